This design comes from an exercise in tuning for small area on the open sky130 flow, not from production work.
In this exercise RTL edits were held to simulation tests only and were not proved equivalent to the original.
Order is by start time. A run may have started before the one above it ended, and the first run may already hold edits.
Not every run is shown, and edits may drop behaviour that the tests do not exercise.
No activity file was given, so power comes from the tool's default toggle rates.

**design/flow/config.mk**
```make
export PLATFORM = sky130hd
export DESIGN_NAME = testReadoutTop
export DESIGN_NICKNAME = testReadoutTop
export VERILOG_FILES = /design/flow/design.v
export SDC_FILE = /design/flow/constraint.sdc
export NUM_CORES = 4
export LEC_CHECK = 0
export CAP_MARGIN = 20
export CORE_MARGIN = 2
export CORE_UTILIZATION = 40
export SLEW_MARGIN = 20
export SYNTH_MEMORY_MAX_BITS = 16384
```
**design/flow/constraint.sdc**
```tcl
create_clock -name core_clock -period 10.0 [get_ports {clkTMR}]
set_input_delay 2.0000 -clock core_clock [delete_from_list [all_inputs] [get_ports {clkTMR}]]
set_output_delay 2.0000 -clock core_clock [all_outputs]
set_load 0.01 [all_outputs]
```
**design/flow/design.v**
```verilog
`timescale 1ns/10ps
`default_nettype none
package l1Pkg;
    localparam int bufferDepth = 512;
    localparam int l1Latency = 128;
    localparam int startupCycles = 512;
    localparam int periodicCount = 40;
    localparam int prbsWidth = 15;
    localparam logic [30:0] prbsSeed = 31'h2AAAAAAA;
    localparam int l1aThreshold = 819;
    localparam int queueDepth = 16;
    localparam int creditMax = 4;
    typedef logic [8:0] bunchIdT;
    typedef logic [13:0] hitWordT;
    typedef logic [prbsWidth-1:0] prbsWordT;
    typedef logic [15:0] frameWordT;
    typedef logic [4:0] eventNumT;
    typedef struct packed {
        logic valid;
        bunchIdT bunchId;
        hitWordT hit;
    } l1EventT;
endpackage
`default_nettype wire
`timescale 1ns/10ps
`default_nettype none
module prbs31
(
    input  logic clkTMR,
    input  logic reset,
    input  logic pause,
    output l1Pkg::prbsWordT prbsWord
);
    logic [30:0] state;
    logic [30:0] nextState;
    always_comb
    begin
        nextState = state;
        for (int i = 0; i < l1Pkg::prbsWidth; i++)
        begin
            nextState = {nextState[29:0], nextState[30] ^ nextState[27]};
        end
    end
    always_ff @(posedge clkTMR)
    begin
        if (reset)
        begin
            state <= l1Pkg::prbsSeed;
        end
        else if (!pause)
        begin
            state <= nextState;
        end
    end
    assign prbsWord = state[l1Pkg::prbsWidth-1:0];
endmodule
`default_nettype wire
`timescale 1ns/10ps
`default_nettype none
module testL1Generator
(
    input  logic clkTMR,
    input  logic reset,
    input  logic triggerDisable,
    input  logic triggerMode,
    input  l1Pkg::bunchIdT bunchId,
    output logic l1a
);
    l1Pkg::prbsWordT prbsWord;
    logic prbsPause;
    logic countPause;
    assign prbsPause = triggerDisable | ~triggerMode;
    assign countPause = triggerDisable | triggerMode;
    prbs31 prbs31_i
    (
        .clkTMR(clkTMR),
        .reset(reset),
        .pause(prbsPause),
        .prbsWord(prbsWord)
    );
    logic wrapped;
    logic started;
    always_ff @(posedge clkTMR)
    begin
        if (reset)
        begin
            wrapped <= 1'b0;
            started <= 1'b0;
        end
        else
        begin
            if (bunchId == l1Pkg::bunchIdT'(l1Pkg::startupCycles - l1Pkg::l1Latency - 1))
            begin
                wrapped <= 1'b1;
            end
            started <= wrapped;
        end
    end
    logic [5:0] trigCount;
    always_ff @(posedge clkTMR)
    begin
        if (reset)
        begin
            trigCount <= '0;
        end
        else if (!countPause)
        begin
            if (trigCount == 6'(l1Pkg::periodicCount))
            begin
                trigCount <= '0;
            end
            else
            begin
                trigCount <= trigCount + 6'd1;
            end
        end
    end
    assign l1a = started &
        (triggerMode ? (prbsWord < l1Pkg::prbsWordT'(l1Pkg::l1aThreshold))
                     : (trigCount == 6'(l1Pkg::periodicCount)));
endmodule
`default_nettype wire
`timescale 1ns/10ps
`default_nettype none
module hitBuffer
(
    input  logic clkTMR,
    input  logic reset,
    input  l1Pkg::hitWordT hitIn,
    input  logic l1a,
    output l1Pkg::bunchIdT bunchId,
    output l1Pkg::l1EventT l1Event
);
    always_ff @(posedge clkTMR)
    begin
        if (reset)
        begin
            bunchId <= l1Pkg::bunchIdT'(l1Pkg::bufferDepth - l1Pkg::l1Latency);
        end
        else
        begin
            bunchId <= bunchId + l1Pkg::bunchIdT'(1);
        end
    end
    localparam int hitW = 14;
    logic [l1Pkg::l1Latency*hitW-1:0] delayLine;
    always_ff @(posedge clkTMR)
    begin
        delayLine <= {delayLine[(l1Pkg::l1Latency-1)*hitW-1:0], hitIn};
    end
    assign l1Event = {l1a, bunchId, delayLine[l1Pkg::l1Latency*hitW-1 -: hitW]};
endmodule
`default_nettype wire
`timescale 1ns/10ps
`default_nettype none
module eventFramer
(
    input  logic clkTMR,
    input  logic reset,
    input  l1Pkg::l1EventT l1Event,
    input  logic creditReturn,
    output l1Pkg::frameWordT frameOut,
    output logic frameValid,
    output logic overflow
);
    localparam int ptrW = $clog2(l1Pkg::queueDepth);
    l1Pkg::bunchIdT bunchMem [l1Pkg::queueDepth];
    l1Pkg::hitWordT hitMem [l1Pkg::queueDepth];
    logic [ptrW:0] wrCount;
    logic [ptrW:0] rdCount;
    logic [ptrW:0] wrNext;
    logic [ptrW:0] rdNext;
    logic eventValid;
    logic queueFull;
    logic queueEmpty;
    logic fullNext;
    logic push;
    logic pop;
    assign queueEmpty = (wrCount == rdCount);
    assign queueFull = (wrCount[ptrW-1:0] == rdCount[ptrW-1:0]) & (wrCount[ptrW] ^ rdCount[ptrW]);
    assign push = eventValid & ~queueFull;
    assign wrNext = wrCount + (ptrW+1)'(push);
    assign rdNext = rdCount + (ptrW+1)'(pop);
    assign fullNext = (wrNext[ptrW-1:0] == rdNext[ptrW-1:0]) & (wrNext[ptrW] ^ rdNext[ptrW]);
    always_ff @(posedge clkTMR)
    begin
        if (l1Event.valid & ~fullNext)
        begin
            bunchMem[wrNext[ptrW-1:0]] <= l1Event.bunchId;
            hitMem[wrNext[ptrW-1:0]] <= l1Event.hit;
        end
    end
    always_ff @(posedge clkTMR)
    begin
        if (reset)
        begin
            eventValid <= 1'b0;
            wrCount <= '0;
            rdCount <= '0;
            overflow <= 1'b0;
        end
        else
        begin
            eventValid <= l1Event.valid;
            wrCount <= wrNext;
            rdCount <= rdNext;
            if (eventValid && queueFull)
            begin
                overflow <= 1'b1;
            end
        end
    end
    logic dataPhase;
    logic [2:0] credit;
    logic [ptrW-1:0] rdPtr;
    assign rdPtr = rdCount[ptrW-1:0];
    assign frameValid = ~queueEmpty && (credit != '0);
    assign frameOut = dataPhase ? {2'b01, hitMem[rdPtr]}
                                : {2'b10, rdCount, bunchMem[rdPtr]};
    assign pop = frameValid & dataPhase;
    always_ff @(posedge clkTMR)
    begin
        if (reset)
        begin
            dataPhase <= 1'b0;
            credit <= 3'(l1Pkg::creditMax);
        end
        else
        begin
            if (frameValid)
            begin
                dataPhase <= ~dataPhase;
            end
            case ({creditReturn, frameValid})
                2'b10: credit <= credit + 3'd1;
                2'b01: credit <= credit - 3'd1;
                default: credit <= credit;
            endcase
        end
    end
endmodule
`default_nettype wire
`timescale 1ns/10ps
`default_nettype none
module testReadoutTop
(
    input  logic clkTMR,
    input  logic reset,
    input  logic triggerDisable,
    input  logic triggerMode,
    input  l1Pkg::hitWordT hitIn,
    input  logic creditReturn,
    output logic l1a,
    output l1Pkg::frameWordT frameOut,
    output logic frameValid,
    output logic overflow
);
    l1Pkg::l1EventT l1Event;
    l1Pkg::bunchIdT bunchId;
    testL1Generator testL1Generator_i
    (
        .clkTMR(clkTMR),
        .reset(reset),
        .triggerDisable(triggerDisable),
        .triggerMode(triggerMode),
        .bunchId(bunchId),
        .l1a(l1a)
    );
    hitBuffer hitBuffer_i
    (
        .clkTMR(clkTMR),
        .reset(reset),
        .hitIn(hitIn),
        .l1a(l1a),
        .bunchId(bunchId),
        .l1Event(l1Event)
    );
    eventFramer eventFramer_i
    (
        .clkTMR(clkTMR),
        .reset(reset),
        .l1Event(l1Event),
        .creditReturn(creditReturn),
        .frameOut(frameOut),
        .frameValid(frameValid),
        .overflow(overflow)
    );
endmodule
`default_nettype wire
```
**design/flow/run.sh**
```bash
#!/bin/bash
# synth_recipe.tcl (not shown) runs the flow's synth.tcl, then flattens the netlist and writes it again
# the make line also repeats each setting of config.mk as NAME=value (left out here)
make -C /OpenROAD-flow-scripts/flow DESIGN_CONFIG=/design/flow/config.mk WORK_HOME=/design/flow/orfs CLKGATE_MAP_FILE= SYNTH_SCRIPT=/design/flow/synth_recipe.tcl finish
```
==> key figures, run 1 <==
Power
  – Cell Pwr Density: between 200 and 300 nW/um^2
  – Worst VDD drop: 0.0001768 V
  – Leakage: between 20 and 25 nW

Global route
  – Vias in the first global route: approximately 20,000
  – First-pass GRT wire length: 108,100 microns
  – Largest net degree at the start of global routing: about 60
  – Total GRT Usage: 10.10%
  – Initial antenna violation count: 1
  – GR Overflow Total: 0

Drt
  – Routed WL: 66,040 microns
  – DRT iter0 DRCs: roughly 1,300
  – First-pass DRT Iterations: 5
  – Residual DRC: 0
  – Routed length per instance: 13.63 microns
  – Post-DRT Antenna Nets: 0
  – Drt via density: 4.107
  – Vias: 19,900

STA
  – Worst-margin pin slew: 1100 ps
  – Final worst path period share: roughly 64%
  – Final Hold Viols: 0
  – Finish-stage setup viols: 0
  – Final period demand of the worst path: roughly 6400 ps
  – Setup slack after layout: 3570 ps
  – Setup TNS: 0 ps
  – Setup Skew: 33.33 ps
  – Worst rel slew slack: 26.51%
  – Fmax: 155.5 MHz
  – Max-slew violations: 0
  – RSZ-0062 raised after global routing: false

Logic synthesis
  – Number of synthesized register bits: 2,224
  – Synth unique cells: 45
  – Synth top area cells: dfxtp_1 71%, edfxtp_1 21%, mux4_2 3.4%
  – Synth async-reset ratio: 0%
  – Commonest cells in the netlist: 1,856 x dfxtp_1, 368 x edfxtp_1, 80 x mux4_2
  – Sequential element share of the synthesized area: 91.62%
  – Syn_nets: 2,750
  – Cell count after synthesis: 2,722
  – Mapped Area: 52,610 sq um
  – Synth area leader: dfxtp_1
  – Post-synth EDFFs: 368
  – Post-synth top flop: dfxtp_1
  – Synth top area share: 70.62%
  – Average size of a mapped cell: 19.33 sq um
  – Most frequent cell after synthesis: dfxtp_1
  – YS warnings: 4

Placement
  – Count of buffers from port buffering: 37
  – Post-DP Area: roughly 55,000 sq um
  – Place WS: 4391 ps
  – GPL Wtd Cong: 0.7567
  – HPWL Detailed: 31,870 microns

Status
  – Outcome: finished clean

Die
  – Core Footprint: 131,000 sq um
  – Initial Util: approximately two fifths
  – Ports: 38
  – Die Span X: 366.7 microns
  – Rows: 133
  – Die height: 366.7 microns
  – Die area: 134,500 sq um

Final layout
  – Final instance area: a little over 60,000 sq um
  – Number of diodes: 0
  – Area growth from synthesis to layout: 18.07%
  – Layout cell share with drive strength beyond 1: 14.79%
  – # nets final: 2,947
  – Layout Utilization: between 40% and 50%

Critical path
  – Worst-path cell chain: buf_4 > mux4_2 > o22ai_1 > nor4_1 > clkdlybuf4s50_1
  – Critical Path AT: 4430 ps
  – Crit-path slowest cell: dfxtp_2
  – CP top delay family: buffers and inverters
  – Setup CP Type: flip-flop to output pin
  – Crit path from: eventFramer_i.rdCount[2]
  – Crit path buffers/inverters: 2
  – CP Capture Type: output pin
  – Crit-path max FO: 54
  – Req. time, crit path: roughly 8000 ps
  – R2r startpoint: eventFramer_i.rdCount[0]
  – CP max stage delay: 930 ps
  – Worst Setup Start Kind: flip-flop

Worst hold path
  – Hold_sp: hitBuffer_i.delayLine[1628]
  – Hold WC Path Type: flip-flop to flip-flop

Clock network
  – Setup bufs post-CTS: 0
  – Clk sink count: approximately 2,200
  – Post-CTS sizing: 0
  – CTS buffer count: 197
  – Longest Clk Path Bufs: 3
  – Root Buffer: clkbuf_16
  – H-tree Lvls: 4
  – Worst skew pair latency: 780 ps
  – # hold bufs at CTS: 0
  – CTS tree: built
  – CTS clock-pin slew for the worst setup and hold paths: 60 ps

Job
  – Max_cap viols: 0
-- where the power goes --
group | switching, mW | total [mW] | internal (mW)
clock network | 3.17 | 7.77 | 4.61
logic | 0.0206 | 0.0432 | 0.0226
registers | 0.0464 | 9.28 | 9.23
-- path summary, 6_finish.rpt --
check / endpoint / slack, ps / cells after the start
max: frameOut[0] / 3570 / 5
min reg2reg: hitBuffer_i.delayLine[1642] / 300 / 0
min: hitBuffer_i.delayLine[1642] / 300 / 0
max reg2reg: eventFramer_i.bunchMem[10][3] / 5100 / 11
-- per-stage QoR --
| stage | hold WS, ps | power, mW | instances |
|---|---|---|---|
| global placement | 309.5 | 9.513 | 4475 |
| global route | 311.1 | 17.73 | 4845 |
| floorplan | 309.6 | 9.486 | 2722 |
| CTS | 294.5 | 17.35 | 4845 |
| finish | 301.4 | 17.09 | 4845 |
| detailed placement | 312.1 | 9.518 | 4475 |
-- cells by family after synthesis --
| family | Yosys count | synth area share, % |
|---|---|---|
| AO/OA/AOI/OAI | 99 | 1.251 |
| XOR/XNOR | 45 | 0.7491 |
| adder cells (fa/ha/maj) | 9 | 0.2283 |
| buffers and inverters | 55 | 0.5398 |
| flip-flops | 2224 | 91.62 |
| multiplexers | 108 | 3.983 |
| AND/OR/NAND/NOR | 182 | 1.624 |
-- registers in the layout (all words and copies together), names as in the netlist, 5 cells and up --
signal / flops
eventFramer_i.bunchMem: 144
eventFramer_i.hitMem: 224
eventFramer_i.rdCount: 5
eventFramer_i.wrCount: 5
hitBuffer_i.bunchId: 9
hitBuffer_i.delayLine: 1792
testL1Generator_i.prbs31_i.state: 31
testL1Generator_i.trigCount: 6
-- cell usage in the layout (no fill, tap or decap), drive strengths merged, types with 4 or more instances in the layout --
cell type | netlist | layout
dfxtp | 1856 | 1856
edfxtp | 368 | 368
clkbuf | 18 | 273
mux4 | 80 | 80
nor2 | 65 | 65
clkinv | 0 | 57
nand2 | 46 | 46
clkdlybuf4s50 | 0 | 36
o22ai | 34 | 34
xnor2 | 27 | 27
bufinv | 0 | 22
xor2 | 18 | 18
mux2i | 17 | 17
a21oi | 16 | 16
nand3 | 16 | 16
inv | 9 | 16
nor2b | 14 | 14
a211oi | 13 | 13
nand3b | 12 | 12
mux2 | 11 | 11
clkinvlp | 0 | 11
nor4 | 9 | 9
ha | 8 | 8
buf | 28 | 8
a31oi | 7 | 7
a211o | 7 | 7
o21ai | 6 | 6
nand2b | 5 | 5
nor3 | 4 | 4
-- cell type report --
cell class	count	area (sq um)
fill	10920	68840
sequential	2224	48210
clock buffer	273	5722
multi-input combinational	443	4245
tap	1755	2196
clock inverter	97	1295
timing repair buffer	44	417.9
inverter	9	33.78
-- layer usage --
metal,global-route usage (%),wire (microns),vias to the layer above
met1,13.09,30500,9692
met5,0,0,-
met2,15.38,29590,419
li1,-,-,9622
met3,2.799,3667,164
met4,5.476,2280,0
-- worst register-to-register path: cells and delay by family (launching register included) --
family          cells  cell delay, ps
compound gates      2             740
xor+xnor            3             630
fa+ha+maj           2             440
flops               1             920
simple gates        4            1770
==> run 2: changes to the inputs <==
--- a/design/flow/config.mk
+++ b/design/flow/config.mk
@@ -8,5 +8,7 @@
 export CAP_MARGIN = 20
 export CORE_MARGIN = 2
-export CORE_UTILIZATION = 40
+export CORE_UTILIZATION = 60
+export CTS_BUF_LIST = sky130_fd_sc_hd__clkbuf_4 sky130_fd_sc_hd__clkbuf_8
+export CTS_CLUSTER_SIZE = 30
 export SLEW_MARGIN = 20
 export SYNTH_MEMORY_MAX_BITS = 16384
==> run 2 against run 1 <==
Worst hold slack got worse by 23 ps. Clock power decreased by 8.9%. Critical path depth unchanged. Sequential power about the same. Synthesized cell count unchanged. Synthesized area unchanged. Critical path type unchanged. Largest cell class unchanged. Highest routed layer unchanged.
==> key figures, run 2 <==
Global route
  – GR Overflow Total: 0 (unchanged)
  – First-pass GRT wire length: 114,200 microns (+5.7%)
  – Total GRT Usage: 16.09% (+6.0 points)
  – Vias in the first global route: 22,250 (+10%)
  – Largest net degree at the start of global routing: 61 (unchanged)
  – Initial antenna violation count: 1 (unchanged)

Power
  – Sequential share of power: 56.6% (+2.3 points)
  – P_int: 13.32 mW (-3.9%)
  – Worst VDD drop: 0.0001893 V (+7.1%)
  – Switching Share: 18.79% (-0.13 points)
  – Total power: 16.41 mW (-4.0%)
  – Leakage: 23.07 nW (+0.53%)
  – Cell Pwr Density: 269.0 nW/um^2 (-2.2%)
  – Gate power share: 0.3% (about the same)
  – Clock power frac: 43.1% (-2.4 points)
  – Net Sw Power: 3.082 mW (-4.7%)

Critical path
  – R2r startpoint: eventFramer_i.rdCount[0]
  – Worst-path cell chain: buf_4 > mux4_2 > mux2_2 > a221o_1 > clkdlybuf4s50_1
  – Crit-path slowest cell: buf_4
  – Crit-path max FO: 58 (+7.4%)
  – Worst Setup Start Kind: flip-flop
  – CP top delay family: buffers and inverters
  – R2R Setup Slk: 4290 ps (-810 ps)
  – Crit path buffers/inverters: 2 (unchanged)
  – CP Capture Type: output pin
  – CP max stage delay: 870 ps (-60 ps)
  – Crit path from: eventFramer_i.rdCount[0]
  – Req. time, crit path: 8000 ps (about the same)
  – Setup CP Type: flip-flop to output pin
  – Critical Path AT: 4350 ps (-80 ps)

Drt
  – First-pass DRT Iterations: 4 (-1)
  – DRT iter0 DRCs: 1,114 (-14%)
  – Post-DRT Antenna Nets: 0 (unchanged)
  – Routed WL: 68,630 microns (+3.9%)
  – Residual DRC: 0 (unchanged)
  – Vias: 20,680 (+3.9%)
  – Drt via density: 4.666 (+14%)
  – Routed length per instance: 15.49 microns (+14%)

Clock network
  – Setup bufs post-CTS: 0 (unchanged)
  – Root Buffer: clkbuf_8
  – # hold bufs at CTS: 0 (unchanged)
  – H-tree Lvls: 5 (+1)
  – CTS buffer count: 328 (+66%)
  – CTS tree: built
  – Post-CTS sizing: 0 (unchanged)
  – Worst skew pair latency: 900 ps (+120 ps)
  – CTS clock-pin slew for the worst setup and hold paths: 60 ps (about the same)
  – Clk sink count: 2,224 (unchanged)
  – Longest Clk Path Bufs: 4 (+1)

Die
  – Die area: 90,070 sq um (-33%)
  – Die height: 300.1 microns (-18%)
  – Initial Util: 60.55% (+20 points)
  – Rows: 108 (-19%)
  – Die Span X: 300.1 microns (-18%)
  – Ports: 38 (unchanged)
  – Core Footprint: 86,890 sq um (-34%)

STA
  – Setup Skew: 58.79 ps (+25.46 ps)
  – RSZ-0062 raised after global routing: false
  – Setup TNS: 0 ps (unchanged)
  – Finish-stage setup viols: 0 (unchanged)
  – Final Hold Viols: 0 (unchanged)
  – Final worst path period share: 63.47% (-0.82 points)
  – Worst rel slew slack: 30.13% (+3.6 points)
  – Max-slew violations: 0 (unchanged)
  – Fmax: 157.5 MHz (+1.3%)
  – Final period demand of the worst path: 6347 ps (-82.33 ps)
  – Worst-margin pin slew: 1048 ps (-51.69 ps)

Final layout
  – # nets final: 3,076 (+4.4%)
  – Finished Layout Cells: 4,431 (-8.5%)
  – Biggest register: hitBuffer_i.delayLine
  – Number of fill cells: 5,568 (-49%)
  – Most frequent cells in the layout: 1,854 x dfxtp_1, 402 x clkbuf_8, 368 x edfxtp_1, 123 x clkbuf_4, 80 x mux4_2
  – Largest register FFs: 1,792 (unchanged)
  – Area growth from synthesis to layout: 15.93%
  – Layout cell share with drive strength beyond 1: 20.64% (+5.9 points)
  – Most common cell after layout, fill and taps aside: dfxtp_1

Logic synthesis
  – Syn_nets: 2,750 (unchanged)
  – Number of synthesized register bits: 2,224 (unchanged)
  – Cell count after synthesis: 2,722 (unchanged)
  – Most frequent cell after synthesis: dfxtp_1
  – Commonest cells in the netlist: 1,856 x dfxtp_1, 368 x edfxtp_1, 80 x mux4_2
  – Synth top area share: 70.62% (unchanged)
  – Synth unique cells: 45 (unchanged)
  – Synth area leader: dfxtp_1
  – Mapped Area: 52,610 sq um (unchanged)
  – Sequential element share of the synthesized area: 91.62% (unchanged)
  – YS warnings: 4 (unchanged)
  – Synth top area cells: dfxtp_1 71%, edfxtp_1 21%, mux4_2 3.4%
  – Average size of a mapped cell: 19.33 sq um (unchanged)
  – Post-synth EDFFs: 368 (unchanged)
  – Synth async-reset ratio: 0% (unchanged)
  – Post-synth top flop: dfxtp_1

Job
  – Max_cap viols: 0 (unchanged)

Worst hold path
  – Hold WC Path Type: flip-flop to flip-flop
  – Hold_sp: hitBuffer_i.delayLine[1680]

Status
  – Outcome: finished clean

Placement
  – Dpl cells: 3,873 (-13%)
  – Count of buffers from port buffering: 37 (unchanged)
  – GPL Wtd Cong: 0.7558 (-0.12%)
  – HPWL Detailed: 33,890 microns (+6.3%)
==> run 2: cell counts after synthesis <==
No cell type changed its count.
==> run 2: metrics by stage <==
stage / hold WS (ps) / instance area (sq um) / utilization [%] / worst slack [ps]
6_report: 278.2 / 61000 / 70.20 / 3653
2_1_floorplan: 309.6 / 52610 / - / 5603
3_5_place_dp: 312.1 / 54340 / 62.54 / 4272
4_1_cts: 272.8 / 60990 / 70.19 / 3412
3_3_place_gp: 309.5 / 54340 / 62.54 / 4275
5_1_grt: 273.8 / 61000 / 70.20 / 3347
==> run 2: logic make-up after synthesis <==
logic type	count (synthesis)	share of synthesized area, %
compound gates	99	1.251
buf+inv	55	0.5398
simple gates	182	1.624
xor+xnor	45	0.7491
mux	108	3.983
flops	2224	91.62
fa+ha+maj	9	0.2283
==> run 2: path summary, 6_finish.rpt <==
check | cells after the start | endpoint
setup / recovery | 5 | frameOut[9]
hold / removal | 0 | hitBuffer_i.delayLine[1694]
setup reg to reg | 12 | eventFramer_i.hitMem[2][13]
hold reg to reg | 0 | hitBuffer_i.delayLine[1694]
==> run 2: area by class of cell <==
| class | instances | area, sq um | area share [%] |
|---|---|---|---|
| clock buffer | 525 | 6456 | 10.58 |
| antenna | 1 | 2.502 | 0.004103 |
| sequential | 2224 | 48210 | 79.04 |
| multi-input combinational | 443 | 4253 | 6.972 |
| inverter | 9 | 33.78 | 0.05538 |
| tap | 1155 | 1445 | 2.369 |
| timing repair buffer | 42 | 402.9 | 0.6605 |
| clock inverter | 32 | 191.4 | 0.3138 |
==> run 2: layer usage <==
| layer | up-vias | part of all wire [%] | global-route usage [%] | routed length (microns) |
|---|---|---|---|---|
| li1 | 9910 | - | - | - |
| met1 | 10140 | 47 | 21.43 | 32020 |
| met2 | 475 | 45 | 24.35 | 31160 |
| met3 | 152 | 5.3 | 5.065 | 3652 |
| met4 | 0 | 2.6 | 7.464 | 1800 |
| met5 | - | 0 | 0 | 0 |
==> run 2: power by group through the flow <==
stage | logic (mW) | registers (mW) | clock network [mW]
6_report | 0.0433 | 9.28 | 7.08
5_1_grt | 0.0493 | 9.29 | 7.74
4_1_cts | 0.0436 | 9.29 | 7.31
3_5_place_dp | 0.0433 | 9.48 | 0
3_3_place_gp | 0.0413 | 9.47 | 0
2_1_floorplan | 0.0306 | 9.46 | 0
==> run 3: changes to the inputs <==
--- a/design/flow/config.mk
+++ b/design/flow/config.mk
@@ -8,7 +8,8 @@
 export CAP_MARGIN = 20
 export CORE_MARGIN = 2
-export CORE_UTILIZATION = 60
-export CTS_BUF_LIST = sky130_fd_sc_hd__clkbuf_4 sky130_fd_sc_hd__clkbuf_8
-export CTS_CLUSTER_SIZE = 30
+export CORE_UTILIZATION = 70
+export CTS_BUF_LIST = sky130_fd_sc_hd__clkbuf_16
+export CTS_CLUSTER_DIAMETER = 60
+export CTS_CLUSTER_SIZE = 32
 export SLEW_MARGIN = 20
 export SYNTH_MEMORY_MAX_BITS = 16384
==> run 3 against run 2 <==
Clock skew decreased by 39 ps. First-iteration DRC count rose by 19%. Sequential share of layout area is 5.3 points higher. Clock power decreased by 34%. Global-route usage rose by 2.6 points. Worst hold slack better by 41 ps. Utilization grew 6.6 points. Count of clock-buffer cells in the layout is 431 lower. Register-to-register slack improved by 550 ps. Largest cell class unchanged.
==> key figures, run 3 <==
Status
  – Outcome: finished clean

Logic synthesis
  – Cell count after synthesis: 2,722 (unchanged)
  – Synth area leader: dfxtp_1
  – Average size of a mapped cell: 19.33 sq um (unchanged)
  – Commonest cells in the netlist: 1,856 x dfxtp_1, 368 x edfxtp_1, 80 x mux4_2
  – Most frequent cell after synthesis: dfxtp_1
  – Post-synth EDFFs: 368 (unchanged)
  – Number of synthesized register bits: 2,224 (unchanged)
  – Synth top area cells: dfxtp_1 71%, edfxtp_1 21%, mux4_2 3.4%
  – YS warnings: 4 (unchanged)
  – Synth unique cells: 45 (unchanged)
  – Sequential element share of the synthesized area: 91.62% (unchanged)
  – Post-synth top flop: dfxtp_1
  – Synth top area share: 70.62% (unchanged)
  – Syn_nets: 2,750 (unchanged)
  – Synth async-reset ratio: 0% (unchanged)
  – Mapped Area: 52,610 sq um (unchanged)

Die
  – Die area: 77,370 sq um (-14%)
  – Die height: 278.2 microns (-7.3%)
  – Rows: 100 (-7.4%)
  – Core Footprint: 74,450 sq um (-14%)
  – Die Span X: 278.2 microns (-7.3%)
  – Ports: 38 (unchanged)
  – Initial Util: 70.67% (+10 points)

Clock network
  – Clk sink count: 2,224 (unchanged)
  – # hold bufs at CTS: 0 (unchanged)
  – Longest Clk Path Bufs: 3 (-1)
  – CTS tree: built
  – H-tree Lvls: 3 (-2)
  – Worst skew pair latency: 680 ps (-220 ps)
  – CTS clock-pin slew for the worst setup and hold paths: 100 ps (+40 ps)
  – Root Buffer: clkbuf_16
  – Post-CTS sizing: 0 (unchanged)
  – CTS buffer count: 93 (-72%)
  – Setup bufs post-CTS: 0 (unchanged)

Critical path
  – CP Capture Type: output pin
  – Critical Path AT: 4140 ps (-210 ps)
  – CP max stage delay: 1000 ps (+130 ps)
  – Crit path from: eventFramer_i.rdCount[0]
  – Crit-path max FO: 60 (+3.4%)
  – Crit-path slowest cell: dfxtp_4
  – Worst Setup Start Kind: flip-flop
  – Setup CP Type: flip-flop to output pin
  – R2r startpoint: eventFramer_i.rdCount[0]
  – Req. time, crit path: 8000 ps (about the same)
  – R2R Setup Slk: 4840 ps (+550 ps)
  – Worst-path cell chain: buf_6 > mux4_2 > mux2_2 > a221o_1 > clkdlybuf4s50_1

STA
  – Setup Skew: 20.03 ps (-38.75 ps)
  – Worst rel slew slack: 29.30% (-0.82 points)
  – RSZ-0062 raised after global routing: false
  – Final period demand of the worst path: 6143 ps (-204.7 ps)
  – Fmax: 162.8 MHz (+3.3%)
  – Final worst path period share: 61.43% (-2.0 points)
  – Final Hold Viols: 0 (unchanged)
  – Finish-stage setup viols: 0 (unchanged)
  – Worst-margin pin slew: 1060 ps (+12.35 ps)
  – Max-slew violations: 0 (unchanged)
  – Setup slack after layout: 3857 ps (+204.7 ps)
  – Setup TNS: 0 ps (unchanged)

Final layout
  – Layout cell share with drive strength beyond 1: 9.230% (-11 points)
  – # nets final: 2,840 (-7.7%)
  – Biggest register: hitBuffer_i.delayLine
  – Most frequent cells in the layout: 1,854 x dfxtp_1, 368 x edfxtp_1, 94 x clkbuf_16, 80 x mux4_2, 49 x nor2_1
  – Most common cell after layout, fill and taps aside: dfxtp_1
  – Largest register FFs: 1,792 (unchanged)
  – Final instance area: 57,190 sq um (-6.2%)
  – Layout Utilization: 76.83% (+6.6 points)
  – Area growth from synthesis to layout: 8.709%
  – Multi-input logic area: 4250 sq um (about the same)
  – Number of diodes: 0 (-1)
  – Number of fill cells: 3,914 (-30%)
  – Sequential cell area: 48,210 sq um (unchanged)

Drt
  – Drt via density: 5.015 (+7.5%)
  – Vias: 19,260 (-6.9%)
  – Routed length per instance: 18.28 microns (+18%)
  – Routed WL: 70,190 microns (+2.3%)
  – First-pass DRT Iterations: 5 (+1)
  – Residual DRC: 0 (unchanged)
  – Post-DRT Antenna Nets: 0 (unchanged)
  – DRT iter0 DRCs: 1,325 (+19%)

Placement
  – Place WS: 4172 ps (-99.31 ps)
  – Count of buffers from port buffering: 37 (unchanged)
  – Post-DP Area: 54,090 sq um (-0.46%)
  – HPWL Detailed: 34,520 microns (+1.9%)
  – GPL Wtd Cong: 0.7928 (+4.9%)

Job
  – Max_cap viols: 0 (unchanged)

Global route
  – Largest net degree at the start of global routing: 61 (unchanged)
  – Vias in the first global route: 20,170 (-9.3%)
  – Initial antenna violation count: 0 (-1)
  – First-pass GRT wire length: 112,000 microns (-2.0%)
  – GR Overflow Total: 0 (unchanged)
  – Total GRT Usage: 18.67% (+2.6 points)

Power
  – Leakage: 21.03 nW (-8.9%)
  – Total power: 13.99 mW (-15%)
  – Cell Pwr Density: 244.7 nW/um^2 (-9.0%)
  – Worst VDD drop: 0.0002006 V (+5.9%)

Worst hold path
  – Hold_sp: hitBuffer_i.delayLine[1462]
  – Hold WC Path Type: flip-flop to flip-flop
[run 3: cell counts after synthesis]
Identical to the previous run, type by type.
[run 3: power breakdown]
group / internal (mW) / switching [mW]
clock network: 1.95 / 2.72
registers: 9.22 / 0.0588
logic: 0.0226 / 0.0215
[run 3: logic make-up (layout without fill, tap and decap cells)]
group                    after synthesis  count (layout)  synth area share [%]
multiplexers                         108             108                 3.983
flip-flops                          2224            2224                 91.62
AND/OR/NAND/NOR                      182             182                 1.624
AO/OA/AOI/OAI                         99              99                 1.251
adder cells (fa/ha/maj)                9               9                0.2283
XOR/XNOR                              45              45                0.7491
buffers and inverters                 55             204                0.5398
[run 3: routing by layer]
metal / track usage [%] / wire length (microns)
met5: 0 / 0
met4: 6.071 / 2025
met3: 2.821 / 2704
met2: 30.99 / 33950
met1: 25.79 / 31510
[run 3: per-stage QoR]
step / hold slack, ps / cells
2_1_floorplan: 309.6 / 2722
3_3_place_gp: 309.9 / 3685
3_5_place_dp: 312.1 / 3685
4_1_cts: 315.9 / 3839
5_1_grt: 317.9 / 3840
6_report: 319.3 / 3840
[run 3: final cells by class]
cell class | count | area share [%]
Sequential cell | 2224 | 84.29
Tap cell | 969 | 2.120
Multi-Input combinational cell | 443 | 7.431
Inverter | 9 | 0.05907
Clock buffer | 94 | 4.113
Clock inverter | 60 | 1.273
Timing Repair Buffer | 41 | 0.7110
[run 3: final timing paths]
| kind | to | cells after the start |
|---|---|---|
| hold reg to reg | hitBuffer_i.delayLine[1476] | 0 |
| hold / removal | hitBuffer_i.delayLine[1476] | 0 |
| setup / recovery | frameOut[9] | 5 |
| setup reg to reg | eventFramer_i.hitMem[2][5] | 11 |
[run 3: worst max-delay path, delay by kind of cell, from the launching register on]
family / cells / cell delay (ps)
flip-flops: 1 / 1000
multiplexers: 2 / 880
AO/OA/AOI/OAI: 1 / 360
buffers and inverters: 2 / 1190
==> run 4: changes to the inputs <==
--- a/design/flow/config.mk
+++ b/design/flow/config.mk
@@ -9,7 +9,7 @@
 export CORE_MARGIN = 2
 export CORE_UTILIZATION = 70
-export CTS_BUF_LIST = sky130_fd_sc_hd__clkbuf_16
+export CTS_BUF_LIST = sky130_fd_sc_hd__clkbuf_8
 export CTS_CLUSTER_DIAMETER = 60
-export CTS_CLUSTER_SIZE = 32
+export CTS_CLUSTER_SIZE = 18
 export SLEW_MARGIN = 20
 export SYNTH_MEMORY_MAX_BITS = 16384
==> run 4 against run 3 <==
Power is 6.0% lower. Highest routed layer unchanged. Still clean. Non-clock buffer count is the same. Critical endpoint unchanged. Worst hold slack got worse by 11 ps.
==> key figures, run 4 <==
Status
  – Outcome: finished clean

Clock network
  – CTS buffer count: 141 (+52%)
  – Longest Clk Path Bufs: 3 (unchanged)
  – Worst skew pair latency: 810 ps (+130 ps)
  – Post-CTS sizing: 0 (unchanged)
  – CTS tree: built
  – H-tree Lvls: 4 (+1)
  – Root Buffer: clkbuf_8
  – Setup bufs post-CTS: 0 (unchanged)
  – CTS clock-pin slew for the worst setup and hold paths: 110 ps (about the same)
  – Clk sink count: 2,224 (unchanged)
  – # hold bufs at CTS: 0 (unchanged)

Final layout
  – Most frequent cells in the layout: 1,854 x dfxtp_1, 368 x edfxtp_1, 143 x clkbuf_8, 80 x mux4_2, 49 x nor2_1
  – Multi-input logic area: 4250 sq um (unchanged)
  – Sequential cell area: 48,210 sq um (unchanged)
  – Layout cell share with drive strength beyond 1: 9.514% (+0.28 points)
  – Biggest register: hitBuffer_i.delayLine
  – Largest register FFs: 1,792 (unchanged)
  – # nets final: 2,888 (+1.7%)
  – Number of fill cells: 4,159 (+6.3%)
  – Area growth from synthesis to layout: 7.194%
  – Most common cell after layout, fill and taps aside: dfxtp_1

Logic synthesis
  – Commonest cells in the netlist: 1,856 x dfxtp_1, 368 x edfxtp_1, 80 x mux4_2
  – Cell count after synthesis: 2,722 (unchanged)
  – Sequential element share of the synthesized area: 91.62% (unchanged)
  – Synth top area cells: dfxtp_1 71%, edfxtp_1 21%, mux4_2 3.4%
  – Post-synth EDFFs: 368 (unchanged)
  – Average size of a mapped cell: 19.33 sq um (unchanged)
  – Post-synth top flop: dfxtp_1
  – Syn_nets: 2,750 (unchanged)
  – Number of synthesized register bits: 2,224 (unchanged)
  – Most frequent cell after synthesis: dfxtp_1
  – Synth top area share: 70.62% (unchanged)
  – Synth async-reset ratio: 0% (unchanged)
  – Synth unique cells: 45 (unchanged)
  – Synth area leader: dfxtp_1
  – Mapped Area: 52,610 sq um (unchanged)
  – YS warnings: 4 (unchanged)

Die
  – Rows: 100 (unchanged)
  – Die height: 278.2 microns (unchanged)
  – Die Span X: 278.2 microns (unchanged)
  – Die area: 77,370 sq um (unchanged)
  – Core Footprint: 74,450 sq um (unchanged)
  – Ports: 38 (unchanged)
  – Initial Util: 70.67% (unchanged)

Drt
  – Vias: 19,280 (+0.093%)
  – Drt via density: 4.980 (-0.71%)
  – Routed length per instance: 16.95 microns (-7.3%)
  – Post-DRT Antenna Nets: 0 (unchanged)
  – DRT iter0 DRCs: 1,201 (-9.4%)
  – First-pass DRT Iterations: 5 (unchanged)
  – Routed WL: 65,600 microns (-6.5%)
  – Residual DRC: 0 (unchanged)

Critical path
  – CP max stage delay: 1010 ps (about the same)
  – Worst Setup Start Kind: flip-flop
  – CP Capture Type: output pin
  – Req. time, crit path: 8000 ps (about the same)
  – Crit-path max FO: 60 (unchanged)
  – Worst-path cell chain: buf_6 > mux4_2 > mux2_2 > a221o_1 > clkdlybuf4s50_1
  – Setup CP Type: flip-flop to output pin
  – Critical Path AT: 4280 ps (+140 ps)
  – Crit-path slowest cell: dfxtp_4

STA
  – Fmax: 159.2 MHz (-2.2%)
  – Hold WS: 308.6 ps (-10.76 ps)
  – Worst-margin pin slew: 1054 ps (-6.414 ps)
  – Worst rel slew slack: 29.73% (+0.43 points)
  – Final period demand of the worst path: 6283 ps (+140.7 ps)
  – RSZ-0062 raised after global routing: false
  – Max-slew violations: 0 (unchanged)
  – Setup TNS: 0 ps (unchanged)
  – Setup Skew: 42.07 ps (+22.04 ps)
  – Final Hold Viols: 0 (unchanged)
  – Finish-stage setup viols: 0 (unchanged)
  – Final worst path period share: 62.83% (+1.4 points)

Placement
  – GPL Wtd Cong: 0.7928 (unchanged)
  – HPWL Detailed: 34,520 microns (unchanged)
  – Count of buffers from port buffering: 37 (unchanged)

Global route
  – Total GRT Usage: 17.52% (-1.2 points)
  – First-pass GRT wire length: 105,900 microns (-5.5%)
  – GR Overflow Total: 0 (unchanged)
  – Largest net degree at the start of global routing: 61 (unchanged)
  – Initial antenna violation count: 1 (+1)
  – Vias in the first global route: 20,080 (-0.47%)

Worst hold path
  – Hold WC Path Type: flip-flop to flip-flop

Power
  – Worst VDD drop: 0.0001924 V (-4.1%)
  – Cell Pwr Density: 233.3 nW/um^2 (-4.7%)
  – Total power: 13.16 mW (-6.0%)
  – Leakage: 20.76 nW (-1.3%)

Job
  – Max_cap viols: 0 (unchanged)
[run 4: changes by cell type in the layout (fill, tap and decap cells not counted), moves of 2 or more]
| cell | change |
|---|---|
| bufinv_16 | -3 |
| clkbuf_16 | -94 |
| clkbuf_8 | +143 |
| clkinv_2 | -5 |
| clkinv_4 | -7 |
| clkinv_8 | -4 |
| inv_1 | +20 |
| inv_12 | -2 |
| inv_16 | -3 |
| inv_6 | -9 |
| inv_8 | -4 |
[run 4: cells by family after synthesis]
| group | count (synthesis) | synth area share, % |
|---|---|---|
| flops | 2224 | 91.62 |
| simple gates | 182 | 1.624 |
| mux | 108 | 3.983 |
| compound gates | 99 | 1.251 |
| buf+inv | 55 | 0.5398 |
| xor+xnor | 45 | 0.7491 |
| fa+ha+maj | 9 | 0.2283 |
[run 4: worst max-delay path: cells and delay by family, from the launching register on]
family,cells,cell delay (ps)
AO/OA/AOI/OAI,1,370
multiplexers,2,880
flip-flops,1,1010
buffers and inverters,2,1200
[run 4: final timing paths]
check	startpoint	to	slack [ps]	cells after the start
max	eventFramer_i.rdCount[0]	frameOut[9]	3720	5
min reg2reg	hitBuffer_i.delayLine[1777]	hitBuffer_i.delayLine[1791]	310	0
min	hitBuffer_i.delayLine[1777]	hitBuffer_i.delayLine[1791]	310	0
max reg2reg	eventFramer_i.rdCount[0]	eventFramer_i.hitMem[2][0]	4800	11
[run 4: per-stage QoR]
step	cell area, sq um	utilization [%]	worst slack [ps]	std cells
6_report	56400	75.76	3717	3871
5_1_grt	56400	75.76	3397	3871
4_1_cts	56370	75.72	3237	3869
3_5_place_dp	54090	72.66	4172	3685
3_3_place_gp	54090	72.66	4221	3685
2_1_floorplan	52610	-	5603	2722
[run 4: per-layer routing]
| layer | global-route usage (%) | up-vias | part of all wire, % | wire length, microns |
|---|---|---|---|---|
| met5 | 0 | - | 0 | 0 |
| met4 | 6.584 | 0 | 2.5 | 1653 |
| met3 | 3.475 | 133 | 4.9 | 3218 |
| met2 | 27.80 | 370 | 46 | 30430 |
| met1 | 24.41 | 9421 | 46 | 30290 |
| li1 | - | 9353 | - | - |
[run 4: area by class of cell]
| cell class | count | share of cell area (%) |
|---|---|---|
| flip-flops and latches | 2224 | 85.48 |
| multi-input cells | 443 | 7.536 |
| clock buffers | 143 | 3.490 |
| well taps | 969 | 2.150 |
| repair buffers | 41 | 0.7210 |
| clock inverters | 41 | 0.5546 |
| inverters | 9 | 0.05990 |
| diodes | 1 | 0.004437 |
[run 4: where the power goes]
| group | internal, mW | switching [mW] | leakage, nW | total [mW] |
|---|---|---|---|---|
| sequential | 9.22 | 0.0516 | 18.3 | 9.27 |
| combinational | 0.0226 | 0.0211 | 1.25 | 0.0437 |
| clock | 1.37 | 2.47 | 1.26 | 3.84 |
==> run 5: changes to the inputs <==
==> design/flow/flow/run.sh (new file) <==
#!/bin/bash
set -o pipefail
export CTS_ARGS="-sink_clustering_enable -repair_clock_nets -dont_use_dummy_load -buf_list sky130_fd_sc_hd__clkbuf_8 -sink_clustering_size 18 -sink_clustering_max_diameter 60"
export BUFFER_PORTS_ARGS="-buffer_cell sky130_fd_sc_hd__buf_1"
bash standard.sh finish > standard_flow.log 2>&1
==> design/flow/standard.sh (new file) <==
#!/bin/bash
# synth_recipe.tcl (not shown) runs the flow's synth.tcl, then flattens the netlist and writes it again
# the make line also repeats each setting of config.mk as NAME=value (left out here)
make -C /OpenROAD-flow-scripts/flow DESIGN_CONFIG=/design/flow/config.mk WORK_HOME=/design/flow/orfs CLKGATE_MAP_FILE= SYNTH_SCRIPT=/design/flow/synth_recipe.tcl "${@:-finish}"
removed: design/flow/run.sh
==> run 5 against run 4 <==
Sequential power barely moved. Sequential cell count did not move. Final area fell by 0.92%. Synthesized cell count did not move. Worst setup slack improved by 600 ps. Cell count fell by 0.67%. Power fell by 1.8%. Utilization fell by 0.70 points. Largest power group unchanged. Synthesized area did not move. Largest cell class unchanged. Non-clock buffer count rose by 16. Sequential share of layout area rose by 0.79 points. Die area did not move.
==> key figures, run 5 <==
Clock network
  – H-tree Lvls: 4 (unchanged)
  – CTS clock-pin slew for the worst setup and hold paths: 100 ps (about the same)
  – CTS tree: built
  – CTS buffer count: 142 (+0.71%)
  – Root Buffer: clkbuf_8
  – Clk sink count: 2,224 (unchanged)
  – Worst skew pair latency: 790 ps (-20 ps)
  – # hold bufs at CTS: 0 (unchanged)
  – Post-CTS sizing: 0 (unchanged)
  – Setup bufs post-CTS: 0 (unchanged)
  – Longest Clk Path Bufs: 3 (unchanged)

STA
  – Max-slew violations: 0 (unchanged)
  – Setup TNS: 0 ps (unchanged)
  – Final period demand of the worst path: 5683 ps (-600.7 ps)
  – Finish-stage setup viols: 0 (unchanged)
  – Setup Skew: 79.32 ps (+37.25 ps)
  – Final worst path period share: 56.83% (-6.0 points)
  – Fmax: 176.0 MHz (+11%)
  – RSZ-0062 raised after global routing: false
  – Worst rel slew slack: 39.32% (+9.6 points)
  – Final Hold Viols: 0 (unchanged)
  – Worst-margin pin slew: 910.3 ps (-143.8 ps)

Job
  – Max_cap viols: 0 (unchanged)

Die
  – Core Footprint: 74,450 sq um (unchanged)
  – Initial Util: 70.67% (unchanged)
  – Die area: 77,370 sq um (unchanged)
  – Ports: 38 (unchanged)
  – Die Span X: 278.2 microns (unchanged)
  – Rows: 100 (unchanged)
  – Die height: 278.2 microns (unchanged)

Final layout
  – Biggest register: hitBuffer_i.delayLine
  – Most frequent cells in the layout: 1,854 x dfxtp_1, 368 x edfxtp_1, 142 x clkbuf_8, 80 x mux4_2, 49 x nor2_1
  – Layout cell share with drive strength beyond 1: 9.600% (+0.086 points)
  – Number of fill cells: 4,186 (+0.65%)
  – Final instance area: 55,880 sq um (-0.92%)
  – Area growth from synthesis to layout: 6.209%
  – # nets final: 2,905 (+0.59%)
  – Largest register FFs: 1,792 (unchanged)
  – Most common cell after layout, fill and taps aside: dfxtp_1

Logic synthesis
  – Mapped Area: 52,610 sq um (unchanged)
  – Cell count after synthesis: 2,722 (unchanged)
  – Synth top area share: 70.62% (unchanged)
  – Synth unique cells: 45 (unchanged)
  – YS warnings: 4 (unchanged)
  – Post-synth top flop: dfxtp_1
  – Average size of a mapped cell: 19.33 sq um (unchanged)
  – Number of synthesized register bits: 2,224 (unchanged)
  – Sequential element share of the synthesized area: 91.62% (unchanged)
  – Most frequent cell after synthesis: dfxtp_1
  – Synth area leader: dfxtp_1
  – Commonest cells in the netlist: 1,856 x dfxtp_1, 368 x edfxtp_1, 80 x mux4_2
  – Synth async-reset ratio: 0% (unchanged)
  – Synth top area cells: dfxtp_1 71%, edfxtp_1 21%, mux4_2 3.4%
  – Post-synth EDFFs: 368 (unchanged)
  – Syn_nets: 2,750 (unchanged)

Drt
  – DRT iter0 DRCs: 1,042 (-13%)
  – Vias: 19,300 (+0.11%)
  – Post-DRT Antenna Nets: 0 (unchanged)
  – Routed length per instance: 16.95 microns (about the same)
  – Drt via density: 5.019 (+0.79%)
  – First-pass DRT Iterations: 5 (unchanged)
  – Routed WL: 65,160 microns (-0.66%)
  – Residual DRC: 0 (unchanged)

Critical path
  – Worst Setup Start Kind: flip-flop
  – R2R cell count: 13 (+2)
  – Setup CP Type: flip-flop to output pin
  – Req. time, crit path: 8000 ps (about the same)
  – Crit-path max FO: 58 (-3.3%)
  – CP Capture Type: output pin
  – Critical Path AT: 3680 ps (-600 ps)

Status
  – Outcome: finished clean

Placement
  – Post-DP Area: 53,920 sq um (-0.32%)
  – HPWL Detailed: 35,630 microns (+3.2%)
  – Count of buffers from port buffering: 37 (unchanged)
  – GPL Wtd Cong: 0.7950 (+0.28%)

Power
  – Switching Share: 18.62% (-0.69 points)
  – Leakage: 20.51 nW (-1.2%)
  – Worst VDD drop: 0.0002033 V (+5.6%)
  – Sequential share of power: 71.7% (+1.2 points)
  – P_int: 10.52 mW (-0.91%)
  – Net Sw Power: 2.407 mW (-5.3%)
  – Clock power frac: 28.0% (-1.2 points)
  – Cell Pwr Density: 231.3 nW/um^2 (-0.84%)
  – Gate power share: 0.3% (about the same)

Global route
  – Vias in the first global route: 20,230 (+0.74%)
  – First-pass GRT wire length: 105,900 microns (about the same)
  – Total GRT Usage: 17.45% (-0.063 points)
  – GR Overflow Total: 0 (unchanged)
  – Initial antenna violation count: 1 (unchanged)
  – Largest net degree at the start of global routing: 61 (unchanged)

Worst hold path
  – Min-Delay Path Depth: 0 (unchanged)
  – Hold WC Path Type: flip-flop to flip-flop
[run 5: layout make-up]
type | instances | area (sq um) | area share [%]
flip-flops and latches | 2224 | 48210 | 86.28
multi-input cells | 443 | 4173 | 7.467
clock buffers | 142 | 1954 | 3.497
well taps | 969 | 1212 | 2.170
repair buffers | 57 | 292.8 | 0.5239
inverters | 9 | 33.78 | 0.06046
diodes | 1 | 2.502 | 0.004478
[run 5: power by group through the flow]
stage | clock, mW | sequential, mW | combinational, mW
floorplan | 0 | 9.46 | 0.0306
global placement | 0 | 9.47 | 0.0366
detailed placement | 0 | 9.48 | 0.0385
CTS | 3.76 | 9.28 | 0.0389
global route | 4.06 | 9.29 | 0.0442
finish | 3.61 | 9.27 | 0.0387
[run 5: critical path, cell delays in order, from the launching register on]
cell     delay, ps
dfxtp_2        820
buf_4          760
mux4_2         350
o22ai_1        130
nor4_1         640
buf_1          210
[run 5: per-stage QoR]
stage	total power [mW]	worst slack, ps	utilization (%)	cells	hold WS, ps
2_1_floorplan	9.486	5603	-	2722	309.6
3_3_place_gp	9.509	5046	72.42	3702	309.5
3_5_place_dp	9.519	4986	72.42	3702	312.1
4_1_cts	13.08	4205	75.05	3844	271.5
5_1_grt	13.39	4155	75.06	3845	286.5
6_report	12.93	4317	75.06	3845	273.9
[run 5: path summary, 6_finish.rpt]
kind / startpoint / to / slack, ps
setup / recovery: eventFramer_i.rdCount[2] / frameOut[3] / 4320
hold / removal: hitBuffer_i.delayLine[1507] / hitBuffer_i.delayLine[1521] / 270
setup reg to reg: eventFramer_i.rdCount[0] / eventFramer_i.bunchMem[0][0] / 5100
hold reg to reg: hitBuffer_i.delayLine[1507] / hitBuffer_i.delayLine[1521] / 270
[run 5: logic make-up (layout without fill, tap and decap cells)]
logic type / count (synthesis) / in the layout / synth area share [%]
simple gates: 182 / 182 / 1.624
flops: 2224 / 2224 / 91.62
compound gates: 99 / 99 / 1.251
xor+xnor: 45 / 45 / 0.7491
fa+ha+maj: 9 / 9 / 0.2283
buf+inv: 55 / 208 / 0.5398
other cells: 0 / 1 / 0
mux: 108 / 108 / 3.983
[run 5: per-layer routing]
metal  vias to the layer above  global-route usage [%]  part of all wire [%]
met3                       123                   3.417                   5.7
met5                         -                       0                     0
li1                       9340                       -                     -
met1                      9391                   24.80                    46
met4                         0                   6.348                   2.4
met2                       445                   27.31                    46
==> run 6: changes to the inputs <==
--- a/design/flow/config.mk
+++ b/design/flow/config.mk
@@ -6,5 +6,5 @@
 export NUM_CORES = 4
 export LEC_CHECK = 0
-export CAP_MARGIN = 20
+export CAP_MARGIN = 0
 export CORE_MARGIN = 2
 export CORE_UTILIZATION = 70
@@ -12,4 +12,4 @@
 export CTS_CLUSTER_DIAMETER = 60
 export CTS_CLUSTER_SIZE = 18
-export SLEW_MARGIN = 20
+export SLEW_MARGIN = 0
 export SYNTH_MEMORY_MAX_BITS = 16384
==> run 6 against run 5 <==
Worst hold slack improved by 12 ps. Worst setup slack improved by 39 ps. Utilization about the same. Cell count unchanged. Critical endpoint is now frameOut[9].
==> key figures, run 6 <==
Power
  – Gate power share: 0.3% (about the same)
  – Net Sw Power: 2.399 mW (-0.31%)
  – Cell Pwr Density: 231.2 nW/um^2 (about the same)
  – Sequential share of power: 71.8% (about the same)
  – Worst VDD drop: 0.0002609 V (+28%)
  – P_int: 10.52 mW (about the same)
  – Switching Share: 18.57% (-0.047 points)
  – Clock power frac: 27.9% (about the same)
  – Leakage: 20.51 nW (about the same)

STA
  – Setup Skew: 72.40 ps (-6.921 ps)
  – Fmax: 177.2 MHz (+0.69%)
  – Max-slew violations: 0 (unchanged)
  – Final period demand of the worst path: 5644 ps (-38.80 ps)
  – Final Hold Viols: 0 (unchanged)
  – Worst rel slew slack: 17.94% (-21 points)
  – Setup TNS: 0 ps (unchanged)
  – Final worst path period share: 56.44% (-0.39 points)
  – Worst-margin pin slew: 1231 ps (+320.7 ps)
  – Finish-stage setup viols: 0 (unchanged)
  – RSZ-0062 raised after global routing: false

Logic synthesis
  – Syn_nets: 2,750 (unchanged)
  – Most frequent cell after synthesis: dfxtp_1
  – Synth area leader: dfxtp_1
  – Post-synth top flop: dfxtp_1
  – Average size of a mapped cell: 19.33 sq um (unchanged)
  – Synth unique cells: 45 (unchanged)
  – Synth top area share: 70.62% (unchanged)
  – Sequential element share of the synthesized area: 91.62% (unchanged)
  – Cell count after synthesis: 2,722 (unchanged)
  – YS warnings: 4 (unchanged)
  – Mapped Area: 52,610 sq um (unchanged)
  – Post-synth EDFFs: 368 (unchanged)
  – Commonest cells in the netlist: 1,856 x dfxtp_1, 368 x edfxtp_1, 80 x mux4_2
  – Number of synthesized register bits: 2,224 (unchanged)
  – Synth async-reset ratio: 0% (unchanged)
  – Synth top area cells: dfxtp_1 71%, edfxtp_1 21%, mux4_2 3.4%

Drt
  – Vias: 19,260 (-0.20%)
  – Routed WL: 64,690 microns (-0.73%)
  – DRT iter0 DRCs: 1,097 (+5.3%)
  – First-pass DRT Iterations: 5 (unchanged)
  – Routed length per instance: 16.82 microns (-0.73%)
  – Drt via density: 5.009 (-0.20%)
  – Post-DRT Antenna Nets: 0 (unchanged)
  – Residual DRC: 0 (unchanged)

Final layout
  – Most frequent cells in the layout: 1,854 x dfxtp_1, 368 x edfxtp_1, 142 x clkbuf_8, 80 x mux4_2, 49 x nor2_1
  – Layout Utilization: 75.05% (about the same)
  – Final instance area: 55,870 sq um (about the same)
  – Layout cell share with drive strength beyond 1: 9.565% (-0.035 points)
  – Area growth from synthesis to layout: 6.190% (about the same)
  – Largest register FFs: 1,792 (unchanged)
  – Biggest register: hitBuffer_i.delayLine
  – Most common cell after layout, fill and taps aside: dfxtp_1
  – # nets final: 2,905 (unchanged)

Die
  – Core Footprint: 74,450 sq um (unchanged)
  – Die Span X: 278.2 microns (unchanged)
  – Ports: 38 (unchanged)
  – Die height: 278.2 microns (unchanged)
  – Initial Util: 70.67% (unchanged)
  – Die area: 77,370 sq um (unchanged)
  – Rows: 100 (unchanged)

Global route
  – First-pass GRT wire length: 105,300 microns (-0.62%)
  – Total GRT Usage: 17.34% (-0.12 points)
  – GR Overflow Total: 0 (unchanged)
  – Initial antenna violation count: 1 (unchanged)
  – Largest net degree at the start of global routing: 61 (unchanged)
  – Vias in the first global route: 20,090 (-0.69%)

Placement
  – GPL Wtd Cong: 0.7950 (unchanged)
  – Count of buffers from port buffering: 37 (unchanged)
  – Post-DP Area: 53,910 sq um (about the same)
  – HPWL Detailed: 35,700 microns (+0.18%)

Critical path
  – Setup CP Type: flip-flop to output pin
  – Critical Path AT: 3640 ps (-40 ps)
  – Req. time, crit path: 8000 ps (about the same)
  – Worst Setup Start Kind: flip-flop
  – CP Capture Type: output pin
  – Crit-path max FO: 54 (-6.9%)

Clock network
  – Root Buffer: clkbuf_8
  – CTS buffer count: 142 (unchanged)
  – CTS clock-pin slew for the worst setup and hold paths: 100 ps (about the same)
  – Setup bufs post-CTS: 0 (unchanged)
  – CTS tree: built
  – H-tree Lvls: 4 (unchanged)
  – # hold bufs at CTS: 0 (unchanged)
  – Worst skew pair latency: 790 ps (about the same)
  – Clk sink count: 2,224 (unchanged)
  – Longest Clk Path Bufs: 3 (unchanged)
  – Post-CTS sizing: 0 (unchanged)

Job
  – Max_cap viols: 0 (unchanged)

Worst hold path
  – Hold WC Path Type: flip-flop to flip-flop

Status
  – Outcome: finished clean
run 6: layer usage:
metal / routed length (microns) / GRT usage (%)
met2: 29470 / 26.94
met3: 3183 / 3.333
met1: 30490 / 24.78
met4: 1551 / 6.459
met5: 0 / 0
run 6: cell type report:
cell class | instances | area (sq um)
flip-flops and latches | 2224 | 48210
clock buffers | 142 | 1954
well taps | 969 | 1212
multi-input cells | 443 | 4165
fillers | 4247 | 18580
repair buffers | 57 | 290.3
inverters | 9 | 33.78
diodes | 1 | 2.502
run 6: final timing paths:
check        cells after the start                            to                        start  slack [ps]
min reg2reg                      0   hitBuffer_i.delayLine[1763]  hitBuffer_i.delayLine[1749]         290
max reg2reg                     13  eventFramer_i.bunchMem[0][5]     eventFramer_i.rdCount[0]        5090
max                              5                   frameOut[9]     eventFramer_i.rdCount[0]        4360
min                              0   hitBuffer_i.delayLine[1763]  hitBuffer_i.delayLine[1749]         290
run 6: cells by family after synthesis:
group | share of synthesized area (%)
mux | 3.983
flops | 91.62
xor+xnor | 0.7491
buf+inv | 0.5398
compound gates | 1.251
fa+ha+maj | 0.2283
simple gates | 1.624
run 6: metrics by stage:
stage / hold WS (ps) / worst slack, ps / std cells / total power [mW]
after floorplan: 309.6 / 5603 / 2722 / 9.486
after global placement: 309.5 / 5046 / 3702 / 9.509
after detailed placement: 312.1 / 5013 / 3702 / 9.519
after CTS: 272.1 / 4222 / 3844 / 13.07
after global routing: 277.2 / 4121 / 3845 / 13.40
final: 286.0 / 4356 / 3845 / 12.92
run 6: power by group through the flow:
stage / Clock (mW) / Combinational (mW) / Sequential [mW]
final: 3.61 / 0.0383 / 9.27
after global routing: 4.06 / 0.0439 / 9.29
after CTS: 3.76 / 0.0389 / 9.28
after detailed placement: 0 / 0.0386 / 9.48
after global placement: 0 / 0.0366 / 9.47
after floorplan: 0 / 0.0306 / 9.46
run 6: worst max-delay path, stage by stage, from the launching register on:
cell,delay [ps]
dfxtp_4,620
buf_4,810
mux4_2,600
mux2_2,310
a221o_1,380
buf_1,150
==> run 7: changes to the inputs <==
--- a/design/flow/design.v
+++ b/design/flow/design.v
@@ -216,6 +216,30 @@
     assign rdPtr = rdCount[ptrW-1:0];
     assign frameValid = ~queueEmpty && (credit != '0);
-    assign frameOut = dataPhase ? {2'b01, hitMem[rdPtr]}
-                                : {2'b10, rdCount, bunchMem[rdPtr]};
+    logic [l1Pkg::queueDepth-1:0] rdSel;
+    l1Pkg::bunchIdT headBunch;
+    l1Pkg::hitWordT headHit;
+    always_ff @(posedge clkTMR)
+    begin
+        if (reset)
+        begin
+            rdSel <= l1Pkg::queueDepth'(1);
+        end
+        else if (pop)
+        begin
+            rdSel <= {rdSel[l1Pkg::queueDepth-2:0], rdSel[l1Pkg::queueDepth-1]};
+        end
+    end
+    always_comb
+    begin
+        headBunch = '0;
+        headHit = '0;
+        for (int i = 0; i < l1Pkg::queueDepth; i++)
+        begin
+            headBunch = headBunch | (bunchMem[i] & {9{rdSel[i]}});
+            headHit = headHit | (hitMem[i] & {14{rdSel[i]}});
+        end
+    end
+    assign frameOut = dataPhase ? {2'b01, headHit}
+                                : {2'b10, rdCount, headBunch};
     assign pop = frameValid & dataPhase;
     always_ff @(posedge clkTMR)
==> design/flow/flow/run.sh (replaced) <==
#!/bin/bash
set -o pipefail
export CTS_ARGS="-sink_clustering_enable -repair_clock_nets -dont_use_dummy_load -buf_list sky130_fd_sc_hd__clkbuf_16 -sink_clustering_size 34 -sink_clustering_max_diameter 60"
export BUFFER_PORTS_ARGS="-buffer_cell sky130_fd_sc_hd__buf_1"
bash standard.sh finish > standard_flow.log 2>&1
--- a/design/flow/config.mk
+++ b/design/flow/config.mk
@@ -6,5 +6,5 @@
 export NUM_CORES = 4
 export LEC_CHECK = 0
-export CAP_MARGIN = 0
+export CAP_MARGIN = 20
 export CORE_MARGIN = 2
 export CORE_UTILIZATION = 70
@@ -12,4 +12,4 @@
 export CTS_CLUSTER_DIAMETER = 60
 export CTS_CLUSTER_SIZE = 18
-export SLEW_MARGIN = 0
+export SLEW_MARGIN = 20
 export SYNTH_MEMORY_MAX_BITS = 16384
==> run 7 against run 6 <==
Still clean. Non-clock buffer count is 2 higher. Synthesized cell count is 4.5% higher. Worst setup slack better by 330 ps. Global-route usage is 1.4 points higher. Sequential cell count is 16 higher. Synthesized area is 0.35% lower. First-iteration DRC count is 47% higher. Via count is 5.4% higher. Utilization is 0.36 points higher. Cell count is 1.3% higher. Largest power group unchanged.
==> key figures, run 7 <==
Status
  – Outcome: finished clean

STA
  – Final period demand of the worst path: 5311 ps (-333.1 ps)
  – Finish-stage setup viols: 0 (unchanged)
  – RSZ-0062 raised after global routing: false
  – Setup TNS: 0 ps (unchanged)
  – Final worst path period share: 53.11% (-3.3 points)
  – Setup Skew: 78.32 ps (+5.920 ps)
  – Fmax: 188.3 MHz (+6.3%)
  – Worst-margin pin slew: 1109 ps (-122.1 ps)
  – Worst rel slew slack: 24.16% (+6.2 points)
  – Max-slew violations: 0 (unchanged)
  – Final Hold Viols: 0 (unchanged)

Drt
  – Routed WL: 71,650 microns (+11%)
  – DRT iter0 DRCs: 1,612 (+47%)
  – Post-DRT Antenna Nets: 0 (unchanged)
  – Drt via density: 5.211 (+4.0%)
  – Routed length per instance: 18.39 microns (+9.3%)
  – First-pass DRT Iterations: 5 (unchanged)
  – Residual DRC: 0 (unchanged)
  – Vias: 20,300 (+5.4%)

Critical path
  – Worst Setup Start Kind: flip-flop
  – Worst-path cell chain: buf_4 > a222oi_1 > nand3_1 > a2111oi_0 > buf_4 > a31oi_1 > buf_1
  – Setup CP Type: flip-flop to output pin
  – Req. time, crit path: 8000 ps (about the same)
  – Crit path buffers/inverters: 3 (+1)
  – Critical Path AT: 3310 ps (-330 ps)
  – CP max stage delay: 840 ps (+30 ps)
  – Crit-path max FO: 13 (-76%)
  – Most used cell, CP: buf_4
  – Crit-path slowest cell: a2111oi_0
  – CP Capture Type: output pin
  – CP top delay family: compound AO/OA/AOI/OAI gates

Logic synthesis
  – Synth unique cells: 45 (unchanged)
  – Sequential element share of the synthesized area: 92.56% (+0.94 points)
  – Number of synthesized register bits: 2,240 (+0.72%)
  – YS warnings: 4 (unchanged)
  – Post-synth top flop: dfxtp_1
  – Commonest cells in the netlist: 1,872 x dfxtp_1, 368 x edfxtp_1, 118 x a22oi_1
  – Mapped Area: 52,430 sq um (-0.35%)
  – Average size of a mapped cell: 18.43 sq um (-4.7%)
  – Syn_nets: 2,873 (+4.5%)
  – Synth top area cells: dfxtp_1 71%, edfxtp_1 21%, a22oi_1 1.7%
  – Most frequent cell after synthesis: dfxtp_1
  – Post-synth EDFFs: 368 (unchanged)
  – Synth area leader: dfxtp_1
  – Cell count after synthesis: 2,845 (+4.5%)
  – Synth top area share: 71.48% (+0.86 points)
  – Synth async-reset ratio: 0% (unchanged)

Final layout
  – Area growth from synthesis to layout: 6.900%
  – Number of fill cells: 4,271 (+0.57%)
  – Largest register FFs: 1,792 (unchanged)
  – # nets final: 2,957 (+1.8%)
  – Most common cell after layout, fill and taps aside: dfxtp_1
  – Final instance area: 56,040 sq um (+0.31%)
  – Biggest register: hitBuffer_i.delayLine
  – Most frequent cells in the layout: 1,872 x dfxtp_1, 368 x edfxtp_1, 118 x a22oi_1, 92 x clkbuf_16, 75 x nor2_1
  – Number of diodes: 0 (-1)
  – Layout cell share with drive strength beyond 1: 4.612% (-5.0 points)

Power
  – Total power: 13.42 mW (+3.9%)
  – Gate power share: 0.3% (about the same)
  – Leakage: 20.76 nW (+1.2%)
  – Worst VDD drop: 0.0002229 V (-15%)
  – P_int: 10.96 mW (+4.2%)
  – Switching Share: 18.34% (-0.23 points)
  – Clock power frac: 30.1% (+2.2 points)
  – Sequential share of power: 69.6% (-2.2 points)
  – Net Sw Power: 2.461 mW (+2.6%)
  – Cell Pwr Density: 239.4 nW/um^2 (+3.6%)

Job
  – Max_cap viols: 0 (unchanged)

Clock network
  – Longest Clk Path Bufs: 3 (unchanged)
  – CTS buffer count: 92 (-35%)
  – # hold bufs at CTS: 0 (unchanged)
  – H-tree Lvls: 3 (-1)
  – Post-CTS sizing: 0 (unchanged)
  – Root Buffer: clkbuf_16
  – Clk sink count: 2,240 (+0.72%)
  – Worst skew pair latency: 680 ps (-110 ps)
  – CTS tree: built
  – CTS clock-pin slew for the worst setup and hold paths: 110 ps (about the same)
  – Setup bufs post-CTS: 0 (unchanged)

Placement
  – HPWL Detailed: 35,910 microns (+0.59%)
  – Post-DP Area: 53,720 sq um (-0.36%)
  – Count of buffers from port buffering: 37 (unchanged)
  – GPL Wtd Cong: 0.8322 (+4.7%)

Global route
  – Largest net degree at the start of global routing: 78 (+28%)
  – Initial antenna violation count: 0 (-1)
  – Total GRT Usage: 18.73% (+1.4 points)
  – Vias in the first global route: 20,430 (+1.7%)
  – First-pass GRT wire length: 112,700 microns (+7.1%)
  – GR Overflow Total: 0 (unchanged)

Die
  – Initial Util: 70.54% (-0.13 points)
  – Die Span X: 277.7 microns (-0.17%)
  – Ports: 38 (unchanged)
  – Core Footprint: 74,320 sq um (-0.17%)
  – Rows: 100 (unchanged)
  – Die area: 77,100 sq um (-0.35%)
  – Die height: 277.7 microns (-0.17%)

Worst hold path
  – Hold WC Path Type: flip-flop to flip-flop
-- run 7: cell types whose count changed in the layout (fill, tap and decap cells not counted), moves of 26 or more --
cell / before / now
mux4_2: 80 / 0
o22ai_1: 34 / 0
clkbuf_16: 0 / 92
a22oi_1: 2 / 118
nor2_1: 49 / 75
clkbuf_8: 142 / 0
-- run 7: layer usage --
metal	vias to the layer above	track usage (%)	routed length [microns]
met3	151	2.889	4055
met4	0	6.431	2186
met5	-	0	0
met1	9890	26.11	31860
li1	9680	-	-
met2	580	30.57	33550
-- run 7: final cells by class --
type	count	area, sq um	share of cell area [%]
Inverter	10	37.54	0.06698
Tap cell	969	1212	2.163
Multi-Input combinational cell	526	3652	6.517
Sequential cell	2240	48530	86.59
Clock buffer	92	2302	4.108
Timing Repair Buffer	59	312.8	0.5581
-- run 7: cells by family (layout without fill, tap and decap cells) --
group / count (synthesis) / in the layout / synth area share, %
AO/OA/AOI/OAI: 233 / 233 / 3.461
flip-flops: 2240 / 2240 / 92.56
AND/OR/NAND/NOR: 224 / 224 / 1.990
XOR/XNOR: 45 / 45 / 0.7518
buffers and inverters: 79 / 161 / 0.7208
multiplexers: 15 / 15 / 0.2864
adder cells (fa/ha/maj): 9 / 9 / 0.2291
-- run 7: power groups by stage --
stage                     logic (mW)  clock network, mW  registers, mW
after floorplan               0.0313                  0           9.52
after global placement        0.0383                  0           9.54
after detailed placement      0.0405                  0           9.54
after CTS                     0.0411               4.14           9.34
after global routing          0.0467               4.44           9.36
final                         0.0412               4.04           9.34
-- run 7: final timing paths --
path / start / depth (start not counted) / slack (ps) / end
worst max-delay path: eventFramer_i.rdSel[9] / 7 / 4690 / frameOut[6]
worst min-delay path: hitBuffer_i.delayLine[203] / 0 / 270 / hitBuffer_i.delayLine[217]
worst max register to register: eventFramer_i.dataPhase / 10 / 5500 / eventFramer_i.bunchMem[15][7]
worst min register to register: hitBuffer_i.delayLine[203] / 0 / 270 / hitBuffer_i.delayLine[217]
-- run 7: metrics by stage --
step	std cells	setup slack, ps	hold WS (ps)	util (%)
after floorplan	2845	5603	309.6	-
after global placement	3803	5175	309.6	72.28
after CTS	3895	4672	269.3	75.38
after global routing	3896	4572	267.9	75.41
after detailed placement	3803	5120	312.1	72.28
final	3896	4689	267.7	75.41
-- run 7: worst register-to-register path, stage by stage (launching register included) --
cell	delay (ps)
dfxtp_1	310
buf_4	420
inv_1	180
a211oi_4	620
ha_1	300
ha_1	200
nand3_1	100
xor2_1	180
xnor2_1	300
o2111ai_1	490
nor2_4	1000
==> run 8: changes to the inputs <==
==> design/flow/flow/run.sh (replaced) <==
#!/bin/bash
set -o pipefail
export CTS_ARGS="-sink_clustering_enable -repair_clock_nets -dont_use_dummy_load -buf_list sky130_fd_sc_hd__clkbuf_8 -sink_clustering_size 20 -sink_clustering_max_diameter 50"
export BUFFER_PORTS_ARGS="-buffer_cell sky130_fd_sc_hd__buf_1"
bash standard.sh finish > standard_flow.log 2>&1
==> run 8 against run 7 <==
Wire length shrank 1.5%. Synthesized cell count is the same. Register-to-register slack lost 60 ps. Worst setup slack lost 100 ps. Largest cell class unchanged. Highest routed layer unchanged.
==> key figures, run 8 <==
STA
  – Final Hold Viols: 0 (unchanged)
  – Worst-margin pin slew: 1054 ps (-55.26 ps)
  – Setup TNS: 0 ps (unchanged)
  – Final period demand of the worst path: 5412 ps (+101.3 ps)
  – Finish-stage setup viols: 0 (unchanged)
  – Fmax: 184.8 MHz (-1.9%)
  – Setup Skew: 76.61 ps (-1.710 ps)
  – Hold WS: 251.0 ps (-16.74 ps)
  – Final worst path period share: 54.12% (+1.0 points)
  – RSZ-0062 raised after global routing: false
  – Setup slack after layout: 4588 ps (-101.3 ps)
  – Worst rel slew slack: 27.94% (+3.8 points)
  – Max-slew violations: 0 (unchanged)

Final layout
  – Largest register FFs: 1,792 (unchanged)
  – Finished Layout Cells: 3,949 (+1.4%)
  – Most frequent cells in the layout: 1,872 x dfxtp_1, 368 x edfxtp_1, 144 x clkbuf_8, 118 x a22oi_1, 75 x nor2_1
  – Most common cell after layout, fill and taps aside: dfxtp_1
  – # nets final: 3,009 (+1.8%)
  – Biggest register: hitBuffer_i.delayLine
  – Number of fill cells: 4,319 (+1.1%)
  – Layout cell share with drive strength beyond 1: 6.277% (+1.7 points)
  – Layout Utilization: 74.98% (-0.43 points)
  – Area growth from synthesis to layout: 6.293%

Die
  – Die height: 277.7 microns (unchanged)
  – Core Footprint: 74,320 sq um (unchanged)
  – Initial Util: 70.54% (unchanged)
  – Die area: 77,100 sq um (unchanged)
  – Ports: 38 (unchanged)
  – Die Span X: 277.7 microns (unchanged)
  – Rows: 100 (unchanged)

Logic synthesis
  – Synth async-reset ratio: 0% (unchanged)
  – Syn_nets: 2,873 (unchanged)
  – Post-synth top flop: dfxtp_1
  – Synth unique cells: 45 (unchanged)
  – Synth area leader: dfxtp_1
  – Sequential element share of the synthesized area: 92.56% (unchanged)
  – Commonest cells in the netlist: 1,872 x dfxtp_1, 368 x edfxtp_1, 118 x a22oi_1
  – Cell count after synthesis: 2,845 (unchanged)
  – Post-synth EDFFs: 368 (unchanged)
  – Synth top area cells: dfxtp_1 71%, edfxtp_1 21%, a22oi_1 1.7%
  – YS warnings: 4 (unchanged)
  – Synth top area share: 71.48% (unchanged)
  – Mapped Area: 52,430 sq um (unchanged)
  – Most frequent cell after synthesis: dfxtp_1
  – Average size of a mapped cell: 18.43 sq um (unchanged)
  – Number of synthesized register bits: 2,240 (unchanged)

Global route
  – First-pass GRT wire length: 111,600 microns (-1.0%)
  – Total GRT Usage: 18.60% (-0.13 points)
  – Initial antenna violation count: 1 (+1)
  – GR Overflow Total: 0 (unchanged)
  – Vias in the first global route: 20,820 (+1.9%)
  – Largest net degree at the start of global routing: 78 (unchanged)

Placement
  – HPWL Detailed: 35,910 microns (unchanged)
  – Count of buffers from port buffering: 37 (unchanged)
  – GPL Wtd Cong: 0.8322 (unchanged)
  – Place WS: 5120 ps (unchanged)
  – Dpl cells: 3,803 (unchanged)

Drt
  – Vias: 20,520 (+1.1%)
  – Routed length per instance: 17.87 microns (-2.8%)
  – Post-DRT Antenna Nets: 0 (unchanged)
  – Residual DRC: 0 (unchanged)
  – Routed WL: 70,570 microns (-1.5%)
  – DRT iter0 DRCs: 1,556 (-3.5%)
  – First-pass DRT Iterations: 5 (unchanged)
  – Drt via density: 5.197 (-0.26%)

Clock network
  – CTS tree: built
  – CTS buffer count: 144 (+57%)
  – Worst skew pair latency: 790 ps (+110 ps)
  – Setup bufs post-CTS: 0 (unchanged)
  – # hold bufs at CTS: 0 (unchanged)
  – CTS clock-pin slew for the worst setup and hold paths: 100 ps (about the same)
  – Post-CTS sizing: 0 (unchanged)
  – Longest Clk Path Bufs: 3 (unchanged)
  – Root Buffer: clkbuf_8
  – H-tree Lvls: 4 (+1)
  – Clk sink count: 2,240 (unchanged)

Critical path
  – Req. time, crit path: 8000 ps (about the same)
  – Worst-path cell chain: buf_4 > a222oi_1 > nand3_1 > a2111oi_0 > buf_4 > a31oi_1 > buf_1
  – Crit-path slowest cell: a2111oi_0
  – CP Capture Type: output pin
  – Setup CP Type: flip-flop to output pin
  – Most used cell, CP: buf_4
  – Crit-path max FO: 13 (unchanged)
  – Crit path buffers/inverters: 3 (unchanged)
  – Critical Path AT: 3410 ps (+100 ps)
  – CP top delay family: compound AO/OA/AOI/OAI gates
  – CP max stage delay: 790 ps (-50 ps)
  – Worst Setup Start Kind: flip-flop

Job
  – Max_cap viols: 0 (unchanged)

Power
  – Worst VDD drop: 0.0001785 V (-20%)
  – Leakage: 20.66 nW (-0.47%)
  – Cell Pwr Density: 233.9 nW/um^2 (-2.3%)

Status
  – Outcome: finished clean

Worst hold path
  – Hold WC Path Type: flip-flop to flip-flop
run 8: power breakdown:
group	total, mW	internal [mW]	leakage [nW]	switching [mW]
clock	3.66	1.30	1.04	2.36
sequential	9.34	9.29	18.4	0.0500
combinational	0.0409	0.0181	1.25	0.0228
total	13.0	10.6	20.7	2.43
run 8: final cells by class:
cell class	instances	area, sq um	area share, %
Multi-Input combinational cell	526	3652	6.554
Clock buffer	144	1982	3.557
Timing Repair Buffer	59	312.8	0.5613
Inverter	10	37.54	0.06736
Sequential cell	2240	48530	87.08
Tap cell	969	1212	2.176
Antenna cell	1	2.502	0.004491
run 8: per-stage QoR:
| step | area (sq um) | power, mW |
|---|---|---|
| 2_1_floorplan | 52430 | 9.552 |
| 3_3_place_gp | 53720 | 9.575 |
| 3_5_place_dp | 53720 | 9.584 |
| 4_1_cts | 55700 | 13.16 |
| 5_1_grt | 55730 | 13.49 |
| 6_report | 55730 | 13.04 |
run 8: cells by family after synthesis:
kind of cell             synth area share, %
adder cells (fa/ha/maj)               0.2291
XOR/XNOR                              0.7518
AO/OA/AOI/OAI                          3.461
flip-flops                             92.56
buffers and inverters                 0.7208
AND/OR/NAND/NOR                        1.990
multiplexers                          0.2864
run 8: worst paths after layout:
path	start	endpoint	slack [ps]	cells past startpoint
max	eventFramer_i.rdSel[9]	frameOut[6]	4590	7
min	hitBuffer_i.delayLine[70]	hitBuffer_i.delayLine[84]	250	0
max reg2reg	eventFramer_i.dataPhase	eventFramer_i.hitMem[13][0]	5440	10
min reg2reg	hitBuffer_i.delayLine[70]	hitBuffer_i.delayLine[84]	250	0
run 8: metal layers:
layer | vias to the layer above | wire length [microns] | track usage (%)
li1 | 9776 | - | -
met1 | 9960 | 31360 | 25.50
met2 | 597 | 32500 | 29.54
met3 | 190 | 4526 | 3.883
met4 | 0 | 2196 | 7.471
met5 | - | 0 | 0
==> run 9: changes to the inputs <==
==> design/flow/flow/run.sh (replaced) <==
#!/bin/bash
set -o pipefail
export CTS_ARGS="-sink_clustering_enable -repair_clock_nets -dont_use_dummy_load -buf_list sky130_fd_sc_hd__clkbuf_8 -sink_clustering_size 18 -sink_clustering_max_diameter 60"
export BUFFER_PORTS_ARGS="-buffer_cell sky130_fd_sc_hd__buf_1"
bash standard.sh finish > standard_flow.log 2>&1
==> run 9 against run 8 <==
Clock power is essentially flat. Power barely moved. Critical path depth stayed put. Clock skew decreased by 10 ps. Sequential cell count unchanged. Worst hold slack better by 40 ps. Cell count did not move. Synthesized area unchanged. Largest cell class unchanged.
==> key figures, run 9 <==
Drt
  – Routed length per instance: 17.84 microns (-0.17%)
  – DRT iter0 DRCs: 1,536 (-1.3%)
  – Post-DRT Antenna Nets: 0 (unchanged)
  – Vias: 20,510 (-0.058%)
  – Routed WL: 70,450 microns (-0.17%)
  – Residual DRC: 0 (unchanged)
  – First-pass DRT Iterations: 6 (+1)
  – Drt via density: 5.194 (about the same)

Clock network
  – CTS clock-pin slew for the worst setup and hold paths: 110 ps (about the same)
  – Root Buffer: clkbuf_8
  – CTS tree: built
  – Post-CTS sizing: 0 (unchanged)
  – H-tree Lvls: 4 (unchanged)
  – Worst skew pair latency: 800 ps (about the same)
  – Longest Clk Path Bufs: 3 (unchanged)
  – Clk sink count: 2,240 (unchanged)
  – # hold bufs at CTS: 0 (unchanged)
  – Setup bufs post-CTS: 0 (unchanged)
  – CTS buffer count: 144 (unchanged)

Global route
  – GR Overflow Total: 0 (unchanged)
  – Total GRT Usage: 18.59% (about the same)
  – Initial antenna violation count: 1 (unchanged)
  – Largest net degree at the start of global routing: 78 (unchanged)
  – Vias in the first global route: 20,750 (-0.31%)
  – First-pass GRT wire length: 111,700 microns (about the same)

Critical path
  – Critical Path AT: 3460 ps (+50 ps)
  – Most used cell, CP: buf_4
  – Worst Setup Start Kind: flip-flop
  – CP max stage delay: 770 ps (-20 ps)
  – Req. time, crit path: 8000 ps (about the same)
  – Crit-path max FO: 13 (unchanged)
  – Setup CP Type: flip-flop to output pin
  – CP Capture Type: output pin
  – Crit-path slowest cell: a2111oi_0
  – Worst-path cell chain: buf_4 > a222oi_1 > nand3_1 > a2111oi_0 > buf_4 > a31oi_1 > buf_1

Placement
  – HPWL Detailed: 35,910 microns (unchanged)
  – Dpl cells: 3,803 (unchanged)
  – GPL Wtd Cong: 0.8322 (unchanged)
  – Count of buffers from port buffering: 37 (unchanged)

Final layout
  – Number of fill cells: 4,299 (-0.46%)
  – Area growth from synthesis to layout: 6.293% (unchanged)
  – Biggest register: hitBuffer_i.delayLine
  – Layout cell share with drive strength beyond 1: 6.277% (unchanged)
  – Largest register FFs: 1,792 (unchanged)
  – Most common cell after layout, fill and taps aside: dfxtp_1
  – Most frequent cells in the layout: 1,872 x dfxtp_1, 368 x edfxtp_1, 144 x clkbuf_8, 118 x a22oi_1, 75 x nor2_1
  – # nets final: 3,009 (unchanged)
  – Finished Layout Cells: 3,949 (unchanged)

STA
  – Finish-stage setup viols: 0 (unchanged)
  – Max-slew violations: 0 (unchanged)
  – Worst rel slew slack: 29.35% (+1.4 points)
  – Final Hold Viols: 0 (unchanged)
  – Setup Skew: 66.57 ps (-10.03 ps)
  – RSZ-0062 raised after global routing: false
  – Fmax: 183.1 MHz (-0.92%)
  – Worst-margin pin slew: 1057 ps (+3.609 ps)
  – Final period demand of the worst path: 5462 ps (+50.38 ps)
  – Setup TNS: 0 ps (unchanged)
  – Hold WS: 291.0 ps (+39.99 ps)
  – Final worst path period share: 54.62% (+0.50 points)

Logic synthesis
  – Synth async-reset ratio: 0% (unchanged)
  – Synth unique cells: 45 (unchanged)
  – Syn_nets: 2,873 (unchanged)
  – Post-synth top flop: dfxtp_1
  – Synth top area share: 71.48% (unchanged)
  – Post-synth EDFFs: 368 (unchanged)
  – Most frequent cell after synthesis: dfxtp_1
  – Cell count after synthesis: 2,845 (unchanged)
  – Average size of a mapped cell: 18.43 sq um (unchanged)
  – Commonest cells in the netlist: 1,872 x dfxtp_1, 368 x edfxtp_1, 118 x a22oi_1
  – Synth top area cells: dfxtp_1 71%, edfxtp_1 21%, a22oi_1 1.7%
  – Mapped Area: 52,430 sq um (unchanged)
  – YS warnings: 4 (unchanged)
  – Synth area leader: dfxtp_1
  – Sequential element share of the synthesized area: 92.56% (unchanged)
  – Number of synthesized register bits: 2,240 (unchanged)

Power
  – Worst VDD drop: 0.0001737 V (-2.7%)
  – P_int: 10.60 mW (about the same)
  – Net Sw Power: 2.432 mW (about the same)
  – Sequential share of power: 71.6% (about the same)
  – Clock power frac: 28.1% (about the same)
  – Leakage: 20.66 nW (unchanged)
  – Switching Share: 18.66% (about the same)
  – Cell Pwr Density: 233.9 nW/um^2 (about the same)
  – Gate power share: 0.3% (about the same)

Job
  – Max_cap viols: 0 (unchanged)

Worst hold path
  – Hold WC Path Type: flip-flop to flip-flop

Die
  – Core Footprint: 74,320 sq um (unchanged)
  – Rows: 100 (unchanged)
  – Ports: 38 (unchanged)
  – Die area: 77,100 sq um (unchanged)
  – Initial Util: 70.54% (unchanged)
  – Die height: 277.7 microns (unchanged)
  – Die Span X: 277.7 microns (unchanged)

Status
  – Outcome: finished clean
==> run 9: cell counts in the layout (fill, tap and decap cells not counted) <==
Identical to the previous run, type by type.
==> run 9: power by group through the flow <==
stage / logic, mW / clock network [mW] / registers, mW
6_report: 0.0410 / 3.66 / 9.33
5_1_grt: 0.0465 / 4.10 / 9.35
4_1_cts: 0.0410 / 3.79 / 9.34
3_5_place_dp: 0.0405 / 0 / 9.54
3_3_place_gp: 0.0383 / 0 / 9.54
2_1_floorplan: 0.0313 / 0 / 9.52
==> run 9: cell type report <==
class	count	area (sq um)	share of cell area [%]
Sequential cell	2240	48530	87.08
Inverter	10	37.54	0.06736
Antenna cell	1	2.502	0.004491
Timing Repair Buffer	59	312.8	0.5613
Clock buffer	144	1982	3.557
Tap cell	969	1212	2.176
Multi-Input combinational cell	526	3652	6.554
==> run 9: worst paths after layout <==
path	startpoint	end	slack (ps)	depth (start not counted)
max	eventFramer_i.rdSel[9]	frameOut[6]	4540	7
min	hitBuffer_i.delayLine[621]	hitBuffer_i.delayLine[635]	290	0
max reg2reg	eventFramer_i.dataPhase	eventFramer_i.bunchMem[13][2]	5440	10
min reg2reg	hitBuffer_i.delayLine[621]	hitBuffer_i.delayLine[635]	290	0
==> run 9: logic make-up after synthesis <==
logic type	count (synthesis)	share of synthesized area, %
AOI/OAI and AO/OA	233	3.461
xor gates and xnor gates	45	0.7518
adders and majority gates	9	0.2291
buffers and inverters	79	0.7208
DFF	2240	92.56
muxes	15	0.2864
and+or+nand+nor	224	1.990
==> run 9: worst max-delay path, delay by kind of cell (launching register included) <==
kind,cells,cell delay [ps]
AO/OA/AOI/OAI,3,1170
buffers and inverters,3,760
AND/OR/NAND/NOR,1,170
flip-flops,1,550
==> run 9: stage by stage <==
stage	setup WS [ps]	total power [mW]	instance area, sq um	util [%]
2_1_floorplan	5603	9.552	52430	-
3_3_place_gp	5175	9.575	53720	72.28
3_5_place_dp	5120	9.584	53720	72.28
4_1_cts	4430	13.17	55700	74.95
5_1_grt	4335	13.51	55730	74.98
6_report	4538	13.03	55730	74.98
==> run 9: layer usage <==
metal | global-route usage, % | up-vias | routed length [microns]
li1 | - | 9774 | -
met3 | 4.034 | 168 | 4715
met4 | 7.374 | 0 | 2141
met5 | 0 | - | 0
met2 | 29.41 | 617 | 32350
met1 | 25.51 | 9952 | 31250
==> run 10: changes to the inputs <==
==> design/flow/flow/run.sh (replaced) <==
#!/bin/bash
set -o pipefail
export CTS_ARGS="-sink_clustering_enable -repair_clock_nets -dont_use_dummy_load -buf_list sky130_fd_sc_hd__clkbuf_8 -sink_clustering_size 20 -sink_clustering_max_diameter 75"
export BUFFER_PORTS_ARGS="-buffer_cell sky130_fd_sc_hd__buf_1"
bash standard.sh finish > standard_flow.log 2>&1
==> run 10 against run 9 <==
Synthesized cell count unchanged. Sequential power about the same. Critical path type unchanged. Sequential share of layout area rose by 0.30 points. Highest routed layer unchanged. Still clean on timing, DRC and antenna. Critical endpoint unchanged. Global-route usage down 0.056 points. Die area unchanged. Sequential cell count unchanged. Critical path depth is the same. Largest power group unchanged. First-iteration DRC count up 4.9%. Clock skew up 7.8 ps.
==> key figures, run 10 <==
Drt
  – Drt via density: 5.176 (-0.34%)
  – Routed length per instance: 17.87 microns (+0.16%)
  – DRT iter0 DRCs: 1,611 (+4.9%)
  – Routed WL: 70,320 microns (-0.19%)
  – Post-DRT Antenna Nets: 0 (unchanged)
  – Residual DRC: 0 (unchanged)
  – Vias: 20,370 (-0.69%)
  – First-pass DRT Iterations: 7 (+1)

Logic synthesis
  – Post-synth top flop: dfxtp_1
  – Synth unique cells: 45 (unchanged)
  – Synth area leader: dfxtp_1
  – YS warnings: 4 (unchanged)
  – Average size of a mapped cell: 18.43 sq um (unchanged)
  – Mapped Area: 52,430 sq um (unchanged)
  – Synth async-reset ratio: 0% (unchanged)
  – Sequential element share of the synthesized area: 92.56% (unchanged)
  – Post-synth EDFFs: 368 (unchanged)
  – Most frequent cell after synthesis: dfxtp_1
  – Synth top area cells: dfxtp_1 71%, edfxtp_1 21%, a22oi_1 1.7%
  – Number of synthesized register bits: 2,240 (unchanged)
  – Commonest cells in the netlist: 1,872 x dfxtp_1, 368 x edfxtp_1, 118 x a22oi_1
  – Cell count after synthesis: 2,845 (unchanged)
  – Syn_nets: 2,873 (unchanged)
  – Synth top area share: 71.48% (unchanged)

Global route
  – Largest net degree at the start of global routing: 78 (unchanged)
  – M1 GR Usage: 25.59% (+0.077 points)
  – Total GRT Usage: 18.53% (-0.056 points)
  – Vias in the first global route: 20,590 (-0.76%)
  – First-pass GRT wire length: 111,200 microns (-0.36%)
  – Met3 Resource Use GR: 3.537% (-0.50 points)
  – GR Overflow Total: 0 (unchanged)
  – Initial antenna violation count: 1 (unchanged)
  – GR Util met2: 29.70% (+0.28 points)
  – Busiest layer in global routing: met2

STA
  – Fmax: 178.3 MHz (-2.6%)
  – Finish-stage setup viols: 0 (unchanged)
  – Final period demand of the worst path: 5607 ps (+144.9 ps)
  – Worst rel slew slack: 27.28% (-2.1 points)
  – Setup TNS: 0 ps (unchanged)
  – Worst-margin pin slew: 1063 ps (+6.067 ps)
  – Setup Skew: 74.39 ps (+7.814 ps)
  – Setup slack after layout: 4393 ps (-144.9 ps)
  – Final Hold Viols: 0 (unchanged)
  – Max-slew violations: 0 (unchanged)
  – Final worst path period share: 56.07% (+1.4 points)
  – Hold WS: 266.3 ps (-24.68 ps)
  – RSZ-0062 raised after global routing: false

Clock network
  – H-tree Lvls: 4 (unchanged)
  – Setup bufs post-CTS: 0 (unchanged)
  – # hold bufs at CTS: 0 (unchanged)
  – CTS buffer count: 130 (-9.7%)
  – CTS clock-pin slew for the worst setup and hold paths: 120 ps (about the same)
  – Worst skew pair latency: 800 ps (about the same)
  – Root Buffer: clkbuf_8
  – Clk sink count: 2,240 (unchanged)
  – Longest Clk Path Bufs: 3 (unchanged)
  – Post-CTS sizing: 0 (unchanged)
  – CTS tree: built

Status
  – Outcome: finished clean

Worst hold path
  – Hold WC Path Type: flip-flop to flip-flop

Critical path
  – Critical Path AT: 3610 ps (+150 ps)
  – Crit-path max FO: 13 (unchanged)
  – Setup CP Type: flip-flop to output pin
  – CP Capture Type: output pin
  – Worst Setup Start Kind: flip-flop
  – Req. time, crit path: 8000 ps (about the same)

Placement
  – HPWL Detailed: 35,910 microns (unchanged)
  – Count of buffers from port buffering: 37 (unchanged)
  – Dpl cells: 3,803 (unchanged)
  – Post-DP Area: 53,720 sq um (unchanged)
  – Place WS: 5120 ps (unchanged)
  – GPL Wtd Cong: 0.8322 (unchanged)

Power
  – Worst VDD drop: 0.0001820 V (+4.8%)
  – Cell Pwr Density: 231.9 nW/um^2 (-0.83%)
  – Leakage: 20.56 nW (-0.49%)
  – Total power: 12.88 mW (-1.2%)

Die
  – Die height: 277.7 microns (unchanged)
  – Die Span X: 277.7 microns (unchanged)
  – Core Footprint: 74,320 sq um (unchanged)
  – Rows: 100 (unchanged)
  – Die area: 77,100 sq um (unchanged)
  – Initial Util: 70.54% (unchanged)
  – Ports: 38 (unchanged)

Final layout
  – # nets final: 2,995 (-0.47%)
  – Most frequent cells in the layout: 1,872 x dfxtp_1, 368 x edfxtp_1, 130 x clkbuf_8, 118 x a22oi_1, 75 x nor2_1
  – Number of fill cells: 4,348 (+1.1%)
  – Layout Utilization: 74.72% (-0.26 points)
  – Multi-input logic area: 3652 sq um (unchanged)
  – Finished Layout Cells: 3,935 (-0.35%)
  – Most common cell after layout, fill and taps aside: dfxtp_1
  – Final instance area: 55,530 sq um (-0.35%)
  – Biggest register: hitBuffer_i.delayLine
  – Area growth from synthesis to layout: 5.926%
  – Layout cell share with drive strength beyond 1: 5.835% (-0.44 points)
  – Largest register FFs: 1,792 (unchanged)
  – Sequential cell area: 48,530 sq um (unchanged)

Job
  – Max_cap viols: 0 (unchanged)
==> run 10: cell counts after synthesis <==
No cell type changed its count.
==> run 10: logic make-up after synthesis <==
logic type	Yosys count	synth area share, %
adder cells (fa/ha/maj)	9	0.2291
buffers and inverters	79	0.7208
multiplexers	15	0.2864
XOR/XNOR	45	0.7518
AND/OR/NAND/NOR	224	1.990
AO/OA/AOI/OAI	233	3.461
flip-flops	2240	92.56
==> run 10: path summary, 6_finish.rpt <==
| path | start | cells past startpoint | slack [ps] | to |
|---|---|---|---|---|
| worst max-delay path | eventFramer_i.rdSel[9] | 7 | 4390 | frameOut[6] |
| worst min-delay path | hitBuffer_i.delayLine[98] | 0 | 270 | hitBuffer_i.delayLine[112] |
| worst max register to register | eventFramer_i.dataPhase | 10 | 5450 | eventFramer_i.bunchMem[1][5] |
| worst min register to register | hitBuffer_i.delayLine[98] | 0 | 270 | hitBuffer_i.delayLine[112] |
==> run 10: metal layers <==
layer | wire length (microns) | vias up
li1 | - | 9749
met1 | 31420 | 9902
met2 | 32760 | 563
met3 | 4166 | 155
met4 | 1969 | 0
met5 | 0 | -
==> run 10: worst max-delay path, stage by stage (launching register included) <==
cell	delay [ps]
dfxtp_1	540
buf_4	330
a222oi_1	350
nand3_1	180
a2111oi_0	920
buf_4	270
a31oi_1	50
buf_1	160
==> run 10: power by group <==
group | total, mW | internal [mW] | switching, mW | leakage [nW]
Sequential | 9.34 | 9.29 | 0.0502 | 18.4
Combinational | 0.0409 | 0.0181 | 0.0227 | 1.25
Clock | 3.50 | 1.18 | 2.32 | 0.935
Total | 12.9 | 10.5 | 2.40 | 20.6
==> run 10: final cells by class <==
type	count	share of cell area, %
clock buffers	130	3.222
well taps	969	2.183
flip-flops and latches	2240	87.38
inverters	10	0.06759
diodes	1	0.004506
repair buffers	59	0.5633
multi-input cells	526	6.577
==> run 11: changes to the inputs <==
--- a/design/flow/config.mk
+++ b/design/flow/config.mk
@@ -8,5 +8,5 @@
 export CAP_MARGIN = 20
 export CORE_MARGIN = 2
-export CORE_UTILIZATION = 70
+export CORE_UTILIZATION = 75
 export CTS_BUF_LIST = sky130_fd_sc_hd__clkbuf_8
 export CTS_CLUSTER_DIAMETER = 60
==> run 11 against run 10 <==
First-iteration DRC count increased by 14%. Critical path depth down 1. Die area is 6.6% lower. Still clean on timing, DRC and antenna. Synthesized cell count unchanged. Highest routed layer unchanged. Count of clock-buffer cells in the layout is the same.
==> key figures, run 11 <==
Status
  – Outcome: finished clean

Critical path
  – Req. time, crit path: 8000 ps (about the same)
  – Setup CP Type: flip-flop to output pin
  – Worst Setup Start Kind: flip-flop
  – CP Capture Type: output pin
  – Crit-path max FO: 13 (unchanged)
  – R2R cell count: 10 (unchanged)
  – Critical Path AT: 3440 ps (-170 ps)

STA
  – Setup TNS: 0 ps (unchanged)
  – Max-slew violations: 0 (unchanged)
  – Hold WS: 248.6 ps (-17.75 ps)
  – Finish-stage setup viols: 0 (unchanged)
  – Final worst path period share: 54.41% (-1.7 points)
  – Worst-margin pin slew: 1217 ps (+153.5 ps)
  – Setup Skew: 65.33 ps (-9.056 ps)
  – RSZ-0062 raised after global routing: false
  – Final Hold Viols: 0 (unchanged)
  – Fmax: 183.8 MHz (+3.0%)
  – Final period demand of the worst path: 5441 ps (-165.9 ps)
  – Setup slack after layout: 4559 ps (+165.9 ps)
  – Worst rel slew slack: 16.78% (-10 points)

Placement
  – HPWL Detailed: 40,930 microns (+14%)
  – Count of buffers from port buffering: 37 (unchanged)
  – Post-DP Area: 53,680 sq um (about the same)
  – Place WS: 5121 ps (+1.170 ps)
  – GPL Wtd Cong: 0.7827 (-5.9%)
  – Dpl cells: 3,773 (-0.79%)

Die
  – Die area: 72,030 sq um (-6.6%)
  – Ports: 38 (unchanged)
  – Rows: 96 (-4.0%)
  – Die height: 268.4 microns (-3.3%)
  – Core Footprint: 68,950 sq um (-7.2%)
  – Initial Util: 76.04% (+5.5 points)
  – Die Span X: 268.4 microns (-3.3%)

Final layout
  – Largest register FFs: 1,792 (unchanged)
  – Most frequent cells in the layout: 1,872 x dfxtp_1, 368 x edfxtp_1, 130 x clkbuf_8, 118 x a22oi_1, 82 x nor2_1
  – Biggest register: hitBuffer_i.delayLine
  – Layout Utilization: 80.48% (+5.8 points)
  – Final instance area: 55,490 sq um (about the same)
  – Finished Layout Cells: 3,905 (-0.76%)
  – Area growth from synthesis to layout: 5.842% (about the same)
  – Most common cell after layout, fill and taps aside: dfxtp_1
  – Layout cell share with drive strength beyond 1: 5.853% (+0.018 points)
  – # nets final: 3,003 (+0.27%)

Drt
  – Vias: 20,720 (+1.7%)
  – Post-DRT Antenna Nets: 0 (unchanged)
  – Drt via density: 5.307 (+2.5%)
  – WL met3: 4875 microns (+17%)
  – Top layer in use: met4
  – DRT iter0 DRCs: 1,829 (+14%)
  – M1 wire length: 32,100 microns (+2.2%)
  – Routed length per instance: 20.27 microns (+13%)
  – First-pass DRT Iterations: 6 (-1)
  – DR WL met2: 39,550 microns (+21%)
  – Residual DRC: 0 (unchanged)
  – Routed WL: 79,170 microns (+13%)

Power
  – Total power: 12.96 mW (+0.64%)
  – Leakage: 20.60 nW (+0.20%)
  – Worst VDD drop: 0.0001889 V (+3.8%)
  – Cell Pwr Density: 233.6 nW/um^2 (+0.72%)

Worst hold path
  – Hold WC Path Type: flip-flop to flip-flop
  – Min-Delay Path Depth: 0 (unchanged)

Clock network
  – CTS clock-pin slew for the worst setup and hold paths: 120 ps (about the same)
  – Setup bufs post-CTS: 0 (unchanged)
  – CTS tree: built
  – Worst skew pair latency: 810 ps (about the same)
  – Root Buffer: clkbuf_8
  – Clk sink count: 2,240 (unchanged)
  – H-tree Lvls: 4 (unchanged)
  – # hold bufs at CTS: 0 (unchanged)
  – Longest Clk Path Bufs: 3 (unchanged)
  – Post-CTS sizing: 0 (unchanged)
  – CTS buffer count: 130 (unchanged)

Global route
  – GR Overflow Total: 0 (unchanged)
  – Initial antenna violation count: 2 (+1)
  – First-pass GRT wire length: 123,800 microns (+11%)
  – Vias in the first global route: 21,880 (+6.2%)
  – Total GRT Usage: 22.82% (+4.3 points)
  – Largest net degree at the start of global routing: 78 (unchanged)

Logic synthesis
  – Synth unique cells: 45 (unchanged)
  – Synth async-reset ratio: 0% (unchanged)
  – Sequential element share of the synthesized area: 92.56% (unchanged)
  – Number of synthesized register bits: 2,240 (unchanged)
  – Synth top area cells: dfxtp_1 71%, edfxtp_1 21%, a22oi_1 1.7%
  – Commonest cells in the netlist: 1,872 x dfxtp_1, 368 x edfxtp_1, 118 x a22oi_1
  – Synth top area share: 71.48% (unchanged)
  – Synth area leader: dfxtp_1
  – Post-synth EDFFs: 368 (unchanged)
  – Syn_nets: 2,873 (unchanged)
  – Average size of a mapped cell: 18.43 sq um (unchanged)
  – Cell count after synthesis: 2,845 (unchanged)
  – Mapped Area: 52,430 sq um (unchanged)
  – Most frequent cell after synthesis: dfxtp_1
  – Post-synth top flop: dfxtp_1
  – YS warnings: 4 (unchanged)

Job
  – Max_cap viols: 0 (unchanged)
-- run 11: cell types whose count changed in the layout (fill, tap and decap cells not counted) --
cell and change:
nor2_1 +7, buf_8 -1, buf_4 +8, nor2_4 -7, buf_6 +1
-- run 11: cell type report --
type	count	area [sq um]
Sequential cell	2240	48530
Multi-Input combinational cell	526	3600
Tap cell	931	1165
Timing Repair Buffer	67	369.1
Clock buffer	130	1789
Antenna cell	1	2.502
Fill cell	3202	13460
Inverter	10	37.54
-- run 11: power breakdown --
part	switching [mW]	internal (mW)
clock	2.39	1.18
combinational	0.0225	0.0182
sequential	0.0622	9.29
total	2.48	10.5
-- run 11: worst max-delay path: stages (launching register included) --
cell,delay (ps)
dfxtp_1,530
buf_4,310
a222oi_1,410
nand3_1,130
a2111oi_0,1020
a31oi_1,80
buf_1,180
-- run 11: kinds of logic after synthesis --
group | after synthesis | share of synthesized area, %
AO/OA/AOI/OAI | 233 | 3.461
XOR/XNOR | 45 | 0.7518
adder cells (fa/ha/maj) | 9 | 0.2291
buffers and inverters | 79 | 0.7208
flip-flops | 2240 | 92.56
multiplexers | 15 | 0.2864
AND/OR/NAND/NOR | 224 | 1.990
-- run 11: final timing paths --
check / start / endpoint / slack [ps]
max: eventFramer_i.rdSel[5] / frameOut[8] / 4560
min: hitBuffer_i.delayLine[79] / hitBuffer_i.delayLine[93] / 250
max reg2reg: eventFramer_i.rdCount[0] / eventFramer_i.bunchMem[10][5] / 5700
min reg2reg: hitBuffer_i.delayLine[79] / hitBuffer_i.delayLine[93] / 250
-- run 11: layer usage --
layer	vias to the layer above	track usage [%]
met5	-	0
met2	675	38.89
met4	0	9.234
li1	9760	-
met1	10100	29.40
met3	192	4.004

-- port drivers added, routing unchanged --
No port has a modelled driver above. Below, the same layouts with a new extraction and two added sets of constraints.
Step 1: set_driving_cell puts a clkbuf_16 on clkTMR and a buf_2 on each other input, an assumption about the parent block.
Step 2, shift: input delay + t, output delay - t, t = (earliest + latest rising clock arrival at the registers) / 2. This alone moves slack from input paths to output paths.
Slacks: ideal / step 1 / step 2; pairs: ideal / step 1.
run | t, ns | setup WS [ns] | worst setup path at the end | cell pins on the clock port's net
run 1 | 0.830 | 3.570 / 3.506 / 4.335 | register to output | 1
run 2 | 0.932 | 3.653 / 3.596 / 4.177 | input to output | 1
run 3 | 0.736 | 3.857 / 3.790 / 4.321 | input to output | 1
run 4 | 0.853 | 3.717 / 3.656 / 4.319 | input to output | 1
run 5 | 0.824 | 4.317 / 4.254 / 4.910 | input to output | 1
run 6 | 0.823 | 4.356 / 4.293 / 4.980 | input to output | 1
run 7 | 0.707 | 4.689 / 4.622 / 5.047 | input to output | 1
run 8 | 0.818 | 4.588 / 4.528 / 5.064 | input to output | 1
run 9 | 0.822 | 4.538 / 4.476 / 5.071 | input to output | 1
run 10 | 0.816 | 4.393 / 4.334 / 5.046 | input to output | 1
run 11 | 0.830 | 4.559 / 4.500 / 5.001 | input to output | 1
After both steps setup and hold are still met in every run listed.
